Context: an optimization exercise on an open-source flow, tuned for small area. The choices shown serve that exercise and are no tape-out recipe.
RTL that was checked went through simulation tests only; none was proved equivalent to the original.
The runs stand in the order in which they began. Some may have run side by side, so a run need not build on the results above it, and the first need not be the original design.
Not every run is shown, and edits may drop behaviour that the tests do not exercise.
Only the layout flow was run in run 1; the RTL was not checked for function there.
No activity file was given, so power comes from the tool's default toggle rates.

File: constraint.sdc
create_clock -name core_clock -period 5.0 [get_ports {i_clk}]
set_input_delay 1.0000 -clock core_clock [delete_from_list [all_inputs] [get_ports {i_clk}]]
set_output_delay 1.0000 -clock core_clock [all_outputs]
set_load 0.01 [all_outputs]
File: run.sh
#!/bin/bash
# synth_recipe.tcl (not shown) runs the flow's synth.tcl, then flattens the netlist and writes it again
# the make line also repeats each setting of config.mk as NAME=value (left out here)
make -C /OpenROAD-flow-scripts/flow DESIGN_CONFIG=/design/flow/config.mk WORK_HOME=/design/flow/orfs CLKGATE_MAP_FILE= SYNTH_SCRIPT=/design/flow/synth_recipe.tcl finish
File: config.mk
export PLATFORM = sky130hd
export DESIGN_NAME = instruction_decode_stage
export DESIGN_NICKNAME = instruction_decode_stage
export VERILOG_FILES = /design/flow/design.v
export SDC_FILE = /design/flow/constraint.sdc
export NUM_CORES = 4
export LEC_CHECK = 0
export CAP_MARGIN = 20
export CORE_MARGIN = 2
export CORE_UTILIZATION = 40
export SLEW_MARGIN = 20
File: design.v
package instruction_decode_stage_pkg;
  localparam int DEF_NB_CTRL_WB  = 2;
  localparam int DEF_NB_CTRL_MEM = 3;
  localparam int DEF_NB_CTRL_EX  = 7;
  localparam int WB_REGWRITE  = 1;
  localparam int WB_MEMTOREG  = 0;
  localparam int MEM_BRANCH   = 2;
  localparam int MEM_MEMREAD  = 1;
  localparam int MEM_MEMWRITE = 0;
  localparam int EX_REGDST    = 6;
  localparam int EX_ALUSRC    = 5;
  localparam int EX_JUMP      = 4;
  localparam logic [5:0] OP_ANDI = 6'h0C;
  localparam logic [5:0] OP_ORI  = 6'h0D;
  localparam logic [5:0] OP_XORI = 6'h0E;
  localparam logic [5:0] OP_LUI  = 6'h0F;
  localparam logic [1:0] EXT_SIGN  = 2'd0;
  localparam logic [1:0] EXT_ZERO  = 2'd1;
  localparam logic [1:0] EXT_UPPER = 2'd2;
  function automatic logic [1:0] ext_kind(input logic [5:0] op);
    case (op)
      OP_ANDI, OP_ORI, OP_XORI: ext_kind = EXT_ZERO;
      OP_LUI:                   ext_kind = EXT_UPPER;
      default:                  ext_kind = EXT_SIGN;
    endcase
  endfunction
endpackage
module reg_file_bypass #(
  parameter int LEN                  = 32,
  parameter int CANTIDAD_REGISTROS   = 32,
  parameter int NB_ADDRESS_REGISTROS = $clog2(CANTIDAD_REGISTROS)
) (
  input  logic                            i_clk,
  input  logic                            i_rst,
  input  logic                            i_we,
  input  logic [NB_ADDRESS_REGISTROS-1:0] i_waddr,
  input  logic [LEN-1:0]           i_wdata,
  input  logic [NB_ADDRESS_REGISTROS-1:0] i_raddr1,
  input  logic [NB_ADDRESS_REGISTROS-1:0] i_raddr2,
  output logic [LEN-1:0]           o_rdata1,
  output logic [LEN-1:0]           o_rdata2
);
  logic [LEN-1:0] regs [CANTIDAD_REGISTROS];
  logic                  wr_en;
  assign wr_en = i_we && (i_waddr != '0);
  always_ff @(posedge i_clk or posedge i_rst) begin
    if (i_rst) begin
      for (int i = 0; i < CANTIDAD_REGISTROS; i++) regs[i] <= '0;
    end else if (wr_en) begin
      regs[i_waddr] <= i_wdata;
    end
  end
  always_comb begin
    o_rdata1 = '0;
    o_rdata2 = '0;
    if (i_raddr1 != '0) o_rdata1 = (wr_en && i_waddr == i_raddr1) ? i_wdata : regs[i_raddr1];
    if (i_raddr2 != '0) o_rdata2 = (wr_en && i_waddr == i_raddr2) ? i_wdata : regs[i_raddr2];
  end
endmodule
module instruction_decode_stage #(
  parameter int LEN                  = 32,
  parameter int CANTIDAD_REGISTROS   = 32,
  parameter int NB_ADDRESS_REGISTROS = $clog2(CANTIDAD_REGISTROS),
  parameter int NB_CTRL_WB           = instruction_decode_stage_pkg::DEF_NB_CTRL_WB,
  parameter int NB_CTRL_MEM          = instruction_decode_stage_pkg::DEF_NB_CTRL_MEM,
  parameter int NB_CTRL_EX           = instruction_decode_stage_pkg::DEF_NB_CTRL_EX,
  parameter int NB_STALL_CNT         = 16
) (
  input  logic                            i_clk,
  input  logic                            i_rst,
  input  logic                            i_valid,
  input  logic [LEN-1:0]                  i_instruccion,
  input  logic [LEN-1:0]                  i_adder_pc,
  input  logic [NB_CTRL_WB-1:0]           i_ctrl_wb,
  input  logic [NB_CTRL_MEM-1:0]          i_ctrl_mem,
  input  logic [NB_CTRL_EX-1:0]           i_ctrl_ex,
  input  logic                            i_RegWrite,
  input  logic [NB_ADDRESS_REGISTROS-1:0] i_write_reg,
  input  logic [LEN-1:0]                  i_write_data,
  input  logic                            i_flush,
  output logic                            o_stall,
  output logic                            o_valid,
  output logic [LEN-1:0]                  o_adder_pc,
  output logic [LEN-1:0]                  o_dato1,
  output logic [LEN-1:0]                  o_dato2,
  output logic [LEN-1:0]                  o_sign_extend,
  output logic [NB_ADDRESS_REGISTROS-1:0] o_rs,
  output logic [NB_ADDRESS_REGISTROS-1:0] o_rt,
  output logic [NB_ADDRESS_REGISTROS-1:0] o_rd,
  output logic [NB_ADDRESS_REGISTROS-1:0] o_shamt,
  output logic [NB_CTRL_WB-1:0]           o_ctrl_wb,
  output logic [NB_CTRL_MEM-1:0]          o_ctrl_mem,
  output logic [NB_CTRL_EX-1:0]           o_ctrl_ex,
  output logic [NB_STALL_CNT-1:0]         o_stall_count
);
  logic [5:0]                      opcode;
  logic [NB_ADDRESS_REGISTROS-1:0] rs, rt, rd, shamt;
  logic [15:0]                     imm;
  logic [LEN-1:0]           rdata1, rdata2, ext_imm;
  logic                            hazard, stall, bubble;
  logic                            vld_p1;
  logic [LEN-1:0]                  pc_p1;
  logic [LEN-1:0]           dato1_p1, dato2_p1, sext_p1;
  logic [NB_ADDRESS_REGISTROS-1:0] rs_p1, rt_p1, rd_p1, shamt_p1;
  logic [NB_CTRL_WB-1:0]           wb_p1;
  logic [NB_CTRL_MEM-1:0]          mem_p1;
  logic [NB_CTRL_EX-1:0]           ex_p1;
  logic [NB_STALL_CNT-1:0]         stall_cnt;
  function automatic logic [LEN-1:0] extend_imm(input logic [1:0] kind, input logic [15:0] val);
    logic [LEN-1:0] r;
    r = '0;
    case (kind)
      instruction_decode_stage_pkg::EXT_ZERO:  r[15:0]  = val;
      instruction_decode_stage_pkg::EXT_UPPER: r[31:16] = val;
      default:   r = {{(LEN-16){val[15]}}, val};
    endcase
    extend_imm = r;
  endfunction
  function automatic logic [NB_STALL_CNT-1:0] sat_inc(input logic [NB_STALL_CNT-1:0] v);
    sat_inc = (&v) ? v : v + NB_STALL_CNT'(1);
  endfunction
  assign opcode  = i_instruccion[31:26];
  assign rs      = NB_ADDRESS_REGISTROS'(i_instruccion[25:21]);
  assign rt      = NB_ADDRESS_REGISTROS'(i_instruccion[20:16]);
  assign rd      = NB_ADDRESS_REGISTROS'(i_instruccion[15:11]);
  assign shamt   = NB_ADDRESS_REGISTROS'(i_instruccion[10:6]);
  assign imm     = i_instruccion[15:0];
  assign ext_imm = extend_imm(instruction_decode_stage_pkg::ext_kind(opcode), imm);
  reg_file_bypass #(
    .LEN                 (LEN),
    .CANTIDAD_REGISTROS  (CANTIDAD_REGISTROS),
    .NB_ADDRESS_REGISTROS(NB_ADDRESS_REGISTROS)
  ) u_reg_file (
    .i_clk   (i_clk),
    .i_rst   (i_rst),
    .i_we    (i_RegWrite),
    .i_waddr (i_write_reg),
    .i_wdata (i_write_data),
    .i_raddr1(rs),
    .i_raddr2(rt),
    .o_rdata1(rdata1),
    .o_rdata2(rdata2)
  );
  assign hazard = vld_p1 && mem_p1[instruction_decode_stage_pkg::MEM_MEMREAD] && (rt_p1 != '0) && i_valid &&
                  ((rt_p1 == rs) || (rt_p1 == rt));
  assign stall  = hazard && !i_flush;
  assign bubble = i_flush || stall || !i_valid;
  always_ff @(posedge i_clk or posedge i_rst) begin
    if (i_rst) begin
      vld_p1    <= 1'b0;
      stall_cnt <= '0;
      pc_p1     <= '0;
      dato1_p1  <= '0;
      dato2_p1  <= '0;
      sext_p1   <= '0;
      rs_p1     <= '0;
      rt_p1     <= '0;
      rd_p1     <= '0;
      shamt_p1  <= '0;
      wb_p1     <= '0;
      mem_p1    <= '0;
      ex_p1     <= '0;
    end else begin
      if (stall) stall_cnt <= sat_inc(stall_cnt);
      if (bubble) begin
        vld_p1   <= 1'b0;
        pc_p1    <= '0;
        dato1_p1 <= '0;
        dato2_p1 <= '0;
        sext_p1  <= '0;
        rs_p1    <= '0;
        rt_p1    <= '0;
        rd_p1    <= '0;
        shamt_p1 <= '0;
        wb_p1    <= '0;
        mem_p1   <= '0;
        ex_p1    <= '0;
      end else begin
        vld_p1   <= 1'b1;
        pc_p1    <= i_adder_pc;
        dato1_p1 <= rdata1;
        dato2_p1 <= rdata2;
        sext_p1  <= ext_imm;
        rs_p1    <= rs;
        rt_p1    <= rt;
        rd_p1    <= rd;
        shamt_p1 <= shamt;
        wb_p1    <= i_ctrl_wb;
        mem_p1   <= i_ctrl_mem;
        ex_p1    <= i_ctrl_ex;
      end
    end
  end
  assign o_stall       = stall;
  assign o_valid       = vld_p1;
  assign o_adder_pc    = pc_p1;
  assign o_dato1       = dato1_p1;
  assign o_dato2       = dato2_p1;
  assign o_sign_extend = sext_p1;
  assign o_rs          = rs_p1;
  assign o_rt          = rt_p1;
  assign o_rd          = rd_p1;
  assign o_shamt       = shamt_p1;
  assign o_ctrl_wb     = wb_p1;
  assign o_ctrl_mem    = mem_p1;
  assign o_ctrl_ex     = ex_p1;
  assign o_stall_count = stall_cnt;
endmodule
==> results of run 1 <==
## worst max path at each step
stage / from / end / slack, ns / cells past startpoint
after floorplan: i_rst / dato1_p1[0] / -12.14 / 1
after global placement: i_instruccion[20] / dato2_p1[12] / 0.37 / 8
after detailed placement: i_instruccion[20] / dato2_p1[5] / 0.46 / 8
after CTS: i_instruccion[18] / o_stall / 0.89 / 8
after global routing: i_instruccion[18] / o_stall / 0.73 / 8
final: i_instruccion[18] / o_stall / 0.85 / 8
## Yosys cell counts, types with 22 or more instances
master and number:
dfrtp_1 1169, mux2_2 1015, a22oi_1 583, clkbuf_1 180, nand2_1 175, buf_2 167, nor2_1 159, nand4_1 135
a22o_1 112, mux2i_1 108, nor3_1 91, and3_1 74, a221oi_1 69, a21oi_1 56, nand3_1 42, buf_4 39
buf_1 35, a211oi_1 32, a32oi_1 25, and2_1 23, nor2_2 23, nor4_1 22
## registers in the layout (all words and copies together), names as in the netlist
signal / cells
vld_p1: 1
sext_p1: 32
mem_p1: 3
pc_p1: 32
wb_p1: 2
rd_p1: 5
shamt_p1: 5
dato2_p1: 32
stall_cnt: 16
u_reg_file.regs: 992
rt_p1: 5
rs_p1: 5
ex_p1: 7
dato1_p1: 32
## final cells by class
class,instances,share of cell area [%]
diodes,13,0.04758
clock buffers,192,5.589
clock inverters,40,0.9388
inverters,9,0.05490
multi-input cells,3086,38.49
flip-flops and latches,1169,42.78
well taps,1890,3.459
repair buffers,616,8.637
## where the power goes
group,internal [mW],leakage [nW],total [mW],switching [mW]
logic,1.91,12.3,3.88,1.97
registers,11.1,15.1,13.0,1.89
clock network,5.92,2.17,10.2,4.29
total,18.9,29.6,27.1,8.15
## layer usage
layer / up-vias / global-route usage, % / wire (um)
met5: - / 0.3968 / 218
li1: 18640 / - / -
met4: 26 / 29.22 / 28480
met1: 26230 / 53.00 / 115400
met3: 1721 / 21.02 / 51160
met2: 5431 / 57.01 / 123500
## per-stage QoR
stage / std cells / power, mW / hold slack [ns]
finish: 7015 / 27.08 / 0.5071
global route: 7005 / 27.69 / 0.5371
CTS: 7000 / 26.80 / 0.5006
detailed placement: 6768 / 16.70 / 0.4930
global placement: 6767 / 16.61 / 0.4904
floorplan: 4703 / 14.69 / 0.4765
## logic make-up (layout without fill, tap and decap cells)
group           Yosys count  after routing  share of synthesized area [%]
xor+xnor                 35             35                         0.5358
other cells               0             13                              0
flops                  1169           1169                          51.13
simple gates            878            878                          8.337
mux                    1134           1134                          22.16
fa+ha+maj                 2              2                        0.04373
compound gates         1037           1037                          14.04
buf+inv                 448            857                          3.753
==> impl_metrics.yaml, run 1 <==
synth:
  async_reset_ff_share_pct: 100.0
  synth_area_leaders: "dfrtp_1 (51%), mux2_2 (20%), a22oi_1 (7.6%)"
  yosysTopAreaCell: "dfrtp_1"
  synthFlopType: "dfrtp_1"
  ys_ff_latch: 1169
  synth.net_count: 4823
  postSynthCellCount: 4703
  syn_area_per_cell_um2: 12.17
  synth_edf_count: 0
  yosys.area.top_type_share_pct: 51.13
  yosysSeqAreaShare_pct: 51.13
  yosys_warnings: 3
  synth.distinct_cells: 86
  syn_area_um2: 57210
timing:
  fmax_mhz: 240.9
  hold_viol_final: 0
  rsz0062_at_grt: "false"
  finalCritPeriodShare_pct: 83.01
  setup_viol: 0
  fin_tns_setup_ns: 0
  finalMaxSlewViolations: 0
  worst_pin_slew_ns: 1.418
  max_slew_margin_pct: 5.376
  period_minus_slack_ns: 4.150
  clock_skew_ns: 0.03207
  setup_ws_ns: 0.8495
critical_path:
  worstPathCellList: "buf_2, xor2_1, nor3_1, a22oi_1, buf_4, or2_2, nor2_1, clkdlybuf4s50_1"
  crit_path_max_incr_delay_ns: 0.56
  rr_startpoint: "rt_p1[1]"
  rrSetupSlack_ns: 1.59
  slowest_stage: "clkdlybuf4s50_1"
  path_class: "in -> out"
  worst_path_dominant_cell_family: "buffers and inverters"
  worst-path-buf-inv: 3
  cp_max_fo: 23
  critPathArrivalTime_ns: 3.15
  required_ns: 4.00
  endpoint_kind: "primary output"
  start_kind: "input port"
  r2r_cells: 7
  r2r-end: "dato2_p1[5]"
global_route:
  grt_usage_pct: 42.52
  grt_pass1_vias: 49190
  grt_antenna_before_repair: 25
  grt_pass1_wl_mm: 426.8
  gr-total-overflow: 0
  grt_max_degree: 132
clock_network:
  cts_made_buffers: 133
  cts_resized: 0
  clock_path_buffers: 3
  cts_sinks: 1169
  cts_tree: "done"
  cts_setup_buffers: 0
  clkTransAtPathRegs_ns: 0.05
  cts_max_level: 4
  hold_buffers: 0
  clockRootBuffer: "clkbuf_16"
  insertion_delay_ns: 0.83
cells_and_area:
  final_cell_mix: "dfrtp_1 (1169), mux2_2 (1015), a22oi_1 (583), buf_4 (275), clkdlybuf4s50_1 (274)"
  fin_nets: 5135
  fillerInstances: 12730
  synthToLayoutAreaGrowth_pct: 19.51
  register_area_um2: 29250
  drive_gt1_share_pct: 33.20
  multiInputGateArea_um2: 26320
  final_cell_area_um2: 68370
  final_common_cell: "dfrtp_1"
  post-route-util_pct: 48.23
die:
  die_x_um: 382.2
  start_util_pct: 40.36
  die_y_um: 382.2
  design.core.area_um2: 141800
  rows: 138
  die_area_um2: 146100
  ioPinCount: 296
drt:
  wl_per_cell_um: 45.43
  routed_wl_mm: 318.7
  vias: 52060
  drc: 0
  drt_iter0_drc: 10320
  antenna_left: 0
  via_per_inst: 7.421
  dr.pass1.iters: 11
min_path:
  hold_end: "stall_cnt[15]"
  hold_path.class: "reg -> reg"
  min_path_cells: 1
  hp-start: "stall_cnt[15]"
outcome:
  outcome: "complete, no violations"
power:
  p_leak_nw: 29.59
  power_density_nw_per_um2: 396.1
  peakVddDrop_v: 0.0003698
placed_design:
  gp_congestion: 1.034
  portBuffers: 295
  place_area_um2: 63890
  dpl.hpwl_mm: 200.9
  place_ws_ns: 0.4617
run:
  drv_cap: 0
==> inputs of run 2 (changes only) <==
--- a/design.v
+++ b/design.v
@@ -34,28 +34,93 @@
   input  logic                            i_rst,
   input  logic                            i_we,
   input  logic [NB_ADDRESS_REGISTROS-1:0] i_waddr,
-  input  logic [LEN-1:0]           i_wdata,
+  input  logic [LEN-1:0]                  i_wdata,
+  input  logic                            i_rd_en,
   input  logic [NB_ADDRESS_REGISTROS-1:0] i_raddr1,
   input  logic [NB_ADDRESS_REGISTROS-1:0] i_raddr2,
-  output logic [LEN-1:0]           o_rdata1,
-  output logic [LEN-1:0]           o_rdata2
-);
-  logic [LEN-1:0] regs [CANTIDAD_REGISTROS];
-  logic                  wr_en;
+  output logic [LEN-1:0]                  o_rdata1,
+  output logic [LEN-1:0]                  o_rdata2
+);
+  localparam int NT = CANTIDAD_REGISTROS;           
+  localparam int NG = (NT + 2) / 3;                 
+  logic [LEN-1:0]                regs [1:CANTIDAD_REGISTROS-1];
+  logic [LEN-1:0]                regs_d [1:CANTIDAD_REGISTROS-1];
+  logic [CANTIDAD_REGISTROS-1:1] rvld;
+  logic [CANTIDAD_REGISTROS-1:1] wsel, wkeep;
+  logic [NT-1:0]                 sel1, sel2;
+  logic [LEN-1:0]                term [NT];
+  logic                          wr_en, byp1, byp2;
   assign wr_en = i_we && (i_waddr != '0);
-  always_ff @(posedge i_clk or posedge i_rst) begin
-    if (i_rst) begin
-      for (int i = 0; i < CANTIDAD_REGISTROS; i++) regs[i] <= '0;
-    end else if (wr_en) begin
-      regs[i_waddr] <= i_wdata;
-    end
+  assign byp1 = i_rd_en && wr_en && (i_waddr == i_raddr1);
+  assign byp2 = i_rd_en && wr_en && (i_waddr == i_raddr2);
+  assign sel1[0] = byp1;
+  assign sel2[0] = byp2;
+  assign term[0] = i_wdata;
+  for (genvar r = 1; r < CANTIDAD_REGISTROS; r++) begin : g_reg
+    assign wsel[r]  = wr_en && (i_waddr == NB_ADDRESS_REGISTROS'(r));
+    assign wkeep[r] = !wsel[r];
+    for (genvar b = 0; b < LEN; b++) begin : g_bit
+      rf_ao22 u_hold (
+        .a1(wsel[r]), .a2(i_wdata[b]), .b1(wkeep[r]), .b2(regs[r][b]), .y(regs_d[r][b])
+      );
+    end
+    always_ff @(posedge i_clk) begin
+      regs[r] <= regs_d[r];
+    end
+    always_ff @(posedge i_clk or posedge i_rst) begin
+      if (i_rst)        rvld[r] <= 1'b0;
+      else if (wsel[r]) rvld[r] <= 1'b1;
+    end
+    assign sel1[r] = i_rd_en && !byp1 && rvld[r] && (i_raddr1 == NB_ADDRESS_REGISTROS'(r));
+    assign sel2[r] = i_rd_en && !byp2 && rvld[r] && (i_raddr2 == NB_ADDRESS_REGISTROS'(r));
+    assign term[r] = regs[r];
   end
-  always_comb begin
-    o_rdata1 = '0;
-    o_rdata2 = '0;
-    if (i_raddr1 != '0) o_rdata1 = (wr_en && i_waddr == i_raddr1) ? i_wdata : regs[i_raddr1];
-    if (i_raddr2 != '0) o_rdata2 = (wr_en && i_waddr == i_raddr2) ? i_wdata : regs[i_raddr2];
+  for (genvar b = 0; b < LEN; b++) begin : g_rd
+    logic [NG-1:0] n1, n2;
+    for (genvar g = 0; g < NG; g++) begin : g_grp
+      if (3 * g + 2 < NT) begin : g_3
+        rf_aoi222 u_p1 (
+          .a1(sel1[3*g]),   .a2(term[3*g][b]),
+          .b1(sel1[3*g+1]), .b2(term[3*g+1][b]),
+          .c1(sel1[3*g+2]), .c2(term[3*g+2][b]), .y(n1[g])
+        );
+        rf_aoi222 u_p2 (
+          .a1(sel2[3*g]),   .a2(term[3*g][b]),
+          .b1(sel2[3*g+1]), .b2(term[3*g+1][b]),
+          .c1(sel2[3*g+2]), .c2(term[3*g+2][b]), .y(n2[g])
+        );
+      end else begin : g_2
+        rf_aoi22 u_p1 (
+          .a1(sel1[3*g]),   .a2(term[3*g][b]),
+          .b1(sel1[3*g+1]), .b2(term[3*g+1][b]), .y(n1[g])
+        );
+        rf_aoi22 u_p2 (
+          .a1(sel2[3*g]),   .a2(term[3*g][b]),
+          .b1(sel2[3*g+1]), .b2(term[3*g+1][b]), .y(n2[g])
+        );
+      end
+    end
+    assign o_rdata1[b] = !(&n1);
+    assign o_rdata2[b] = !(&n2);
   end
+endmodule
+module rf_ao22 (
+  input  logic a1, a2, b1, b2,
+  output logic y
+);
+  assign y = (a1 & a2) | (b1 & b2);
+endmodule
+module rf_aoi22 (
+  input  logic a1, a2, b1, b2,
+  output logic y
+);
+  assign y = !((a1 & a2) | (b1 & b2));
+endmodule
+module rf_aoi222 (
+  input  logic a1, a2, b1, b2, c1, c2,
+  output logic y
+);
+  assign y = !((a1 & a2) | (b1 & b2) | (c1 & c2));
 endmodule
 module instruction_decode_stage #(
   parameter int LEN                  = 32,
@@ -136,6 +201,7 @@
     .i_we    (i_RegWrite),
     .i_waddr (i_write_reg),
     .i_wdata (i_write_data),
+    .i_rd_en (!bubble),
     .i_raddr1(rs),
     .i_raddr2(rt),
     .o_rdata1(rdata1),
@@ -165,8 +231,8 @@
       if (bubble) begin
         vld_p1   <= 1'b0;
         pc_p1    <= '0;
-        dato1_p1 <= '0;
-        dato2_p1 <= '0;
+        dato1_p1 <= rdata1;
+        dato2_p1 <= rdata2;
         sext_p1  <= '0;
         rs_p1    <= '0;
         rt_p1    <= '0;
--- a/config.mk
+++ b/config.mk
@@ -9,3 +9,5 @@
 export CORE_MARGIN = 2
 export CORE_UTILIZATION = 40
 export SLEW_MARGIN = 20
+export SYNTH_HIERARCHICAL = 1
+export SYNTH_MINIMUM_KEEP_SIZE = 0
==> run 2 against run 1 <==
Still clean; count of clock-buffer cells in the layout shrank 11; hold slack got worse by 0.013 ns; area after synthesis fell by 21%; largest cell class unchanged.
==> impl_metrics.yaml, run 2 <==
outcome:
  outcome: "complete, no violations"
cells_and_area:
  fin_nets: 4577
  stdcell_count: 6064
  synthToLayoutAreaGrowth_pct: 28.52
  post-route-util_pct: 51.88
  drive_gt1_share_pct: 16.44
  final_cell_area_um2: 58370
  regMostFlops: "u_reg_file.regs"
  fillerInstances: 9752
  register_area_um2: 25060
  final_cell_mix: "a22o_1 (992), dfxtp_1 (992), a222oi_1 (640), buf_4 (329), clkdlybuf4s50_1 (293)"
  largest_reg_flops: 992
  multiInputGateArea_um2: 20590
clock_network:
  clkTransAtPathRegs_ns: 0.06
  cts_sinks: 1200
  clock_path_buffers: 3
  cts_tree: "done"
  cts_setup_buffers: 0
  cts_max_level: 3
  hold_buffers: 0
  insertion_delay_ns: 0.74
  clockRootBuffer: "clkbuf_16"
  cts_made_buffers: 121
  cts_resized: 0
critical_path:
  endpoint_kind: "flip-flop"
  cp_max_fo: 11
  rr_startpoint: "rt_p1[0]"
  rrSetupSlack_ns: 0.31
  start_kind: "flip-flop"
  r2r_cells: 15
  path_class: "reg -> reg"
  critPathArrivalTime_ns: 5.34
  crit_path_max_incr_delay_ns: 1.08
  r2r-end: "dato2_p1[15]"
  slowest_stage: "nor4b_4"
  required_ns: 5.66
  worstPathCellList: "or3_1, o311a_1, a21o_1, inv_2, inv_1, buf_4, nor2_1, nand4_1, nor4b_4, buf_4, a222oi_1, nand4_1, nor2_1, buf_4, nand4_1"
min_path:
  hold_end: "u_reg_file.regs[4][28]"
  hold_path.class: "reg -> reg"
  min_path_cells: 1
  hp-start: "u_reg_file.regs[4][28]"
synth:
  ys_ff_latch: 1200
  synth_edf_count: 0
  yosys_warnings: 13
  syn_area_um2: 45410
  synth-simple-area-share_pct: 7.904
  yosysTopAreaCell: "dfxtp_1"
  synth.net_count: 3805
  synth_area_leaders: "dfxtp_1 (44%), a22o_1 (19%), a222oi_1 (14%)"
  async_reset_ff_share_pct: 17.33
  syn_area_per_cell_um2: 12.33
  synth_common_cells: "a22o_1 (992), dfxtp_1 (992), a222oi_1 (640)"
  synth_fa_ha_area_share_pct: 0.08265
  postSynthCellCount: 3684
  yosys.area.top_type_share_pct: 43.73
  synth-xor-area-share_pct: 0.6171
  yosysSeqAreaShare_pct: 55.19
  synth_comb_area_leader: "compound AO/OA/AOI/OAI gates"
  synthFlopType: "dfxtp_1"
  synth.area.mux_share_pct: 0.09918
  synth_compound_area_share_pct: 35.35
  synth.distinct_cells: 45
timing:
  hold_slack_ns: 0.4939
  rsz0062_at_grt: "false"
  hold_viol_final: 0
  fmax_mhz: 213.4
  clock_skew_ns: 0.04057
  worst_pin_slew_ns: 1.323
  setup_viol: 0
  max_slew_margin_pct: 11.30
  finalMaxSlewViolations: 0
  finalCritPeriodShare_pct: 93.70
  period_minus_slack_ns: 4.685
die:
  design.core.area_um2: 112500
  die_y_um: 341.0
  rows: 123
  die_area_um2: 116200
  ioPinCount: 296
  start_util_pct: 40.37
  die_x_um: 341.0
global_route:
  grt_usage_pct: 36.02
  grt_busiest_layer: "met2"
  grt_pass1_vias: 42340
  grt_antenna_before_repair: 10
  grtUsageMet1_pct: 45.88
  use_met2_pct: 52.64
  use_met3_pct: 11.98
  gr-total-overflow: 0
  grt_pass1_wl_mm: 308.6
  grt_max_degree: 68
placed_design:
  portBuffers: 295
  place_area_um2: 54250
  gp_congestion: 0.9722
  dp.cells: 5831
  dpl.hpwl_mm: 139.4
drt:
  vias: 44610
  wl_per_cell_um: 36.18
  antenna_left: 0
  dr.pass1.iters: 15
  drt_iter0_drc: 11360
  routed_wl_mm: 219.4
  via_per_inst: 7.356
  drc: 0
power:
  p_leak_nw: 23.68
  peakVddDrop_v: 0.0003087
  power_density_nw_per_um2: 418.6
  finalPower_mw: 24.43
run:
  drv_cap: 0
==> run 2: cell types whose count changed in the layout (fill, tap and decap cells not counted), sizes merged, moves of 69 or more <==
cell,change
a22oi,-519
dfxtp,+992
a22o,+880
mux2,-1018
a221oi,-69
dfrtp,-961
mux2i,-108
nand2,-72
a222oi,+635
nor2,-98
nand4,+72
==> run 2: kinds of logic (layout without fill, tap and decap cells) <==
| kind of cell | count (synthesis) | in the layout |
|---|---|---|
| compound gates | 1718 | 1718 |
| simple gates | 655 | 655 |
| xor+xnor | 32 | 32 |
| other cells | 0 | 3 |
| flops | 1200 | 1200 |
| fa+ha+maj | 3 | 3 |
| mux | 4 | 4 |
| buf+inv | 72 | 949 |
==> run 2: worst max-delay path by stage <==
stage	start	endpoint	slack (ns)
detailed placement	i_instruccion[25]	dato2_p1[15]	-0.06
floorplan	i_instruccion[25]	dato1_p1[0]	0.07
global placement	i_instruccion[25]	dato1_p1[5]	-0.03
global route	rt_p1[0]	dato2_p1[15]	0.32
finish	rt_p1[0]	dato2_p1[15]	0.31
CTS	rt_p1[0]	dato2_p1[15]	0.54
==> run 2: per-layer routing <==
metal  part of all wire [%]  wire (um)  up-vias
li1                       -          -    18050
met1                     37      81560    21940
met2                     42      91930     3930
met3                     14      31430      676
met4                    6.6      14380       10
met5                  0.035         77        -
==> run 2: final cells by class <==
class                           instances  share of cell area, %
Sequential cell                      1200                  42.94
Multi-Input combinational cell       2412                  35.28
Timing Repair Buffer                  685                  11.33
Clock buffer                          181                  6.294
Tap cell                             1500                  3.216
Clock inverter                         47                 0.6838
Inverter                               36                 0.2379
Antenna cell                            3                0.01286
==> run 2: per-module statistics from Yosys (local to each module, per instance), a selection <==
| module | cells | cell area, um2 | copies in the design | flip-flops and latches |
|---|---|---|---|---|
| rf_ao22 | 1 | 8.758 | 992 | 0 |
| rf_aoi222 | 1 | 10.01 | 640 | 0 |
| rf_aoi22 | 1 | 12.51 | 64 | 0 |
| instruction_decode_stage | 397 | 5819 | 1 | 177 |
==> run 2: power breakdown <==
group | internal, mW | total, mW | switching (mW) | leakage [nW]
clock network | 5.28 | 9.30 | 4.02 | 2.04
registers | 11.3 | 12.7 | 1.41 | 11.0
logic | 1.39 | 2.43 | 1.04 | 10.6
total | 18.0 | 24.4 | 6.47 | 23.7
==> run 2: metrics by stage <==
step / setup slack (ns) / setup TNS (ns)
after CTS: 0.5373 / 0
after detailed placement: -0.05558 / -0.07963
after floorplan: 0.06507 / 0
after global placement: -0.02947 / -0.02947
after global routing: 0.3151 / 0
final: 0.3148 / 0
==> run 2: critical path, delay by kind of cell, from the launching register on <==
kind,cells,cell delay [ns]
compound gates,3,0.75
flops,1,0.46
buf+inv,5,0.82
simple gates,7,2.58
==> inputs of run 3 (changes only) <==
--- a/design.v
+++ b/design.v
@@ -159,9 +159,9 @@
   output logic [NB_STALL_CNT-1:0]         o_stall_count
 );
   logic [5:0]                      opcode;
-  logic [NB_ADDRESS_REGISTROS-1:0] rs, rt, rd, shamt;
+  logic [NB_ADDRESS_REGISTROS-1:0] rs, rt;
   logic [15:0]                     imm;
-  logic [LEN-1:0]           rdata1, rdata2, ext_imm;
+  logic [LEN-1:0]           rdata1, rdata2;
   logic                            hazard, stall, bubble;
   logic                            vld_p1;
   logic [LEN-1:0]                  pc_p1;
@@ -171,26 +171,13 @@
   logic [NB_CTRL_MEM-1:0]          mem_p1;
   logic [NB_CTRL_EX-1:0]           ex_p1;
   logic [NB_STALL_CNT-1:0]         stall_cnt;
-  function automatic logic [LEN-1:0] extend_imm(input logic [1:0] kind, input logic [15:0] val);
-    logic [LEN-1:0] r;
-    r = '0;
-    case (kind)
-      instruction_decode_stage_pkg::EXT_ZERO:  r[15:0]  = val;
-      instruction_decode_stage_pkg::EXT_UPPER: r[31:16] = val;
-      default:   r = {{(LEN-16){val[15]}}, val};
-    endcase
-    extend_imm = r;
-  endfunction
   function automatic logic [NB_STALL_CNT-1:0] sat_inc(input logic [NB_STALL_CNT-1:0] v);
     sat_inc = (&v) ? v : v + NB_STALL_CNT'(1);
   endfunction
   assign opcode  = i_instruccion[31:26];
   assign rs      = NB_ADDRESS_REGISTROS'(i_instruccion[25:21]);
   assign rt      = NB_ADDRESS_REGISTROS'(i_instruccion[20:16]);
-  assign rd      = NB_ADDRESS_REGISTROS'(i_instruccion[15:11]);
-  assign shamt   = NB_ADDRESS_REGISTROS'(i_instruccion[10:6]);
   assign imm     = i_instruccion[15:0];
-  assign ext_imm = extend_imm(instruction_decode_stage_pkg::ext_kind(opcode), imm);
   reg_file_bypass #(
     .LEN                 (LEN),
     .CANTIDAD_REGISTROS  (CANTIDAD_REGISTROS),
@@ -211,52 +198,56 @@
                   ((rt_p1 == rs) || (rt_p1 == rt));
   assign stall  = hazard && !i_flush;
   assign bubble = i_flush || stall || !i_valid;
+  logic [15:0] imm_p1;
+  logic        upper_p1, hi_fill_p1;
+  logic [1:0]  kind;
+  assign kind = instruction_decode_stage_pkg::ext_kind(opcode);
   always_ff @(posedge i_clk or posedge i_rst) begin
     if (i_rst) begin
-      vld_p1    <= 1'b0;
-      stall_cnt <= '0;
-      pc_p1     <= '0;
-      dato1_p1  <= '0;
-      dato2_p1  <= '0;
-      sext_p1   <= '0;
-      rs_p1     <= '0;
-      rt_p1     <= '0;
-      rd_p1     <= '0;
-      shamt_p1  <= '0;
-      wb_p1     <= '0;
-      mem_p1    <= '0;
-      ex_p1     <= '0;
+      vld_p1     <= 1'b0;
+      stall_cnt  <= '0;
+      pc_p1      <= '0;
+      dato1_p1   <= '0;
+      dato2_p1   <= '0;
+      imm_p1     <= '0;
+      upper_p1   <= 1'b0;
+      hi_fill_p1 <= 1'b0;
+      rs_p1      <= '0;
+      rt_p1      <= '0;
+      wb_p1      <= '0;
+      mem_p1     <= '0;
+      ex_p1      <= '0;
     end else begin
       if (stall) stall_cnt <= sat_inc(stall_cnt);
+      dato1_p1 <= rdata1;
+      dato2_p1 <= rdata2;
+      upper_p1 <= (kind == instruction_decode_stage_pkg::EXT_UPPER);
       if (bubble) begin
-        vld_p1   <= 1'b0;
-        pc_p1    <= '0;
-        dato1_p1 <= rdata1;
-        dato2_p1 <= rdata2;
-        sext_p1  <= '0;
-        rs_p1    <= '0;
-        rt_p1    <= '0;
-        rd_p1    <= '0;
-        shamt_p1 <= '0;
-        wb_p1    <= '0;
-        mem_p1   <= '0;
-        ex_p1    <= '0;
+        vld_p1     <= 1'b0;
+        pc_p1      <= '0;
+        imm_p1     <= '0;
+        hi_fill_p1 <= 1'b0;
+        rs_p1      <= '0;
+        rt_p1      <= '0;
+        wb_p1      <= '0;
+        mem_p1     <= '0;
+        ex_p1      <= '0;
       end else begin
-        vld_p1   <= 1'b1;
-        pc_p1    <= i_adder_pc;
-        dato1_p1 <= rdata1;
-        dato2_p1 <= rdata2;
-        sext_p1  <= ext_imm;
-        rs_p1    <= rs;
-        rt_p1    <= rt;
-        rd_p1    <= rd;
-        shamt_p1 <= shamt;
-        wb_p1    <= i_ctrl_wb;
-        mem_p1   <= i_ctrl_mem;
-        ex_p1    <= i_ctrl_ex;
+        vld_p1     <= 1'b1;
+        pc_p1      <= i_adder_pc;
+        imm_p1     <= imm;
+        hi_fill_p1 <= (kind == instruction_decode_stage_pkg::EXT_SIGN) && imm[15];
+        rs_p1      <= rs;
+        rt_p1      <= rt;
+        wb_p1      <= i_ctrl_wb;
+        mem_p1     <= i_ctrl_mem;
+        ex_p1      <= i_ctrl_ex;
       end
     end
   end
+  assign rd_p1    = imm_p1[15:11];
+  assign shamt_p1 = imm_p1[10:6];
+  assign sext_p1  = upper_p1 ? {imm_p1, 16'b0} : {{(LEN-16){hi_fill_p1}}, imm_p1};
   assign o_stall       = stall;
   assign o_valid       = vld_p1;
   assign o_adder_pc    = pc_p1;
--- a/config.mk
+++ b/config.mk
@@ -5,9 +5,11 @@
 export SDC_FILE = /design/flow/constraint.sdc
 export NUM_CORES = 4
 export LEC_CHECK = 0
-export CAP_MARGIN = 20
+export CAP_MARGIN = 10
 export CORE_MARGIN = 2
 export CORE_UTILIZATION = 40
-export SLEW_MARGIN = 20
+export CTS_CLUSTER_DIAMETER = 70
+export CTS_CLUSTER_SIZE = 24
+export SLEW_MARGIN = 10
 export SYNTH_HIERARCHICAL = 1
 export SYNTH_MINIMUM_KEEP_SIZE = 0
==> run 3 against run 2 <==
Still clean; combinational power shrank 2%; count of clock-buffer cells in the layout shrank 92; core utilization shrank 2.3 points; critical path depth is the same; wire length shrank 5.0%; maximum frequency grew 2.7%; global-route usage shrank 1.7 points; largest cell class unchanged.
==> impl_metrics.yaml, run 3 <==
outcome:
  outcome: "complete, no violations"
clock_network:
  insertion_delay_ns: 0.70
  cts_setup_buffers: 0
  cts_sinks: 1176
  clock_path_buffers: 3
  clockRootBuffer: "clkbuf_16"
  cts_max_level: 3
  cts_tree: "done"
  clkTransAtPathRegs_ns: 0.09
  hold_buffers: 0
  cts_resized: 0
  cts_made_buffers: 72
drt:
  dr.pass1.iters: 14
  routed_wl_mm: 208.4
  via_per_inst: 7.508
  vias: 43590
  wl_per_cell_um: 35.89
  drc: 0
  antenna_left: 0
  drt_iter0_drc: 12070
min_path:
  hp-start: "u_reg_file.regs[19][7]"
  hold_path.class: "reg -> reg"
power:
  swShare_pct: 28.22
  p_comb_share_pct: 11.0
  p_leak_nw: 22.07
  p_sw_mw: 6.121
  internal_power_mw: 15.57
  p_seq_share_pct: 57.6
  peakVddDrop_v: 0.0002429
  power_density_nw_per_um2: 394.0
  finalPower_mw: 21.69
  power_frac_clock_pct: 31.4
timing:
  max_slew_margin_pct: 5.876
  setup_viol: 0
  hold_viol_final: 0
  finalMaxSlewViolations: 0
  hold_slack_ns: 0.5034
  finalCritPeriodShare_pct: 91.21
  worst_pin_slew_ns: 1.409
  fmax_mhz: 219.3
  fin_tns_setup_ns: 0
  rsz0062_at_grt: "false"
  period_minus_slack_ns: 4.560
  clock_skew_ns: 0.04909
die:
  ioPinCount: 296
  rows: 122
  die_area_um2: 114900
  die_x_um: 339.0
  die_y_um: 339.0
  design.core.area_um2: 111000
  start_util_pct: 40.46
cells_and_area:
  drive_gt1_share_pct: 12.63
  fillerInstances: 9888
  fin_nets: 4382
  final_cell_mix: "a22o_1 (992), dfxtp_1 (992), a222oi_1 (640), clkdlybuf4s50_1 (295), buf_4 (225)"
  regMostFlops: "u_reg_file.regs"
  synthToLayoutAreaGrowth_pct: 22.59
  largest_reg_flops: 992
  post-route-util_pct: 49.60
synth:
  synth.distinct_cells: 45
  yosys_warnings: 13
  ys_ff_latch: 1176
  synth_common_cells: "a22o_1 (992), dfxtp_1 (992), a222oi_1 (640)"
  synth_edf_count: 0
  synth_area_leaders: "dfxtp_1 (44%), a22o_1 (19%), a222oi_1 (14%)"
  async_reset_ff_share_pct: 15.65
  postSynthCellCount: 3673
  yosys.area.top_type_share_pct: 44.23
  syn_area_per_cell_um2: 12.22
  yosysTopAreaCell: "dfxtp_1"
  yosysSeqAreaShare_pct: 54.48
  synth.net_count: 3792
  synthFlopType: "dfxtp_1"
  syn_area_um2: 44900
global_route:
  grt_antenna_before_repair: 5
  grt_max_degree: 74
  grt_usage_pct: 34.34
  gr-total-overflow: 0
  grt_pass1_vias: 40750
  grt_pass1_wl_mm: 295.6
placed_design:
  dpl.hpwl_mm: 130.7
  portBuffers: 295
  gp_congestion: 0.9603
critical_path:
  rr_startpoint: "rt_p1[1]"
  endpoint_kind: "flip-flop"
  start_kind: "input port"
  required_ns: 5.59
  crit_path_start: "i_instruccion[16]"
  cp_max_fo: 14
  critPathArrivalTime_ns: 5.15
  path_class: "in -> reg"
run:
  drv_cap: 0
[run 3: layout make-up]
| class | instances | area, um2 | area share, % |
|---|---|---|---|
| multi-input cells | 2416 | 20630 | 37.48 |
| inverters | 35 | 135.1 | 0.2455 |
| repair buffers | 562 | 5483 | 9.961 |
| clock inverters | 38 | 505.5 | 0.9183 |
| clock buffers | 89 | 1959 | 3.560 |
| well taps | 1488 | 1862 | 3.382 |
| diodes | 2 | 5.005 | 0.009093 |
| flip-flops and latches | 1176 | 24460 | 44.44 |
[run 3: per-module statistics from Yosys (local to each module, per instance), a selection]
module                    flip-flops and latches  cells inside  copies in the design  area (um2)
instruction_decode_stage                     153           386                     1        5305
rf_ao22                                        0             1                   992       8.758
rf_aoi22                                       0             1                    64       12.51
rf_aoi222                                      0             1                   640       10.01
[run 3: final timing paths]
check                                              end  slack (ns)  cells after the start
worst max-delay path                      dato2_p1[10]        0.44                     15
worst min-delay path            u_reg_file.regs[19][7]        0.50                      1
worst max register to register            dato2_p1[10]        0.60                     12
worst min register to register  u_reg_file.regs[19][7]        0.50                      1
max in group asynchronous                 dato2_p1[26]        3.02                      3
min in group asynchronous          u_reg_file.rvld[26]        0.98                      2
[run 3: critical path, cell delays in order]
cell and delay (ns):
clkdlybuf4s50_1 0.51, xor2_1 0.31, buf_4 0.18, nor3_2 0.05, a22oi_4 0.21, o311a_4 0.29
inv_1 0.13, nor2_1 0.17, nand3_1 0.19, nor4b_4 1.03, buf_4 0.38, a222oi_1 0.11
nand4_1 0.17, nor2_1 0.15, nand4_1 0.25
[run 3: stage by stage]
stage,instances,setup slack [ns],area [um2]
after floorplan,3673,0.03836,45020
after global placement,5677,-0.04273,52570
after detailed placement,5677,-0.09760,52570
after CTS,5804,0.6342,55040
after global routing,5805,0.4782,55040
final,5806,0.4397,55040
[run 3: metal layers]
metal	share of wire, %	GRT usage, %
met1	39	45.50
met2	42	51.26
met3	15	11.49
met4	4.1	13.74
met5	0.082	0.6250
[run 3: power groups by stage]
stage / Combinational, mW / Sequential, mW / Clock [mW]
floorplan: 1.48 / 12.2 / 0
global placement: 2.23 / 12.6 / 0
detailed placement: 2.32 / 12.6 / 0
CTS: 2.32 / 12.4 / 6.84
global route: 2.52 / 12.6 / 7.19
finish: 2.38 / 12.5 / 6.81
[run 3: cells by family (layout without fill, tap and decap cells)]
family | count (synthesis) | count (layout) | synth area share, %
flops | 1176 | 1176 | 54.48
simple gates | 676 | 676 | 8.257
mux | 3 | 3 | 0.08358
fa+ha+maj | 1 | 1 | 0.02786
buf+inv | 81 | 724 | 0.8499
other cells | 0 | 2 | 0
compound gates | 1703 | 1703 | 35.65
xor+xnor | 33 | 33 | 0.6437
==> inputs of run 4 (changes only) <==
--- a/design.v
+++ b/design.v
@@ -35,28 +35,21 @@
   input  logic                            i_we,
   input  logic [NB_ADDRESS_REGISTROS-1:0] i_waddr,
   input  logic [LEN-1:0]                  i_wdata,
-  input  logic                            i_rd_en,
   input  logic [NB_ADDRESS_REGISTROS-1:0] i_raddr1,
   input  logic [NB_ADDRESS_REGISTROS-1:0] i_raddr2,
   output logic [LEN-1:0]                  o_rdata1,
   output logic [LEN-1:0]                  o_rdata2
 );
-  localparam int NT = CANTIDAD_REGISTROS;           
-  localparam int NG = (NT + 2) / 3;                 
-  logic [LEN-1:0]                regs [1:CANTIDAD_REGISTROS-1];
-  logic [LEN-1:0]                regs_d [1:CANTIDAD_REGISTROS-1];
-  logic [CANTIDAD_REGISTROS-1:1] rvld;
-  logic [CANTIDAD_REGISTROS-1:1] wsel, wkeep;
-  logic [NT-1:0]                 sel1, sel2;
-  logic [LEN-1:0]                term [NT];
-  logic                          wr_en, byp1, byp2;
+  localparam int NR = CANTIDAD_REGISTROS - 1;       
+  localparam int NG = NR / 3;                       
+  logic [LEN-1:0] regs   [1:CANTIDAD_REGISTROS-1];
+  logic [LEN-1:0] regs_d [1:CANTIDAD_REGISTROS-1];
+  logic [NR:1]    rvld;
+  logic [NR:1]    wsel, wkeep;
+  logic [NR:1]    sel1, sel2;
+  logic           wr_en;
   assign wr_en = i_we && (i_waddr != '0);
-  assign byp1 = i_rd_en && wr_en && (i_waddr == i_raddr1);
-  assign byp2 = i_rd_en && wr_en && (i_waddr == i_raddr2);
-  assign sel1[0] = byp1;
-  assign sel2[0] = byp2;
-  assign term[0] = i_wdata;
-  for (genvar r = 1; r < CANTIDAD_REGISTROS; r++) begin : g_reg
+  for (genvar r = 1; r <= NR; r++) begin : g_reg
     assign wsel[r]  = wr_en && (i_waddr == NB_ADDRESS_REGISTROS'(r));
     assign wkeep[r] = !wsel[r];
     for (genvar b = 0; b < LEN; b++) begin : g_bit
@@ -71,50 +64,47 @@
       if (i_rst)        rvld[r] <= 1'b0;
       else if (wsel[r]) rvld[r] <= 1'b1;
     end
-    assign sel1[r] = i_rd_en && !byp1 && rvld[r] && (i_raddr1 == NB_ADDRESS_REGISTROS'(r));
-    assign sel2[r] = i_rd_en && !byp2 && rvld[r] && (i_raddr2 == NB_ADDRESS_REGISTROS'(r));
-    assign term[r] = regs[r];
+    assign sel1[r] = rvld[r] && (i_raddr1 == NB_ADDRESS_REGISTROS'(r));
+    assign sel2[r] = rvld[r] && (i_raddr2 == NB_ADDRESS_REGISTROS'(r));
   end
   for (genvar b = 0; b < LEN; b++) begin : g_rd
-    logic [NG-1:0] n1, n2;
-    for (genvar g = 0; g < NG; g++) begin : g_grp
-      if (3 * g + 2 < NT) begin : g_3
-        rf_aoi222 u_p1 (
-          .a1(sel1[3*g]),   .a2(term[3*g][b]),
-          .b1(sel1[3*g+1]), .b2(term[3*g+1][b]),
-          .c1(sel1[3*g+2]), .c2(term[3*g+2][b]), .y(n1[g])
-        );
-        rf_aoi222 u_p2 (
-          .a1(sel2[3*g]),   .a2(term[3*g][b]),
-          .b1(sel2[3*g+1]), .b2(term[3*g+1][b]),
-          .c1(sel2[3*g+2]), .c2(term[3*g+2][b]), .y(n2[g])
-        );
-      end else begin : g_2
-        rf_aoi22 u_p1 (
-          .a1(sel1[3*g]),   .a2(term[3*g][b]),
-          .b1(sel1[3*g+1]), .b2(term[3*g+1][b]), .y(n1[g])
-        );
-        rf_aoi22 u_p2 (
-          .a1(sel2[3*g]),   .a2(term[3*g][b]),
-          .b1(sel2[3*g+1]), .b2(term[3*g+1][b]), .y(n2[g])
-        );
-      end
-    end
-    assign o_rdata1[b] = !(&n1);
-    assign o_rdata2[b] = !(&n2);
-  end
+    logic [NR:1] col;
+    for (genvar r = 1; r <= NR; r++) begin : g_col
+      assign col[r] = regs[r][b];
+    end
+    rf_read_bit #(.NR(NR)) u_p1 (.sel(sel1), .d(col), .y(o_rdata1[b]));
+    rf_read_bit #(.NR(NR)) u_p2 (.sel(sel2), .d(col), .y(o_rdata2[b]));
+  end
+endmodule
+module rf_read_bit #(
+  parameter int NR = 31
+) (
+  input  logic [NR:1] sel,
+  input  logic [NR:1] d,
+  output logic        y
+);
+  localparam int NG = NR / 3;
+  localparam int NL = NR - 3 * NG;                  
+  logic [NG+(NL>0)-1:0] n;                          
+  for (genvar g = 0; g < NG; g++) begin : g_grp
+    rf_aoi222 u_aoi (
+      .a1(sel[3*g+1]), .a2(d[3*g+1]),
+      .b1(sel[3*g+2]), .b2(d[3*g+2]),
+      .c1(sel[3*g+3]), .c2(d[3*g+3]), .y(n[g])
+    );
+  end
+  if (NL == 1) begin : g_l1
+    assign n[NG] = !(sel[NR] & d[NR]);
+  end else if (NL == 2) begin : g_l2
+    assign n[NG] = !((sel[NR-1] & d[NR-1]) | (sel[NR] & d[NR]));
+  end
+  assign y = !(&n);
 endmodule
 module rf_ao22 (
   input  logic a1, a2, b1, b2,
   output logic y
 );
   assign y = (a1 & a2) | (b1 & b2);
-endmodule
-module rf_aoi22 (
-  input  logic a1, a2, b1, b2,
-  output logic y
-);
-  assign y = !((a1 & a2) | (b1 & b2));
 endmodule
 module rf_aoi222 (
   input  logic a1, a2, b1, b2, c1, c2,
@@ -165,7 +155,7 @@
   logic                            hazard, stall, bubble;
   logic                            vld_p1;
   logic [LEN-1:0]                  pc_p1;
-  logic [LEN-1:0]           dato1_p1, dato2_p1, sext_p1;
+  logic [LEN-1:0]           sext_p1;
   logic [NB_ADDRESS_REGISTROS-1:0] rs_p1, rt_p1, rd_p1, shamt_p1;
   logic [NB_CTRL_WB-1:0]           wb_p1;
   logic [NB_CTRL_MEM-1:0]          mem_p1;
@@ -188,9 +178,8 @@
     .i_we    (i_RegWrite),
     .i_waddr (i_write_reg),
     .i_wdata (i_write_data),
-    .i_rd_en (!bubble),
-    .i_raddr1(rs),
-    .i_raddr2(rt),
+    .i_raddr1(rs_p1),
+    .i_raddr2(rt_p1),
     .o_rdata1(rdata1),
     .o_rdata2(rdata2)
   );
@@ -207,8 +196,6 @@
       vld_p1     <= 1'b0;
       stall_cnt  <= '0;
       pc_p1      <= '0;
-      dato1_p1   <= '0;
-      dato2_p1   <= '0;
       imm_p1     <= '0;
       upper_p1   <= 1'b0;
       hi_fill_p1 <= 1'b0;
@@ -219,8 +206,6 @@
       ex_p1      <= '0;
     end else begin
       if (stall) stall_cnt <= sat_inc(stall_cnt);
-      dato1_p1 <= rdata1;
-      dato2_p1 <= rdata2;
       upper_p1 <= (kind == instruction_decode_stage_pkg::EXT_UPPER);
       if (bubble) begin
         vld_p1     <= 1'b0;
@@ -251,8 +236,8 @@
   assign o_stall       = stall;
   assign o_valid       = vld_p1;
   assign o_adder_pc    = pc_p1;
-  assign o_dato1       = dato1_p1;
-  assign o_dato2       = dato2_p1;
+  assign o_dato1       = rdata1;
+  assign o_dato2       = rdata2;
   assign o_sign_extend = sext_p1;
   assign o_rs          = rs_p1;
   assign o_rt          = rt_p1;
--- a/config.mk
+++ b/config.mk
@@ -10,6 +10,7 @@
 export CORE_UTILIZATION = 40
 export CTS_CLUSTER_DIAMETER = 70
 export CTS_CLUSTER_SIZE = 24
+export SETUP_SLACK_MARGIN = 0.3
 export SLEW_MARGIN = 10
 export SYNTH_HIERARCHICAL = 1
 export SYNTH_MINIMUM_KEEP_SIZE = 0
==> run 4 against run 3 <==
Critical path depth fell by 9; cell count fell by 6.7%; non-clock buffer count fell by 86; global-route usage rose by 0.94 points; total power fell by 4.1%; critical path type is now reg -> out; clock power fell by 6.9%; flip-flop and latch count fell by 64; hold slack got worse by 0.0094 ns; largest cell class unchanged; first-iteration DRC count rose by 0.31%; via count fell by 3.6%.
==> impl_metrics.yaml, run 4 <==
global_route:
  grt_pass1_wl_mm: 283.1
  grt_pass1_vias: 38730
  grt_max_degree: 64
  gr-total-overflow: 0
  grt_usage_pct: 35.28
  grt_antenna_before_repair: 12
drt:
  via_per_inst: 7.762
  wl_per_cell_um: 38.37
  dr.pass1.iters: 28
  routed_wl_mm: 207.8
  drt_iter0_drc: 12100
  vias: 42040
  antenna_left: 0
  drc: 0
placed_design:
  gp_congestion: 0.9425
  portBuffers: 295
  dpl.hpwl_mm: 114.2
cells_and_area:
  synthToLayoutAreaGrowth_pct: 21.28
  largest_reg_flops: 992
  final_cell_mix: "a22o_1 (992), dfxtp_1 (992), a222oi_1 (640), clkdlybuf4s50_1 (276), buf_4 (166)"
  top_regs: "u_reg_file.regs x992, pc_p1 x32, u_reg_file.rvld x31"
  fin_nets: 4094
  regMostFlops: "u_reg_file.regs"
  post-route-util_pct: 48.94
  drive_gt1_share_pct: 11.47
clock_network:
  cts_tree: "done"
  cts_sinks: 1112
  clock_path_buffers: 3
  cts_max_level: 3
  cts_made_buffers: 67
  clkTransAtPathRegs_ns: 0.09
  insertion_delay_ns: 0.68
  clockRootBuffer: "clkbuf_16"
die:
  rows: 119
  start_util_pct: 40.35
  ioPinCount: 296
  die_area_um2: 109000
  die_y_um: 330.1
  die_x_um: 330.1
  design.core.area_um2: 105400
synth:
  syn_area_per_cell_um2: 12.29
  yosysTopAreaCell: "dfxtp_1"
  synth_edf_count: 0
  ys_ff_latch: 1112
  yosysSeqAreaShare_pct: 53.75
  yosys.area.top_type_share_pct: 46.69
  yosys_warnings: 11
  synth_common_cells: "a22o_1 (992), dfxtp_1 (992), a222oi_1 (640)"
  synthFlopType: "dfxtp_1"
  postSynthCellCount: 3462
  synth.net_count: 3581
  syn_area_um2: 42540
  synth_area_leaders: "dfxtp_1 (47%), a22o_1 (20%), a222oi_1 (15%)"
  async_reset_ff_share_pct: 10.79
  synth.distinct_cells: 50
critical_path:
  cp_max_fo: 32
  rrSetupSlack_ns: 2.23
  crit_path_start: "rt_p1[1]"
  path_class: "reg -> out"
  rr_startpoint: "rt_p1[1]"
  r2r_cells: 6
  critPathArrivalTime_ns: 3.89
  r2r-end: "imm_p1[2]"
  endpoint_kind: "primary output"
  required_ns: 4.00
  crit_end: "o_dato2[2]"
  start_kind: "flip-flop"
timing:
  setup_viol: 0
  hold_viol_final: 0
  finalMaxSlewViolations: 0
  period_minus_slack_ns: 4.889
  fmax_mhz: 204.6
  max_slew_margin_pct: 13.27
  worst_pin_slew_ns: 1.296
  clock_skew_ns: 0.03827
  finalCritPeriodShare_pct: 97.77
  fin_tns_setup_ns: 0
  rsz0062_at_grt: "true"
power:
  power_density_nw_per_um2: 403.1
  peakVddDrop_v: 0.0002543
  p_leak_nw: 21.34
min_path:
  hold_path.class: "reg -> reg"
run:
  drv_cap: 0
outcome:
  outcome: "complete, no violations"
[run 4: logic make-up after synthesis]
family                     synth area share [%]
AOI/OAI and AO/OA                         37.93
DFF                                       53.75
and+or+nand+nor                           7.121
buffers and inverters                    0.6471
xor gates and xnor gates                 0.4942
muxes                                   0.03529
adders and majority gates               0.02941
[run 4: report_power, final]
| part | total (mW) | switching, mW | internal (mW) |
|---|---|---|---|
| clock network | 6.34 | 3.40 | 2.94 |
| registers | 12.0 | 1.46 | 10.5 |
| logic | 2.47 | 1.06 | 1.42 |
[run 4: metal layers]
| metal | vias up | wire [um] | GRT usage (%) |
|---|---|---|---|
| li1 | 16760 | - | - |
| met4 | 14 | 13340 | 19.00 |
| met2 | 4145 | 82240 | 48.90 |
| met3 | 722 | 34340 | 12.79 |
| met1 | 20400 | 77700 | 47.50 |
| met5 | - | 212 | 0.2174 |
[run 4: per-stage QoR]
| stage | worst slack (ns) | power, mW | hold slack (ns) | instances | area [um2] |
|---|---|---|---|---|---|
| 4_1_cts | 0.3011 | 20.58 | 0.4826 | 5383 | 51240 |
| 6_report | 0.1114 | 20.79 | 0.4940 | 5416 | 51590 |
| 3_3_place_gp | 0.5677 | 14.26 | 0.4540 | 5248 | 48550 |
| 5_1_grt | 0.09363 | 21.42 | 0.5155 | 5410 | 51570 |
| 2_1_floorplan | 0.3399 | 13.15 | 0.4330 | 3462 | 42540 |
| 3_5_place_dp | 0.5181 | 14.33 | 0.4578 | 5248 | 48550 |
[run 4: cell type report]
class	instances	area [um2]
Antenna cell	6	15.01
Clock buffer	79	1826
Clock inverter	34	427.9
Fill cell	9433	53830
Inverter	4	17.52
Multi-Input combinational cell	2314	20230
Sequential cell	1112	22870
Tap cell	1391	1740
Timing Repair Buffer	476	4459
[run 4: how the worst min path moves through the flow]
stage / start / endpoint / slack (ns) / cells after the start
2_1_floorplan: u_reg_file.rvld[7] / u_reg_file.rvld[7] / 0.43 / 1
3_3_place_gp: u_reg_file.rvld[14] / u_reg_file.rvld[14] / 0.45 / 1
3_5_place_dp: u_reg_file.rvld[12] / u_reg_file.rvld[12] / 0.46 / 1
4_1_cts: u_reg_file.rvld[31] / u_reg_file.rvld[31] / 0.48 / 1
5_1_grt: u_reg_file.regs[11][29] / u_reg_file.regs[11][29] / 0.52 / 1
6_report: u_reg_file.rvld[31] / u_reg_file.rvld[31] / 0.49 / 1
[run 4: timing repair]
item	CTS	global route
gates resized for setup	86	29
pin swaps	41	59
cloned	5	11
hold buffers	0	0
setup buffers	17	16
endpoints found under the setup margin	64	60
[run 4: modules after synthesis (local to each module, per instance), a selection]
module / copies in the design / flip-flops and latches / cell area (um2)
instruction_decode_stage: 1 / 89 / 3651
rf_ao22: 992 / 0 / 8.758
rf_aoi222: 640 / 0 / 10.01
[run 4: worst max-delay path, stage by stage (launching register included)]
cell and delay [ns]:
dfrtp_2 0.50, and3b_2 0.36, and3_4 0.42, a222oi_1 0.41, nand4_1 0.42, a2111o_1 0.55, clkdlybuf4s50_1 0.52
==> inputs of run 5 (changes only) <==
==> flow/run.sh (new file) <==
#!/bin/bash
# The standard layout, with the port buffers that ORFS inserts at global
# placement made from the smallest buffer (sky130_fd_sc_hd__buf_1) instead of
# the default choice. Every input and output port still gets its own buffer.
set -euo pipefail
bash standard.sh "BUFFER_PORTS_ARGS=-buffer_cell sky130_fd_sc_hd__buf_1" finish > make_finish.log 2>&1
==> standard.sh (new file) <==
#!/bin/bash
# synth_recipe.tcl (not shown) runs the flow's synth.tcl, then flattens the netlist and writes it again
# the make line also repeats each setting of config.mk as NAME=value (left out here)
make -C /OpenROAD-flow-scripts/flow DESIGN_CONFIG=/design/flow/config.mk WORK_HOME=/design/flow/orfs CLKGATE_MAP_FILE= SYNTH_SCRIPT=/design/flow/synth_recipe.tcl "${@:-finish}"
--- a/config.mk
+++ b/config.mk
@@ -10,7 +10,7 @@
 export CORE_UTILIZATION = 40
 export CTS_CLUSTER_DIAMETER = 70
 export CTS_CLUSTER_SIZE = 24
-export SETUP_SLACK_MARGIN = 0.3
+export SETUP_SLACK_MARGIN = 0.45
 export SLEW_MARGIN = 10
 export SYNTH_HIERARCHICAL = 1
 export SYNTH_MINIMUM_KEEP_SIZE = 0
removed: run.sh
==> run 5 against run 4 <==
Still clean on timing, DRC and antenna; core utilization is 1.9 points lower; final area is 3.9% lower; global-route usage is 0.092 points higher; synthesized cell count stayed put; critical path depth is 1 higher; wire length is 2.1% lower; cell count is 0.41% lower; sequential share of layout area is 1.8 points higher; combinational power is 7% lower; hold slack worse by 0.013 ns; clock skew is 0.023 ns lower; critical endpoint is now o_dato2[18].
==> impl_metrics.yaml, run 5 <==
outcome:
  outcome: "complete, no violations"
critical_path:
  cp_max_fo: 18
  required_ns: 4.00
  crit_path_start: "rt_p1[1]"
  critPathArrivalTime_ns: 3.66
  rrSetupSlack_ns: 2.16
  r2r_cells: 6
  crit_end: "o_dato2[18]"
  r2r-end: "imm_p1[7]"
  endpoint_kind: "primary output"
  start_kind: "flip-flop"
  path_class: "reg -> out"
  rr_startpoint: "rt_p1[1]"
power:
  p_seq_share_pct: 57.8
  power_frac_clock_pct: 31.0
  p_sw_mw: 5.843
  swShare_pct: 28.38
  internal_power_mw: 14.75
  p_leak_nw: 20.39
  power_density_nw_per_um2: 415.2
  p_comb_share_pct: 11.2
  peakVddDrop_v: 0.0002754
synth:
  synth.distinct_cells: 50
  synthFlopType: "dfxtp_1"
  synth_area_leaders: "dfxtp_1 (47%), a22o_1 (20%), a222oi_1 (15%)"
  async_reset_ff_share_pct: 10.79
  yosysSeqAreaShare_pct: 53.75
  syn_area_per_cell_um2: 12.29
  postSynthCellCount: 3462
  synth.net_count: 3581
  syn_area_um2: 42540
  yosys.area.top_type_share_pct: 46.69
  synth_edf_count: 0
  yosysTopAreaCell: "dfxtp_1"
  synth_common_cells: "a22o_1 (992), dfxtp_1 (992), a222oi_1 (640)"
  ys_ff_latch: 1112
  yosys_warnings: 11
die:
  design.core.area_um2: 105400
  die_y_um: 330.1
  rows: 119
  die_area_um2: 109000
  die_x_um: 330.1
  ioPinCount: 296
  start_util_pct: 40.35
timing:
  finalMaxSlewViolations: 0
  hold_viol_final: 0
  fmax_mhz: 214.7
  hold_slack_ns: 0.4813
  period_minus_slack_ns: 4.657
  clock_skew_ns: 0.01484
  worst_pin_slew_ns: 1.278
  rsz0062_at_grt: "true"
  finalCritPeriodShare_pct: 93.13
  max_slew_margin_pct: 14.47
  setup_viol: 0
  fin_tns_setup_ns: 0
drt:
  drt_iter0_drc: 10470
  dr.pass1.iters: 29
  drc: 0
  met1_length_mm: 76.22
  wl_met3_mm: 31.38
  wl_per_cell_um: 37.72
  via_per_inst: 7.733
  routed_wl_mm: 203.4
  vias: 41710
  antenna_left: 0
  top_layer: "met5"
  wl_met2_mm: 82.99
clock_network:
  cts_sinks: 1112
  clock_path_buffers: 3
  cts_made_buffers: 68
  cts_max_level: 3
  clkTransAtPathRegs_ns: 0.09
  insertion_delay_ns: 0.66
  hold_buffers: 0
  cts_tree: "done"
  clockRootBuffer: "clkbuf_16"
global_route:
  grt_antenna_before_repair: 8
  grt_usage_pct: 35.37
  grt_pass1_wl_mm: 282.4
  grt_max_degree: 62
  gr-total-overflow: 0
  grt_pass1_vias: 38390
cells_and_area:
  final_cell_mix: "a22o_1 (992), dfxtp_1 (992), a222oi_1 (640), buf_1 (292), buf_4 (153)"
  drive_gt1_share_pct: 10.38
  synthToLayoutAreaGrowth_pct: 16.56
  regMostFlops: "u_reg_file.regs"
  largest_reg_flops: 992
  fin_nets: 4075
  top_regs: "u_reg_file.regs x992, pc_p1 x32, u_reg_file.rvld x31"
placed_design:
  portBuffers: 295
  gp_congestion: 0.9519
  dpl.hpwl_mm: 118.7
min_path:
  hp-start: "u_reg_file.rvld[29]"
  hold_path.class: "reg -> reg"
run:
  drv_cap: 0
## run 5: cell counts after synthesis
Identical to the previous run, type by type.
## run 5: power groups by stage
stage	logic [mW]	registers, mW	clock network (mW)
2_1_floorplan	1.54	11.6	0
3_3_place_gp	2.15	11.9	0
3_5_place_dp	2.22	11.9	0
4_1_cts	2.23	11.8	6.43
5_1_grt	2.43	12.1	6.73
6_report	2.30	11.9	6.39
## run 5: kinds of logic (layout without fill, tap and decap cells)
group                    after synthesis  in the layout  share of synthesized area [%]
buffers and inverters                 52            586                         0.6471
AND/OR/NAND/NOR                      536            538                          7.121
other                                  0              5                              0
multiplexers                           1              1                        0.03529
AO/OA/AOI/OAI                       1736           1736                          37.93
flip-flops                          1112           1112                          53.75
adder cells (fa/ha/maj)                1              1                        0.02941
XOR/XNOR                              24             24                         0.4942
## run 5: through the flow
step           utilization, %  setup WS, ns  cells  power, mW  cell area [um2]
6_report                47.03        0.3433   5394      20.59            49580
5_1_grt                 47.02        0.4126   5390      21.22            49570
4_1_cts                 46.88        0.4220   5377      20.44            49420
3_5_place_dp            44.58        0.9430   5265      14.17            47000
3_3_place_gp            44.58        0.9713   5265      14.10            47000
2_1_floorplan               -         1.227   3462      13.15            42550
## run 5: Yosys stat by module (local to each module, per instance), a selection
module | area, um2 | times used | flops+latches | cells inside
instruction_decode_stage | 3651 | 1 | 89 | 317
rf_ao22 | 8.758 | 992 | 0 | 1
rf_aoi222 | 10.01 | 640 | 0 | 1
## run 5: what timing repair did
item,4_1_cts,5_1_grt
hold endpoints to repair,0,0
endpoints found under the setup margin,61,61
pin swaps,5,15
gates cloned,0,2
setup buffers,0,10
resized for setup,30,23
## run 5: worst min-delay path by stage
stage	slack [ns]	end	depth (start not counted)
final	0.48	u_reg_file.rvld[29]	1
after global placement	0.45	u_reg_file.rvld[14]	1
after detailed placement	0.45	u_reg_file.rvld[29]	1
after global routing	0.50	u_reg_file.rvld[29]	1
after CTS	0.48	u_reg_file.rvld[12]	3
after floorplan	0.43	u_reg_file.rvld[7]	1
## run 5: final cells by class
class                           instances  area, um2
Sequential cell                      1112      22870
Antenna cell                            5      12.51
Multi-Input combinational cell       2300      19940
Clock inverter                         33      409.1
Fill cell                            9615      55830
Inverter                                4      17.52
Clock buffer                           79       1911
Timing Repair Buffer                  470       2676
Tap cell                             1391       1740
## run 5: layer usage
metal / up-vias / track usage, %
met3: 743 / 12.07
met4: 6 / 18.90
met5: - / 0.8261
met2: 3916 / 50.74
met1: 20330 / 46.68
li1: 16720 / -
## run 5: worst max-delay path, stage by stage, from the launching register on
cell and delay (ns):
dfrtp_2 0.49, nor3b_2 0.67, and3_2 0.67, buf_12 0.27, a222oi_1 0.09, nand2_1 0.25
a2111o_1 0.33, buf_1 0.19
==> inputs of run 6 (changes only) <==
--- a/config.mk
+++ b/config.mk
@@ -7,7 +7,7 @@
 export LEC_CHECK = 0
 export CAP_MARGIN = 10
 export CORE_MARGIN = 2
-export CORE_UTILIZATION = 40
+export CORE_UTILIZATION = 55
 export CTS_CLUSTER_DIAMETER = 70
 export CTS_CLUSTER_SIZE = 24
 export SETUP_SLACK_MARGIN = 0.45
==> run 6 against run 5 <==
Still clean on timing, DRC and antenna; maximum frequency about the same; count of clock-buffer cells in the layout decreased by 12; wire length fell by 1.9%; clock skew about the same; via count is 3.2% higher; global-route usage up 12 points; non-clock buffer count rose by 33; setup slack improved by 0.0040 ns; total power shrank 3.8%.
==> impl_metrics.yaml, run 6 <==
die:
  rows: 101
  die_area_um2: 79580
  die_x_um: 282.1
  ioPinCount: 296
  design.core.area_um2: 76200
  die_y_um: 282.1
  start_util_pct: 55.82
timing:
  setup_viol: 0
  fmax_mhz: 214.9
  fin_tns_setup_ns: 0
  hold_viol_final: 0
  worst_pin_slew_ns: 1.343
  finalCritPeriodShare_pct: 93.05
  rsz0062_at_grt: "true"
  clock_skew_ns: 0.01511
  period_minus_slack_ns: 4.653
  max_slew_margin_pct: 10.27
  finalMaxSlewViolations: 0
critical_path:
  path_class: "reg -> out"
  crit_path_max_incr_delay_ns: 0.64
  cp_max_fo: 32
  worstPathCellList: "buf_4, buf_4, nor3b_1, and3_1, buf_12, a222oi_1, nand4_1, a2111o_1, buf_1"
  endpoint_kind: "primary output"
  critPathArrivalTime_ns: 3.65
  cp_common_cell: "buf_4"
  slowest_stage: "a222oi_1"
  required_ns: 4.00
  start_kind: "flip-flop"
power:
  p_leak_nw: 20.40
  peakVddDrop_v: 0.0003476
  power_density_nw_per_um2: 404.5
synth:
  synth_edf_count: 0
  synth_comb_area_leader: "compound AO/OA/AOI/OAI gates"
  yosysTopAreaCell: "dfxtp_1"
  synth-xor-area-share_pct: 0.4942
  yosys_warnings: 11
  postSynthCellCount: 3462
  synthFlopType: "dfxtp_1"
  synth.net_count: 3581
  yosys.area.top_type_share_pct: 46.69
  ys_ff_latch: 1112
  syn_area_per_cell_um2: 12.29
  synth_fa_ha_area_share_pct: 0.02942
  syn_area_um2: 42540
  synth_compound_area_share_pct: 37.93
  synth.distinct_cells: 50
  synth-simple-area-share_pct: 7.121
  synth.area.mux_share_pct: 0.03530
  async_reset_ff_share_pct: 10.79
  synth_area_leaders: "dfxtp_1 (47%), a22o_1 (20%), a222oi_1 (15%)"
  yosysSeqAreaShare_pct: 53.75
  synth_common_cells: "a22o_1 (992), dfxtp_1 (992), a222oi_1 (640)"
cells_and_area:
  drive_gt1_share_pct: 9.593
  top_regs: "u_reg_file.regs x992, pc_p1 x32, u_reg_file.rvld x31"
  largest_reg_flops: 992
  fillerInstances: 6018
  post-route-util_pct: 64.26
  final_cell_mix: "a22o_1 (992), dfxtp_1 (992), a222oi_1 (640), buf_1 (292), buf_4 (154)"
  fin_nets: 4095
  synthToLayoutAreaGrowth_pct: 15.13
  regMostFlops: "u_reg_file.regs"
  final_cell_area_um2: 48970
global_route:
  gr-total-overflow: 0
  grt_antenna_before_repair: 3
  grt_max_degree: 71
  grt_usage_pct: 47.28
  grt_pass1_vias: 41070
  grt_pass1_wl_mm: 278.4
drt:
  drc: 0
  antenna_left: 0
  wl_per_cell_um: 39.65
  dr.pass1.iters: 15
  vias: 43070
  routed_wl_mm: 199.6
  via_per_inst: 8.555
  drt_iter0_drc: 12110
clock_network:
  hold_buffers: 0
  clockRootBuffer: "clkbuf_16"
  clock_path_buffers: 3
  cts_max_level: 2
  cts_made_buffers: 57
  cts_tree: "done"
  insertion_delay_ns: 0.67
  cts_sinks: 1112
  clkTransAtPathRegs_ns: 0.10
placed_design:
  place_area_um2: 46360
  portBuffers: 295
  dpl.hpwl_mm: 115.8
  gp_congestion: 0.9647
min_path:
  hold_path.class: "in -> async"
run:
  drv_cap: 0
outcome:
  outcome: "complete, no violations"
## run 6: cell counts after synthesis
Identical to the previous run, type by type.
## run 6: critical path: cells and delay by family (launching register included)
kind            cells  cell delay [ns]
simple gates        3             0.77
compound gates      2             1.15
flops               1             0.41
buf+inv             4             0.61
## run 6: logic make-up after synthesis
logic type / count (synthesis)
AO/OA/AOI/OAI: 1736
XOR/XNOR: 24
adder cells (fa/ha/maj): 1
buffers and inverters: 52
flip-flops: 1112
multiplexers: 1
AND/OR/NAND/NOR: 536
## run 6: Yosys stat by module, one instance, submodules excluded, excerpt
| module | cells inside | copies in the design | cell area, um2 | flip-flops and latches |
|---|---|---|---|---|
| instruction_decode_stage | 317 | 1 | 3651 | 89 |
| rf_ao22 | 1 | 992 | 8.758 | 0 |
| rf_aoi222 | 1 | 640 | 10.01 | 0 |
## run 6: path summary, 6_finish.rpt
| check | depth (start not counted) | startpoint | endpoint | slack (ns) |
|---|---|---|---|---|
| worst max-delay path | 9 | rs_p1[2] | o_dato1[21] | 0.35 |
| worst min-delay path | 3 | i_rst | u_reg_file.rvld[21] | 0.43 |
| worst max register to register | 7 | rt_p1[3] | ex_p1[6] | 2.34 |
| worst min register to register | 1 | u_reg_file.rvld[18] | u_reg_file.rvld[18] | 0.47 |
| max in group asynchronous | 3 | i_rst | rs_p1[4] | 3.50 |
| min in group core_clock | 1 | u_reg_file.rvld[18] | u_reg_file.rvld[18] | 0.47 |
## run 6: repair_timing
item / 4_1_cts / 5_1_grt
resized for setup: 35 / 127
endpoints found under the setup margin: 62 / 49
setup buffers: 4 / 19
cloned: 0 / 5
pin swaps: 18 / 34
## run 6: routing by layer
layer / GRT usage, % / up-vias / wire length [um]
met1: 59.08 / 20870 / 68890
met3: 17.27 / 1005 / 32290
li1: - / 16720 / -
met5: 0 / - / 23
met4: 33.21 / 4 / 16070
met2: 67.59 / 4463 / 82360
## run 6: cell type report
class                           instances  area (um2)  area share, %
Multi-Input combinational cell       2298       19800          40.43
Inverter                                4       16.27        0.03322
Tap cell                             1030        1289          2.632
Timing Repair Buffer                  503        3186          6.505
Sequential cell                      1112       22870          46.71
Clock buffer                           67        1525          3.115
Clock inverter                         19       279.0         0.5698
Antenna cell                            1       2.502       0.005110
## run 6: metrics by stage
stage / std cells / worst slack, ns / total power, mW / hold slack [ns]
6_report: 5034 / 0.3473 / 19.81 / 0.4264
5_1_grt: 5033 / 0.4163 / 20.33 / 0.4695
4_1_cts: 5007 / 0.4534 / 19.54 / 0.4169
3_5_place_dp: 4917 / 0.9573 / 14.18 / 0.4547
3_3_place_gp: 4917 / 0.9703 / 13.97 / 0.4466
2_1_floorplan: 3462 / 1.227 / 13.15 / 0.4330
## run 6: where the power goes
| group | switching, mW | internal (mW) |
|---|---|---|
| clock | 3.09 | 2.47 |
| sequential | 1.38 | 10.5 |
| combinational | 1.08 | 1.26 |
| total | 5.55 | 14.3 |
==> inputs of run 7 (changes only) <==
==> flow/run.sh (replaced) <==
#!/bin/bash
set -euo pipefail
bash standard.sh \
  "BUFFER_PORTS_ARGS=-buffer_cell sky130_fd_sc_hd__buf_1" \
  "CTS_ARGS=-sink_clustering_enable -repair_clock_nets -sink_clustering_size 24 -sink_clustering_max_diameter 70 -dont_use_dummy_load" \
  finish > make_finish.log 2>&1
--- a/config.mk
+++ b/config.mk
@@ -7,10 +7,10 @@
 export LEC_CHECK = 0
 export CAP_MARGIN = 10
 export CORE_MARGIN = 2
-export CORE_UTILIZATION = 55
+export CORE_UTILIZATION = 60
 export CTS_CLUSTER_DIAMETER = 70
 export CTS_CLUSTER_SIZE = 24
-export SETUP_SLACK_MARGIN = 0.45
+export SETUP_SLACK_MARGIN = 0.35
 export SLEW_MARGIN = 10
 export SYNTH_HIERARCHICAL = 1
 export SYNTH_MINIMUM_KEEP_SIZE = 0
==> run 7 against run 6 <==
Final area is 2.0% lower; global-route usage is 3.8 points higher; hold slack worse by 0.0099 ns; maximum frequency is 3.4% lower; cell count is 2.3% lower; critical path depth is 1 lower.
==> impl_metrics.yaml, run 7 <==
synth:
  synth.net_count: 3581
  synth_area_leaders: "dfxtp_1 (47%), a22o_1 (20%), a222oi_1 (15%)"
  ys_ff_latch: 1112
  syn_area_um2: 42540
  synthFlopType: "dfxtp_1"
  yosysTopAreaCell: "dfxtp_1"
  yosys.area.top_type_share_pct: 46.69
  yosysSeqAreaShare_pct: 53.75
  async_reset_ff_share_pct: 10.79
  postSynthCellCount: 3462
  synth.distinct_cells: 50
  synth_edf_count: 0
  yosys_warnings: 11
  synth_common_cells: "a22o_1 (992), dfxtp_1 (992), a222oi_1 (640)"
  syn_area_per_cell_um2: 12.29
timing:
  fmax_mhz: 207.6
  rsz0062_at_grt: "true"
  max_slew_margin_pct: 9.606
  hold_viol_final: 0
  setup_viol: 0
  fin_tns_setup_ns: 0
  finalMaxSlewViolations: 0
  hold_slack_ns: 0.4165
  period_minus_slack_ns: 4.817
  finalCritPeriodShare_pct: 96.34
  worst_pin_slew_ns: 1.353
  clock_skew_ns: 0.01996
critical_path:
  path_class: "reg -> out"
  rr_startpoint: "rt_p1[3]"
  r2r-end: "pc_p1[2]"
  endpoint_kind: "primary output"
  r2r_cells: 6
  start_kind: "flip-flop"
  rrSetupSlack_ns: 2.53
  critPathArrivalTime_ns: 3.82
  required_ns: 4.00
  cp_max_fo: 16
power:
  swShare_pct: 28.20
  p_seq_share_pct: 62.3
  power_density_nw_per_um2: 398.7
  finalPower_mw: 19.13
  p_leak_nw: 20.10
  p_comb_share_pct: 12.3
  internal_power_mw: 13.74
  p_sw_mw: 5.395
  power_frac_clock_pct: 25.3
  peakVddDrop_v: 0.0003155
clock_network:
  hold_buffers: 0
  clock_path_buffers: 3
  cts_made_buffers: 55
  cts_tree: "done"
  insertion_delay_ns: 0.66
  clockRootBuffer: "clkbuf_16"
  clkTransAtPathRegs_ns: 0.10
  cts_max_level: 2
  cts_sinks: 1112
drt:
  via_per_inst: 8.994
  antenna_left: 0
  drc: 0
  dr.pass1.iters: 19
  drt_iter0_drc: 13070
  wl_per_cell_um: 40.59
  vias: 44210
  routed_wl_mm: 199.6
global_route:
  grt_pass1_vias: 42190
  grt_pass1_wl_mm: 280.9
  grt_antenna_before_repair: 11
  grt_max_degree: 71
  gr-total-overflow: 0
  grt_usage_pct: 51.09
cells_and_area:
  final_cell_mix: "a22o_1 (992), dfxtp_1 (992), a222oi_1 (640), buf_1 (294), buf_4 (185)"
  synthToLayoutAreaGrowth_pct: 12.81
  regMostFlops: "u_reg_file.regs"
  top_regs: "u_reg_file.regs x992, pc_p1 x32, u_reg_file.rvld x31"
  fillerInstances: 5312
  fin_nets: 4087
  drive_gt1_share_pct: 8.371
  largest_reg_flops: 992
  post-route-util_pct: 68.41
placed_design:
  gp_congestion: 0.9692
  portBuffers: 295
  dpl.hpwl_mm: 114.5
die:
  design.core.area_um2: 70150
  die_area_um2: 73040
  start_util_pct: 60.64
  rows: 97
  die_y_um: 270.3
  die_x_um: 270.3
  ioPinCount: 296
min_path:
  hold_path.class: "in -> async"
run:
  drv_cap: 0
outcome:
  outcome: "complete, no violations"
==> run 7: what timing repair did <==
item | 4_1_cts | 5_1_grt
gates resized for setup | 8 | 44
cloned | 0 | 3
pin swaps | 0 | 17
endpoints found under the setup margin | 48 | 57
setup buffers | 0 | 21
==> run 7: final cells by class <==
cell class	instances	area (um2)	share of cell area [%]
inverters	4	16.27	0.03390
flip-flops and latches	1112	22870	47.66
repair buffers	497	2808	5.851
diodes	10	25.02	0.05215
clock buffers	55	1376	2.868
multi-input cells	2298	19710	41.08
well taps	940	1176	2.451
==> run 7: how the worst max path moves through the flow <==
stage,slack [ns],cells past startpoint,to,from
6_report,0.18,8,o_dato1[31],rs_p1[3]
5_1_grt,0.24,7,o_dato2[29],rt_p1[1]
4_1_cts,0.35,7,o_dato1[21],rs_p1[3]
3_5_place_dp,0.78,7,o_dato1[13],rs_p1[4]
3_3_place_gp,0.87,7,o_dato1[24],rs_p1[4]
2_1_floorplan,0.43,6,o_dato1[0],rs_p1[3]
==> run 7: kinds of logic (layout without fill, tap and decap cells) <==
logic type / Yosys count / count (layout) / synth area share, %
simple gates: 536 / 536 / 7.121
xor+xnor: 24 / 24 / 0.4942
buf+inv: 52 / 556 / 0.6471
compound gates: 1736 / 1736 / 37.93
fa+ha+maj: 1 / 1 / 0.02941
flops: 1112 / 1112 / 53.75
other cells: 0 / 10 / 0
mux: 1 / 1 / 0.03529
==> run 7: Yosys stat by module (local to each module, per instance), a selection <==
| module | cells inside | flip-flops and latches |
|---|---|---|
| rf_ao22 | 1 | 0 |
| rf_aoi222 | 1 | 0 |
| instruction_decode_stage | 317 | 89 |
==> run 7: power by group through the flow <==
stage               registers, mW  clock network, mW  logic, mW
CTS                          11.8               4.77       2.23
global placement             11.8                  0       2.11
floorplan                    11.6                  0       1.54
finish                       11.9               4.85       2.36
global route                 12.0               5.08       2.45
detailed placement           12.0                  0       2.22
==> run 7: per-stage QoR <==
stage	cell area [um2]	setup WS [ns]	instances
2_1_floorplan	42550	0.4303	3462
3_3_place_gp	46210	0.8686	4826
3_5_place_dp	46210	0.7815	4826
4_1_cts	47600	0.3533	4881
5_1_grt	47960	0.2439	4906
6_report	47990	0.1831	4916
==> run 7: critical path: stages, from the launching register on <==
cell and delay [ns]:
dfrtp_2 0.44, buf_4 0.15, and3b_2 0.24, and3_4 0.25, buf_12 0.18, a222oi_1 0.45
nand4_1 0.66, a2111o_1 0.62, buf_2 0.15
==> run 7: layer usage <==
metal | global-route usage, % | vias to the layer above | part of all wire (%)
li1 | - | 16670 | -
met5 | 1.184 | - | 0.085
met3 | 24.96 | 1365 | 18
met2 | 73.03 | 4915 | 41
met4 | 31.97 | 14 | 7.9
met1 | 61.30 | 21250 | 33
==> inputs of run 8 (changes only) <==
==> config.mk (replaced) <==
export PLATFORM = sky130hd
export DESIGN_NAME = instruction_decode_stage
export DESIGN_NICKNAME = instruction_decode_stage
export VERILOG_FILES = /design/flow/design.v
export SDC_FILE = /design/flow/constraint.sdc
export NUM_CORES = 4
export LEC_CHECK = 0
export CAP_MARGIN = 20
export CORE_MARGIN = 2
export CORE_UTILIZATION = 55
export CTS_CLUSTER_DIAMETER = 70
export CTS_CLUSTER_SIZE = 24
export SETUP_SLACK_MARGIN = 0.4
export SLEW_MARGIN = 20
export SYNTH_HIERARCHICAL = 1
export SYNTH_MINIMUM_KEEP_SIZE = 0
==> run 8 against run 7 <==
Via count is 0.47% lower; cell count is 2.3% higher; still clean; non-clock buffer count is 26 higher; final area is 1.2% higher; critical endpoint is now o_dato2[8]; wire length is 4.7% higher.
==> impl_metrics.yaml, run 8 <==
outcome:
  outcome: "complete, no violations"
clock_network:
  clkTransAtPathRegs_ns: 0.10
  cts_made_buffers: 56
  clock_path_buffers: 3
  hold_buffers: 0
  cts_tree: "done"
  clockRootBuffer: "clkbuf_16"
  cts_max_level: 2
  insertion_delay_ns: 0.67
  cts_sinks: 1112
synth:
  synthFlopType: "dfxtp_1"
  async_reset_ff_share_pct: 10.79
  synth_common_cells: "a22o_1 (992), dfxtp_1 (992), a222oi_1 (640)"
  synth_area_leaders: "dfxtp_1 (47%), a22o_1 (20%), a222oi_1 (15%)"
  synth_edf_count: 0
  ys_ff_latch: 1112
  postSynthCellCount: 3462
  yosysTopAreaCell: "dfxtp_1"
  synth.net_count: 3581
  syn_area_um2: 42540
  syn_area_per_cell_um2: 12.29
  yosys.area.top_type_share_pct: 46.69
  synth.distinct_cells: 50
  yosys_warnings: 11
  yosysSeqAreaShare_pct: 53.75
global_route:
  grt_max_degree: 53
  grt_usage_pct: 49.34
  grt_pass1_vias: 41370
  gr-total-overflow: 0
  grt_pass1_wl_mm: 287.9
  grt_antenna_before_repair: 12
timing:
  finalMaxSlewViolations: 0
  fmax_mhz: 209.5
  setup_viol: 0
  max_slew_margin_pct: 10.19
  hold_slack_ns: 0.5022
  finalCritPeriodShare_pct: 95.48
  fin_tns_setup_ns: 0
  clock_skew_ns: 0.04256
  hold_viol_final: 0
  worst_pin_slew_ns: 1.344
  period_minus_slack_ns: 4.774
  rsz0062_at_grt: "true"
die:
  rows: 101
  die_y_um: 282.1
  design.core.area_um2: 76200
  start_util_pct: 55.82
  ioPinCount: 296
  die_area_um2: 79580
  die_x_um: 282.1
drt:
  routed_wl_mm: 208.9
  vias: 44010
  dr.pass1.iters: 17
  antenna_left: 0
  drc: 0
  wl_per_cell_um: 41.52
  via_per_inst: 8.747
  drt_iter0_drc: 12910
cells_and_area:
  regMostFlops: "u_reg_file.regs"
  synthToLayoutAreaGrowth_pct: 14.15
  largest_reg_flops: 992
  drive_gt1_share_pct: 9.116
  top_regs: "u_reg_file.regs x992, pc_p1 x32, u_reg_file.rvld x31"
  final_cell_mix: "a22o_1 (992), dfxtp_1 (992), a222oi_1 (640), buf_1 (292), buf_4 (191)"
  fin_nets: 4114
critical_path:
  cp_max_fo: 28
  worstPathCellList: "buf_6, and3_1, and3_2, buf_12, a222oi_1, nand4_1, a2111o_1, clkbuf_2"
  endpoint_kind: "primary output"
  worst-path-buf-inv: 3
  worst_path_dominant_cell_family: "simple AND/OR/NAND/NOR gates"
  critPathArrivalTime_ns: 3.77
  crit_path_max_incr_delay_ns: 0.75
  required_ns: 4.00
  path_class: "reg -> out"
  slowest_stage: "nand4_1"
  start_kind: "flip-flop"
power:
  p_leak_nw: 20.30
  power_density_nw_per_um2: 395.7
  finalPower_mw: 19.22
  peakVddDrop_v: 0.0003196
placed_design:
  dpl.hpwl_mm: 122.3
  portBuffers: 295
  gp_congestion: 1.030
run:
  drv_cap: 0
min_path:
  hold_path.class: "in -> async"
-- run 8: cell count changes in the layout (fill, tap and decap cells not counted), moves of 4 or more --
cell,delta
and3_1,-6
and3_4,+6
buf_12,+6
buf_4,+6
buf_6,+4
buf_8,+4
-- run 8: final timing paths --
path / start / end / slack [ns] / depth (start not counted)
min: i_rst / u_reg_file.rvld[29] / 0.50 / 3
min reg2reg: stall_cnt[13] / stall_cnt[13] / 0.50 / 1
max reg2reg: rt_p1[0] / rt_p1[4] / 2.41 / 7
min in group core_clock: stall_cnt[13] / stall_cnt[13] / 0.50 / 1
max in group asynchronous: i_rst / pc_p1[29] / 3.41 / 3
max: rt_p1[3] / o_dato2[8] / 0.23 / 8
-- run 8: repair_timing --
item                                   CTS  global route
setup endpoints to repair               35            58
gates cloned                             0             5
endpoints found under the hold margin    0             0
pin swaps                               10            32
resized for setup                       11            78
setup buffers                            0            26
-- run 8: power breakdown --
part / internal, mW / total (mW) / leakage (nW) / switching [mW]
Combinational: 1.26 / 2.35 / 9.80 / 1.08
Sequential: 10.5 / 12.0 / 9.80 / 1.43
Clock: 1.99 / 4.92 / 0.690 / 2.93
Total: 13.8 / 19.2 / 20.3 / 5.44
-- run 8: final cells by class --
class / count / area, um2
antenna: 8 / 20.02
clock buffer: 56 / 1401
fill: 6000 / 27650
inverter: 4 / 16.27
multi-input combinational: 2298 / 19740
sequential: 1112 / 22870
tap: 1030 / 1289
timing repair buffer: 523 / 3218
-- run 8: worst register-to-register path, delay by kind of cell, from the launching register on --
kind / cells / cell delay, ns
AO/OA/AOI/OAI: 2 / 1.13
flip-flops: 1 / 0.45
buffers and inverters: 2 / 0.42
AND/OR/NAND/NOR: 2 / 0.29
XOR/XNOR: 1 / 0.16
-- run 8: Yosys stat by module (local to each module, per instance), a selection --
module / cells inside / flops+latches / copies in the design / cell area [um2]
rf_aoi222: 1 / 0 / 640 / 10.01
instruction_decode_stage: 317 / 89 / 1 / 3651
rf_ao22: 1 / 0 / 992 / 8.758
-- run 8: stage by stage --
stage                     std cells  utilization, %  setup WS, ns  instance area (um2)
after floorplan                3462               -        0.4303                42550
after global placement         4929           60.89        0.9906                46400
after detailed placement       4933           61.01        0.9644                46490
after CTS                      4989           62.87        0.3692                47910
after global routing           5030           63.72        0.2910                48550
final                          5031           63.72        0.2260                48560
-- run 8: kinds of logic after synthesis --
kind of cell	share of synthesized area, %
adders and majority gates	0.02941
xor gates and xnor gates	0.4942
AOI/OAI and AO/OA	37.93
buffers and inverters	0.6471
DFF	53.75
and+or+nand+nor	7.121
muxes	0.03529
-- run 8: routing by layer --
layer  part of all wire [%]  track usage (%)  vias to the layer above
met1                     34            61.48                    21200
met2                     39            67.63                     4893
met5                  0.071            1.526                        -
met3                     17            19.86                     1194
li1                       -                -                    16710
met4                    9.4            38.08                        8

## static timing again, ports no longer ideal
In the flow no input, the clock included, has a driving cell. The finished layouts below were timed again as built, in two steps.
Step 1 sets driving cells, clkbuf_16 on the clock port and buf_2 on the other inputs (assumed; they add their load-dependent delay and slew).
Step 2 times the ports against the registers' clock, not the clock port: input delays grow and output delays shrink by t, the midpoint of the rising clock arrivals with the driver on.
Three values: ideal ports, drivers, drivers and shift; two values: the first two.
| run | t (ns) | setup WS [ns] | worst setup path at the end | worst register clock-pin slew, ns |
|---|---|---|---|---|
| run 1 | 0.900 | 0.850 / 0.808 / 0.071 | input to register | 0.07 / 0.07 |
| run 2 | 0.794 | 0.315 / 0.315 / -0.270 | input to register | 0.07 / 0.07 |
| run 3 | 0.752 | 0.440 / 0.454 / -0.298 | input to register | 0.11 / 0.11 |
| run 4 | 0.738 | 0.111 / 0.036 / 0.774 | register to output | 0.10 / 0.10 |
| run 5 | 0.736 | 0.343 / 0.270 / 1.006 | register to output | 0.10 / 0.10 |
| run 6 | 0.740 | 0.347 / 0.275 / 1.016 | register to output | 0.10 / 0.10 |
| run 7 | 0.729 | 0.183 / 0.109 / 0.838 | register to output | 0.10 / 0.10 |
| run 8 | 0.732 | 0.226 / 0.159 / 0.892 | register to output | 0.10 / 0.10 |
Met with ideal ports but missed after step 2: setup timing in run 2 and run 3. The setup slack of run 1, which loses most, moves by -0.042 ns with the drivers and by -0.779 ns with both steps.
